From an optimization exercise on the open Yosys and OpenROAD flow, aimed at small area; shortcuts taken in it are not production practice.
The RTL was checked by simulation tests, not by an equivalence proof against the original design.
The runs stand in the order in which they began. Some may have run side by side, so a run need not build on the results above it, and the first need not be the original design.
Some runs may be left out. An edit can pass the tests and still lose a function that they never use. The flow treats the clock pin as an ideal source, which a real chip does not have.

$ cat run.sh
#!/bin/bash
# synth_recipe.tcl (not shown) runs the flow's synth.tcl, then flattens the netlist and writes it again
# the make line also repeats each setting of config.mk as NAME=value (left out here)
make -C /OpenROAD-flow-scripts/flow DESIGN_CONFIG=/design/flow/config.mk WORK_HOME=/design/flow/orfs CLKGATE_MAP_FILE= SYNTH_SCRIPT=/design/flow/synth_recipe.tcl finish
$ cat config.mk
export PLATFORM = sky130hd
export DESIGN_NAME = conv_window_gen
export DESIGN_NICKNAME = conv_window_gen
export VERILOG_FILES = /design/flow/design.v
export SDC_FILE = /design/flow/constraint.sdc
export NUM_CORES = 4
export LEC_CHECK = 0
export CAP_MARGIN = 20
export CORE_MARGIN = 2
export CORE_UTILIZATION = 40
export SLEW_MARGIN = 20
$ cat constraint.sdc
create_clock -name core_clock -period 10.0 [get_ports {clk}]
set_input_delay 2.0000 -clock core_clock [delete_from_list [all_inputs] [get_ports {clk}]]
set_output_delay 2.0000 -clock core_clock [all_outputs]
set_load 0.01 [all_outputs]
$ cat design.v
module conv_window_gen #(
    parameter int IMG_W = 256,
    parameter int IMG_H = 256,
    parameter int PIX_W = 8
) (
    input  logic               clk,
    input  logic               rst,
    input  logic               go,
    input  logic [PIX_W-1:0]   pix_in,
    input  logic               pix_valid,
    output logic               pix_ready,
    output logic [9*PIX_W-1:0] win_out,
    output logic               win_valid,
    input  logic               win_ready,
    output logic               busy,
    output logic               done
);
    localparam int CW = $clog2(IMG_W);
    localparam int RW = $clog2(IMG_H);
    typedef enum logic [1:0] {IDLE, RUN, DRAIN, DONE} state_t;
    state_t           state;
    logic [CW-1:0]    col;
    logic [RW-1:0]    row;
    logic [PIX_W-1:0] lb0 [IMG_W];
    logic [PIX_W-1:0] lb1 [IMG_W];
    logic             pix_acc;
    logic             last_col;
    logic             last_row;
    logic             win_hs;
    logic [9*PIX_W-1:0] win_shift;
    assign pix_ready = (state == RUN) && (!win_valid || win_ready);
    assign pix_acc   = pix_valid && pix_ready;
    assign win_hs    = win_valid && win_ready;
    assign last_col  = (col == CW'(IMG_W - 1));
    assign last_row  = (row == RW'(IMG_H - 1));
    always_comb begin
        win_shift = '0;
        for (int r = 0; r < 3; r++) begin
            for (int c = 0; c < 2; c++) begin
                win_shift[PIX_W*(3*r+c) +: PIX_W] = win_out[PIX_W*(3*r+c+1) +: PIX_W];
            end
        end
        win_shift[PIX_W*2 +: PIX_W] = lb1[col];
        win_shift[PIX_W*5 +: PIX_W] = lb0[col];
        win_shift[PIX_W*8 +: PIX_W] = pix_in;
    end
    always_ff @(posedge clk) begin
        if (pix_acc) begin
            lb1[col] <= lb0[col];
            lb0[col] <= pix_in;
        end
    end
    always_ff @(posedge clk or posedge rst) begin
        if (rst) begin
            state     <= IDLE;
            col       <= '0;
            row       <= '0;
            win_out   <= '0;
            win_valid <= 1'b0;
            busy      <= 1'b0;
            done      <= 1'b0;
        end else begin
            case (state)
                IDLE: begin
                    if (go) begin
                        state <= RUN;
                        col   <= '0;
                        row   <= '0;
                        busy  <= 1'b1;
                    end
                end
                RUN: begin
                    if (pix_acc) begin
                        win_out   <= win_shift;
                        win_valid <= (row >= RW'(2)) && (col >= CW'(2));
                        if (last_col) begin
                            col <= '0;
                            if (last_row) begin
                                row   <= '0;
                                state <= DRAIN;
                            end else begin
                                row <= row + RW'(1);
                            end
                        end else begin
                            col <= col + CW'(1);
                        end
                    end else if (win_hs) begin
                        win_valid <= 1'b0;
                    end
                end
                DRAIN: begin
                    if (win_hs) begin
                        win_valid <= 1'b0;
                        busy      <= 1'b0;
                        done      <= 1'b1;
                        state     <= DONE;
                    end
                end
                DONE: begin
                    done  <= 1'b0;
                    state <= IDLE;
                end
                default: state <= IDLE;
            endcase
        end
    end
endmodule
==> results of run 1 <==
## critical path: cells and delay by family (launching register included)
kind / cells / cell delay [ps]
AOI/OAI and AO/OA: 1 / 350
and+or+nand+nor: 4 / 980
muxes: 1 / 160
DFF: 1 / 1120
buffers and inverters: 5 / 3230
## layout by cell type (no fill, tap or decap), types with 17 or more instances in the layout
cell             instances
nor2_2                  49
mux4_2                 867
nor2_1                 218
nor2_4                  23
o21ai_0                 52
edfxtp_1              4096
nand3_1                213
nand3b_1                17
buf_4                  400
clkinv_1               107
dfrtp_1                 85
mux2i_1                473
bufinv_16               45
clkbuf_1                71
a21oi_1                 61
clkinv_2                79
mux2_2                  21
clkdlybuf4s50_1         80
a31oi_1                 32
clkbuf_16              424
nand4_1                 35
buf_12                  21
nor3_1                  21
a32oi_1                 25
nand2_1                377
a22oi_1                243
a221oi_1                51
## worst max path at each step
stage / start / end / slack (ps) / cells after the start
2_1_floorplan: col[1]$_DFFE_PP0P_ / lb1[0][6]$_DFFE_PP_ / 1210 / 13
3_3_place_gp: win_ready / lb1[80][4]$_DFFE_PP_ / 3680 / 7
3_5_place_dp: col[0]$_DFFE_PP0P_ / lb1[126][7]$_DFFE_PP_ / 3520 / 9
4_1_cts: col[0]$_DFFE_PP0P_ / lb1[92][7]$_DFFE_PP_ / 3510 / 9
5_1_grt: col[1]$_DFFE_PP0P_ / lb1[126][2]$_DFFE_PP_ / 3220 / 11
6_report: col[1]$_DFFE_PP0P_ / lb1[119][2]$_DFFE_PP_ / 3430 / 11
## synthesized netlist by cell type, types with 8 or more instances
master	count	area, sq um
nor2_1	290	1090
a22o_1	9	78.8
nor4_1	13	81.3
o41ai_1	8	70.1
nand3_1	216	1080
o22ai_1	14	87.6
mux4_2	867	19500
mux2i_1	473	4730
a21oi_1	62	310
a32oi_1	25	219
nand4_1	35	219
edfxtp_1	4096	123000
o32ai_1	8	70.1
a221o_1	11	110
clkbuf_1	171	642
nand3b_1	17	128
nand2_1	378	1420
nor3_1	28	140
o221ai_1	10	87.6
buf_4	135	1010
a22oi_1	243	1820
o211ai_1	10	75.1
a31oi_1	32	200
buf_2	139	696
o21ai_0	58	290
a211oi_1	11	82.6
or3_1	10	62.6
buf_1	34	128
buf_6	32	360
and2_1	12	75.1
nor3b_2	8	100
ha_1	11	138
a221oi_1	51	447
inv_1	11	41.3
dfrtp_1	93	2330
nor2b_1	15	93.8
mux2_2	21	236
## metal layers
layer  GRT usage  wire length [um]
met3      0.0548             51600
met5           0                63
met4      0.0924             21900
met1       0.314            183000
met2       0.348            216000
## sequential cells by signal, indices dropped and copies added (netlist names)
| register | count |
|---|---|
| lb0 | 2048 |
| win_out | 72 |
| state | 2 |
| done | 1 |
| row | 8 |
| lb1 | 2048 |
| win_valid | 1 |
| busy | 1 |
| col | 8 |
## kinds of logic (layout without fill, tap and decap cells)
kind of cell | after synthesis | in the layout
mux | 1363 | 1363
buf+inv | 529 | 1301
fa+ha+maj | 11 | 11
compound gates | 613 | 613
xor+xnor | 3 | 3
other cells | 0 | 13
simple gates | 1062 | 1062
flops | 4189 | 4189
## metrics by stage
step,utilization,instances
after floorplan,-,7770
after global placement,0.424,13169
after detailed placement,0.424,13174
after CTS,0.458,13945
after global routing,0.458,13949
final,0.458,13960
## area by class of cell
cell class | count | area share
sequential | 4189 | 0.678
timing repair buffer | 517 | 0.0242
inverter | 13 | 0.000325
antenna | 13 | 0.000176
tap | 5405 | 0.0366
multi-input combinational | 3052 | 0.187
clock inverter | 269 | 0.0142
clock buffer | 502 | 0.0594
==> results_dict.tcl, run 1 <==
set metrics [dict create \
    cpMaxStageDelayCell "dfrtp_4" \
    rsz0062_at_grt "no" \
    whs_ps 471 \
    synth_cell_types 75 \
    synth_comb_area_leader "multiplexers" \
    rows 233 \
    route.detailed.drc 0 \
    grt.overflow.total 0 \
    arrival_ps 7170 \
    fmax_mhz 152 \
    clkLatencyLatePin_ps 1020 \
    grt_pass1_wl_mm 657 \
    drt_iter0_markers 12172 \
    cpMostUsedCell "buf_4" \
    synth_enable_flop_cells 4096 \
    min_path_type "flop to flop" \
    r2r_cells 11 \
    pin_count 89 \
    syn_area_per_cell_sq_um 20.9 \
    fin_area_sq_um 185000 \
    r2r-end "lb1[119][2]$_DFFE_PP_" \
    clk_path_buf_depth 4 \
    hold_viol_final 0 \
    drive_above_1_share 0.240 \
    fp.dieW_um 641 \
    post_cts_buffers 0 \
    start_util 0.402 \
    synth_area_sq_um 162000 \
    core-area_sq_um 403000 \
    dp_hpwl_mm 281 \
    ant_nets 0 \
    cts_resized 0 \
    cap_violations 0 \
    ff2ff_setup_slack_ps 3430 \
    fin_ws_ps 3430 \
    area_growth_pct 13.8 \
    slew_headroom 0.164 \
    r2r_start "col[1]$_DFFE_PP0P_" \
    avgRoutedWirePerCell_um 33.9 \
    min_path_cells 2 \
    viasPerCell 6.00 \
    gp_congestion 0.903 \
    cts_tree "done" \
    fin_crit_ps 6570 \
    dr.pass1.iters 6 \
    max_stage_delay_ps 1120 \
    routed_wirelength_mm 473 \
    syn_inst 7770 \
    vias 83786 \
    path_class "flop to flop" \
    ys_seq_area_frac 0.772 \
    multi_input_area_sq_um 34500 \
    cts_buffers 419 \
    whs_endpoint "win_out[6]$_DFFE_PP0P_" \
    synth-compound-area-share 0.0277 \
    yosys-mux-area-fraction 0.151 \
    antenna_found_initial 31 \
    postSynthNetCount 7794 \
    die_h_um 641 \
    worstPathMaxFanout 90 \
    fill_cells 33395 \
    cts-root-buf "clkbuf_16" \
    final.period_utilization 0.657 \
    synthAdderAreaFrac 0.000848 \
    die-area_sq_um 411000 \
    async_flop_share 0.0222 \
    worstHoldStart "win_out[6]$_DFFE_PP0P_" \
    status "timing/DRC/antenna clean" \
    end_kind "flop" \
    seq_area_sq_um 125000 \
    fin_setup_tns_ps 0 \
    cts_max_level 5 \
    placement.cell_area_sq_um 171000 \
    nets 8216 \
    yosys_warnings 1 \
    portBuffers 88 \
    cp_cell_sequence "buf_4 > buf_12 > buf_4 > mux2i_1 > a221oi_1 > nand2_1 > nand4_1 > nor3b_2 > nor3_4 > buf_4 > buf_4" \
    track_usage 0.228 \
    synthSimpleGateAreaFrac 0.0296 \
    final_max_slew_viol_count 0 \
    grt_max_degree 193 \
    cts_sinks 4189 \
    cp-start-kind "flop" \
    ys.flop_type "edfxtp_1" \
    synth_seq_cells 4189 \
    grt_pass1_vias 81641 \
    tightest_slew_ps 1250 \
    fin_skew_ps 84.3 \
    place_worst_setup_slack_ps 3520 \
    holdBufCountCts 0 \
    setup_viol 0 \
    worstPathRequired_ps 10600 \
    clkSlewWorstSetupHoldPaths_ps 60 \
    synth_xor_area_frac 0.000162 \
]
Power of run 1 is not shown: the default activity estimate is doubtful for this run.
==> run 2, diff against run 1 <==
==> design.v (replaced) <==
module conv_window_gen #(
    parameter int IMG_W = 256,
    parameter int IMG_H = 256,
    parameter int PIX_W = 8
) (
    input  logic               clk,
    input  logic               rst,
    input  logic               go,
    input  logic [PIX_W-1:0]   pix_in,
    input  logic               pix_valid,
    output logic               pix_ready,
    output logic [9*PIX_W-1:0] win_out,
    output logic               win_valid,
    input  logic               win_ready,
    output logic               busy,
    output logic               done
);
    localparam int CW = $clog2(IMG_W);
    localparam int RW = $clog2(IMG_H);
    localparam int N  = 2 * IMG_W + 3;
    logic             drain;
    logic [CW-1:0]    col;
    logic [RW-1:0]    row;
    logic [PIX_W-1:0] chain [N];
    logic             pix_acc;
    logic             win_hs;
    logic             last_col;
    logic             last_row;
    assign pix_ready = busy && !drain && (!win_valid || win_ready);
    assign pix_acc   = pix_valid && pix_ready;
    assign win_hs    = win_valid && win_ready;
    assign last_col  = (col == CW'(IMG_W - 1));
    assign last_row  = (row == RW'(IMG_H - 1));
    always_ff @(posedge clk) begin
        if (pix_acc) begin
            chain[0] <= pix_in;
            for (int k = 1; k < N; k++) chain[k] <= chain[k-1];
        end
    end
    always_comb begin
        for (int c = 0; c < 3; c++) begin
            win_out[PIX_W*(6+c) +: PIX_W] = chain[2 - c];
            win_out[PIX_W*(3+c) +: PIX_W] = chain[IMG_W + 2 - c];
            win_out[PIX_W*(0+c) +: PIX_W] = chain[2*IMG_W + 2 - c];
        end
    end
    always_ff @(posedge clk) begin
        if (!busy) begin
            col <= '0;
            row <= '0;
        end else if (pix_acc) begin
            col <= col + CW'(1);
            if (last_col) row <= row + RW'(1);
        end
    end
    always_ff @(posedge clk or posedge rst) begin
        if (rst) begin
            win_valid <= 1'b0;
            busy      <= 1'b0;
            drain     <= 1'b0;
            done      <= 1'b0;
        end else begin
            done <= 1'b0;
            if (!busy) begin
                if (go && !done) busy <= 1'b1;
            end else if (!drain) begin
                if (pix_acc) begin
                    win_valid <= (row >= RW'(2)) && (col >= CW'(2));
                    if (last_col && last_row) drain <= 1'b1;
                end else if (win_hs) begin
                    win_valid <= 1'b0;
                end
            end else if (win_hs) begin
                win_valid <= 1'b0;
                busy      <= 1'b0;
                drain     <= 1'b0;
                done      <= 1'b1;
            end
        end
    end
endmodule
--- a/config.mk
+++ b/config.mk
@@ -9,3 +9,3 @@
 export CORE_MARGIN = 2
-export CORE_UTILIZATION = 40
+export CORE_UTILIZATION = 70
 export SLEW_MARGIN = 20
==> run 2 against run 1 <==
Net effect: final area decreased by 24%; first-iteration DRC count decreased by 69%; die area decreased by 56%; still clean; flip-flop and latch count decreased by 49; sequential share of layout area increased by 20 points; global-route usage decreased by 5.1 points; clock skew decreased by 54 ps; final cell count decreased by 47%; non-clock buffer count decreased by 383; synthesized area decreased by 23%.
==> results_dict.tcl, run 2 <==
set metrics [dict create \
    status "timing/DRC/antenna clean" \
    portBuffers 88 \
    postSynthNetCount 4249 \
    fill_cells 8067 \
    top_regs "chain x4120, col x8, row x8" \
    pin_count 89 \
    fin_crit_ps 5320 \
    route.detailed.drc 0 \
    arrival_ps 3320 \
    cpMostUsedCell "clkdlybuf4s50_1" \
    yosys_warnings 2 \
    area_growth_pct 13.0 \
    fmax_mhz 188 \
    final_common_cell "edfxtp_1" \
    synth.most_common_cell "edfxtp_1" \
    avgRoutedWirePerCell_um 21.4 \
    max_stage_delay_ps 540 \
    largest_reg_flops 4120 \
    grt.overflow.total 0 \
    antenna_found_initial 2 \
    gr-max-usage-layer "met1" \
    ant_nets 0 \
    async_flop_share 0.000966 \
    cap_violations 0 \
    vias 40111 \
    synth_top_area_frac 0.992 \
    grtUsageMet2 0.252 \
    viasPerCell 5.44 \
    worstPathMaxFanout 4 \
    synth_cell_types 35 \
    seq_area_sq_um 124000 \
    hold_viol_final 0 \
    regMostFlops "chain" \
    slew_headroom 0.215 \
    setup_viol 0 \
    cts_buffers 386 \
    routed_wirelength_mm 158 \
    final.period_utilization 0.532 \
    die_h_um 426 \
    crit_buf_inv 2 \
    worstPathRequired_ps 8000 \
    fp.dieW_um 426 \
    grt_pass1_vias 40975 \
    synth_area_sq_um 125000 \
    start_util 0.707 \
    cp_top_family "buffers and inverters" \
    cts_max_level 5 \
    clk_path_buf_depth 4 \
    cp-start-kind "input port" \
    cts_resized 0 \
    cp_cell_sequence "clkdlybuf4s50_1 > nand2b_4 > and2_1 > clkdlybuf4s50_1" \
    synth_common_cells "edfxtp_1, dfxtp_1, nand2_1" \
    post_cts_buffers 0 \
    grt_max_degree 273 \
    synth_enable_flop_cells 4120 \
    syn_area_per_cell_sq_um 29.5 \
    min_path_type "flop to flop" \
    die-area_sq_um 182000 \
    whs_ps 402 \
    holdBufCountCts 0 \
    drt_iter0_markers 3821 \
    cts_sinks 4140 \
    clkSlewWorstSetupHoldPaths_ps 70 \
    synthTopCellsByArea "edfxtp_1, dfxtp_1, dfrtp_1" \
    grt_pass1_wl_mm 243 \
    final_max_slew_viol_count 0 \
    rsz0062_at_grt "no" \
    mostFrequentLayoutCells "edfxtp_1, clkbuf_16, clkdlybuf4s50_1" \
    gp_congestion 0.702 \
    cts-root-buf "clkbuf_16" \
    tightest_slew_ps 1180 \
    syn_inst 4232 \
    synth_seq_cells 4140 \
    drive_above_1_share 0.109 \
    end_kind "primary output" \
    rows 154 \
    multi_input_area_sq_um 554 \
    track_usage 0.177 \
    fin_skew_ps 30.1 \
    dp_hpwl_mm 54.1 \
    cpMaxStageDelayCell "clkdlybuf4s50_1" \
    ys_seq_area_frac 0.995 \
    path_class "input port to primary output" \
    nets 4768 \
    cts_tree "done" \
    core-area_sq_um 176000 \
    dr.pass1.iters 6 \
    clkLatencyLatePin_ps 940 \
    yosys.area.top_type "edfxtp_1" \
    ys.flop_type "edfxtp_1" \
    grt.met1_usage 0.289 \
    global_route.usage.met3 0.0333 \
]
==> run 2: metal layers <==
| metal | vias up | share of wire |
|---|---|---|
| met5 | - | 0 |
| met4 | 0 | 0.023 |
| met3 | 319 | 0.036 |
| met2 | 708 | 0.46 |
| met1 | 20760 | 0.48 |
| li1 | 18324 | - |
==> run 2: worst register-to-register path, delay by kind of cell (launching register included) <==
kind	cells	cell delay [ps]
buf+inv	3	2260
flops	1	580
simple gates	2	680
==> run 2: cell type report <==
cell class                      instances  area share
Clock inverter                        188      0.0116
Sequential cell                      4140       0.881
Timing Repair Buffer                  134      0.0103
Tap cell                             2340      0.0208
Clock buffer                          481      0.0724
Inverter                                5    0.000320
Antenna cell                            1   0.0000178
Multi-Input combinational cell         84     0.00393
==> run 2: worst paths after layout <==
kind                                         from                 endpoint  slack, ps  cells after the start
setup / recovery                        win_ready                pix_ready       4680                      4
hold / removal             chain[33][6]$_DFFE_PP_   chain[34][6]$_DFFE_PP_        400                      0
setup reg to reg                   busy$_DFF_PP0_  chain[467][2]$_DFFE_PP_       6030                      5
hold reg to reg            chain[33][6]$_DFFE_PP_   chain[34][6]$_DFFE_PP_        400                      0
max in group asynchronous                     rst        drain$_DFFE_PP0P_       8600                      2
min in group asynchronous                     rst           done$_DFF_PP0_       1260                      2
==> run 2: logic make-up (layout without fill, tap and decap cells) <==
| family | count (synthesis) | in the layout | synth area share |
|---|---|---|---|
| DFF | 4140 | 4140 | 0.995 |
| AOI/OAI and AO/OA | 20 | 20 | 0.00104 |
| xor gates and xnor gates | 2 | 2 | 0.000140 |
| buffers and inverters | 8 | 808 | 0.000301 |
| other | 0 | 1 | 0 |
| muxes | 5 | 5 | 0.000401 |
| adders and majority gates | 4 | 4 | 0.000401 |
| and+or+nand+nor | 53 | 53 | 0.00230 |
==> run 2: metrics by stage <==
stage          utilization  cells  instance area (sq um)  worst slack (ps)  setup TNS, ps
3_3_place_gp         0.732   6703                 129000              4580              0
2_1_floorplan            -   4232                 125000             -1730       -6035160
3_5_place_dp         0.732   6703                 129000              4540              0
6_report             0.799   7373                 141000              4680              0
5_1_grt              0.799   7373                 141000              4650              0
4_1_cts              0.799   7372                 141000              4680              0
Power of run 2 is not shown: the default activity estimate is doubtful for this run.
==> run 3, diff against run 2 <==
--- a/config.mk
+++ b/config.mk
@@ -10,2 +10,5 @@
 export CORE_UTILIZATION = 70
+export CTS_BUF_LIST = sky130_fd_sc_hd__clkbuf_8
+export CTS_CLUSTER_DIAMETER = 60
+export CTS_CLUSTER_SIZE = 22
 export SLEW_MARGIN = 20
==> run 3 against run 2 <==
Net effect: worst setup slack got worse by 8.8 ps; still clean on timing, DRC and antenna; register-to-register slack got worse by 20 ps; via count fell by 6.0%; clock skew is 5.3 ps lower; synthesized area unchanged; fmax decreased by 0.17%; final area down 6.0%; synthesized cell count stayed put; count of clock-buffer cells in the layout is 258 lower; routed wire length decreased by 21%; worst hold slack better by 6.5 ps.
==> results_dict.tcl, run 3 <==
set metrics [dict create \
    status "timing/DRC/antenna clean" \
    min_path_cells 0 \
    rows 154 \
    grt.overflow.total 0 \
    track_usage 0.139 \
    cts_max_level 4 \
    antenna_found_initial 2 \
    grt_pass1_vias 35483 \
    ff2ff_setup_slack_ps 6010 \
    cts_tree "done" \
    routed_wirelength_mm 125 \
    r2r-end "chain[459][7]$_DFFE_PP_" \
    cap_violations 0 \
    clkLatencyLatePin_ps 980 \
    dp_hpwl_mm 54.1 \
    fin_skew_ps 24.9 \
    vias 37702 \
    viasPerCell 5.41 \
    start_util 0.707 \
    slew_headroom 0.213 \
    die-area_sq_um 182000 \
    rsz0062_at_grt "no" \
    synth_seq_cells 4140 \
    fin_crit_ps 5320 \
    avgRoutedWirePerCell_um 18.0 \
    cts-root-buf "clkbuf_8" \
    fill_cells 9120 \
    syn_inst 4232 \
    yosys.area.top_type "edfxtp_1" \
    largest_reg_flops 4120 \
    placement.cell_area_sq_um 129000 \
    synthTopCellsByArea "edfxtp_1, dfxtp_1, dfrtp_1" \
    path_class "input port to primary output" \
    area_growth_pct 6.26 \
    final_common_cell "edfxtp_1" \
    ant_nets 0 \
    fmax_mhz 188 \
    pin_count 89 \
    cp-start-kind "input port" \
    clkSlewWorstSetupHoldPaths_ps 120 \
    fin_area_sq_um 133000 \
    ys_seq_area_frac 0.995 \
    synth_enable_flop_cells 4120 \
    core-area_sq_um 176000 \
    end_kind "primary output" \
    r2r_cells 5 \
    portBuffers 88 \
    r2r_start "busy$_DFF_PP0_" \
    tightest_slew_ps 1180 \
    cts_sinks 4140 \
    ys.flop_type "edfxtp_1" \
    synth.most_common_cell "edfxtp_1" \
    final_max_slew_viol_count 0 \
    regMostFlops "chain" \
    final.period_utilization 0.532 \
    async_flop_share 0.000966 \
    worstPathMaxFanout 4 \
    cts_buffers 211 \
    worstPathRequired_ps 8000 \
    worstHoldStart "chain[311][1]$_DFFE_PP_" \
    hold_viol_final 0 \
    holdBufCountCts 0 \
    syn_area_per_cell_sq_um 29.5 \
    whs_endpoint "chain[312][1]$_DFFE_PP_" \
    nets 4593 \
    drt_iter0_markers 3755 \
    mostFrequentLayoutCells "edfxtp_1, clkbuf_8, clkdlybuf4s50_1" \
    clk_path_buf_depth 3 \
    top_regs "chain x4120, col x8, row x8" \
    synth_cell_types 35 \
    synth_common_cells "edfxtp_1, dfxtp_1, nand2_1" \
    die_h_um 426 \
    cts_resized 0 \
    grt_pass1_wl_mm 197 \
    arrival_ps 3320 \
    route.detailed.drc 0 \
    synth_area_sq_um 125000 \
    post_cts_buffers 0 \
    fp.dieW_um 426 \
    synth_top_area_frac 0.992 \
    drive_above_1_share 0.0635 \
    min_path_type "flop to flop" \
    setup_viol 0 \
    yosys_warnings 2 \
    grt_max_degree 273 \
    postSynthNetCount 4249 \
    gp_congestion 0.702 \
    whs_ps 409 \
    dr.pass1.iters 5 \
]
==> run 3: cell types whose count changed in the layout (fill, tap and decap cells not counted), sizes merged <==
cell / previous run / this run
clkinv: 152 / 24
clkbuf: 481 / 223
inv: 5 / 15
bufinv: 31 / 4
diode: 1 / 6
==> run 3: through the flow <==
stage,setup slack [ps],util,std cells,setup TNS (ps)
floorplan,-1730,-,4232,-6035160
global placement,4580,0.732,6703,0
detailed placement,4540,0.732,6703,0
CTS,4680,0.751,6969,0
finish,4680,0.751,6975,0
global route,4650,0.751,6970,0
==> run 3: area by class of cell <==
| type | count | area, sq um | area share |
|---|---|---|---|
| Sequential cell | 4140 | 124000 | 0.937 |
| Clock buffer | 223 | 3070 | 0.0232 |
| Tap cell | 2340 | 2930 | 0.0221 |
| Timing Repair Buffer | 134 | 1450 | 0.0110 |
| Multi-Input combinational cell | 84 | 554 | 0.00418 |
| Clock inverter | 43 | 322 | 0.00243 |
| Inverter | 5 | 45.0 | 0.000340 |
| Antenna cell | 6 | 15.0 | 0.000113 |
==> run 3: how the worst max path moves through the flow <==
| stage | start | endpoint | slack, ps | depth (start not counted) |
|---|---|---|---|---|
| 4_1_cts | win_ready | pix_ready | 4680 | 4 |
| 5_1_grt | win_ready | pix_ready | 4650 | 4 |
| 2_1_floorplan | win_ready | col[4]$_SDFFE_PN0P_ | -1730 | 5 |
| 6_report | win_ready | pix_ready | 4680 | 4 |
| 3_5_place_dp | win_ready | chain[480][3]$_DFFE_PP_ | 4540 | 6 |
| 3_3_place_gp | win_ready | chain[493][1]$_DFFE_PP_ | 4580 | 6 |
==> run 3: logic make-up (layout without fill, tap and decap cells) <==
logic type	after synthesis	after routing	share of synthesized area
compound gates	20	20	0.00104
simple gates	53	53	0.00230
mux	5	5	0.000401
other cells	0	6	0
buf+inv	8	405	0.000301
flops	4140	4140	0.995
xor+xnor	2	2	0.000140
fa+ha+maj	4	4	0.000401
==> run 3: critical path, stage by stage <==
cell and delay, ps:
clkdlybuf4s50_1 490, nand2b_4 160, and2_1 140, clkdlybuf4s50_1 540
==> run 3: routing by layer <==
layer / vias up / track usage / share of wire
li1: 17696 / - / -
met5: - / 0 / 0
met3: 232 / 0.0272 / 0.033
met4: 0 / 0.0444 / 0.023
met2: 423 / 0.167 / 0.39
met1: 19351 / 0.258 / 0.55
Power of run 3 is not shown: the default activity estimate is doubtful for this run.
==> run 4, diff against run 3 <==
==> flow/run.sh (new file) <==
#!/bin/bash
# Standard layout (standard.sh, standard synthesis unchanged) with CTS
# tuned for area: small clock buffers, no dummy loads, and port buffers of the
# smallest buffer cell.
set -euo pipefail
cd "$(dirname "$0")/.."
source flow/knobs.sh
cat >> config.mk <<EOC
export CTS_ARGS = -sink_clustering_enable -repair_clock_nets -dont_use_dummy_load -sink_clustering_size $CTS_SIZE -sink_clustering_max_diameter $CTS_DIAM -buf_list $CTS_BUFS
export BUFFER_PORTS_ARGS = -buffer_cell sky130_fd_sc_hd__buf_1
EOC
bash standard.sh finish > flow_make.log 2>&1
==> flow/knobs.sh (new file) <==
CTS_SIZE=22
CTS_DIAM=60
CTS_BUFS=sky130_fd_sc_hd__clkbuf_8
==> standard.sh (new file) <==
#!/bin/bash
# synth_recipe.tcl (not shown) runs the flow's synth.tcl, then flattens the netlist and writes it again
# the make line also repeats each setting of config.mk as NAME=value (left out here)
make -C /OpenROAD-flow-scripts/flow DESIGN_CONFIG=/design/flow/config.mk WORK_HOME=/design/flow/orfs CLKGATE_MAP_FILE= SYNTH_SCRIPT=/design/flow/synth_recipe.tcl "${@:-finish}"
--- a/config.mk
+++ b/config.mk
@@ -10,5 +10,4 @@
 export CORE_UTILIZATION = 70
-export CTS_BUF_LIST = sky130_fd_sc_hd__clkbuf_8
-export CTS_CLUSTER_DIAMETER = 60
-export CTS_CLUSTER_SIZE = 22
 export SLEW_MARGIN = 20
+export CTS_ARGS = -sink_clustering_enable -repair_clock_nets -dont_use_dummy_load -sink_clustering_size 22 -sink_clustering_max_diameter 60 -buf_list sky130_fd_sc_hd__clkbuf_8
+export BUFFER_PORTS_ARGS = -buffer_cell sky130_fd_sc_hd__buf_1
removed: run.sh
==> run 4 against run 3 <==
Net effect: still clean on timing, DRC and antenna; synthesized area stayed put; register-to-register slack about the same; worst hold slack worse by 16 ps; synthesized cell count unchanged; count of clock-buffer cells in the layout fell by 13; critical path type unchanged; critical endpoint unchanged.
==> results_dict.tcl, run 4 <==
set metrics [dict create \
    status "timing/DRC/antenna clean" \
    synth_top_area_frac 0.992 \
    hold_viol_final 0 \
    whs_ps 393 \
    async_flop_share 0.000966 \
    grt_pass1_wl_mm 196 \
    cts_resized 0 \
    nets 4582 \
    top_regs "chain x4120, col x8, row x8" \
    grt_pass1_vias 35233 \
    routed_wirelength_mm 125 \
    ys_seq_area_frac 0.995 \
    core-area_sq_um 176000 \
    pin_count 89 \
    wl_met1_mm 68.7 \
    die-area_sq_um 182000 \
    ys.flop_type "edfxtp_1" \
    post_cts_buffers 0 \
    cts_buffers 210 \
    viasPerCell 5.45 \
    vias 37596 \
    ant_nets 0 \
    end_kind "primary output" \
    syn_area_per_cell_sq_um 29.5 \
    fmax_mhz 219 \
    cp-start-kind "input port" \
    arrival_ps 2560 \
    start_util 0.707 \
    synth_comb_area_leader "simple AND/OR/NAND/NOR gates" \
    top_layer_used "met4" \
    fp.dieW_um 426 \
    postSynthNetCount 4249 \
    final.period_utilization 0.456 \
    grt_max_degree 250 \
    final_max_slew_viol_count 0 \
    clkSlewWorstSetupHoldPaths_ps 120 \
    setup_viol 0 \
    worstPathRequired_ps 8000 \
    cts_max_level 4 \
    grt.overflow.total 0 \
    cap_violations 0 \
    synth.most_common_cell "edfxtp_1" \
    synth_xor_area_frac 0.000140 \
    drt_iter0_markers 3725 \
    cts_sinks 4140 \
    worstPathMaxFanout 4 \
    synthTopCellsByArea "edfxtp_1, dfxtp_1, dfrtp_1" \
    largest_reg_flops 4120 \
    slew_headroom 0.267 \
    fin_setup_tns_ps 0 \
    dr.pass1.iters 5 \
    rsz0062_at_grt "no" \
    yosys_warnings 2 \
    dr_wl_met3_mm 4.03 \
    cts_tree "done" \
    path_class "input port to primary output" \
    portBuffers 88 \
    avgRoutedWirePerCell_um 18.0 \
    track_usage 0.138 \
    gp_congestion 0.683 \
    area_growth_pct 5.37 \
    min_path_type "flop to flop" \
    clkLatencyLatePin_ps 960 \
    drive_above_1_share 0.0550 \
    synth_enable_flop_cells 4120 \
    yosys-mux-area-fraction 0.000401 \
    synthSimpleGateAreaFrac 0.00230 \
    synth_common_cells "edfxtp_1, dfxtp_1, nand2_1" \
    final_common_cell "edfxtp_1" \
    route.detailed.drc 0 \
    holdBufCountCts 0 \
    tightest_slew_ps 1100 \
    synth_cell_types 35 \
    yosys.area.top_type "edfxtp_1" \
    synthAdderAreaFrac 0.000401 \
    syn_inst 4232 \
    cts-root-buf "clkbuf_8" \
    synth-compound-area-share 0.00104 \
    rows 154 \
    regMostFlops "chain" \
    fin_skew_ps 32.3 \
    dp_hpwl_mm 53.9 \
    die_h_um 426 \
    fin_crit_ps 4560 \
    synth_area_sq_um 125000 \
    clk_path_buf_depth 3 \
    antenna_found_initial 2 \
    wl_met2_mm 48.8 \
    synth_seq_cells 4140 \
    mostFrequentLayoutCells "edfxtp_1, clkbuf_8, buf_1" \
]
==> run 4: layout make-up <==
class	count	area [sq um]
fill	9180	45100
sequential	4140	124000
antenna	1	2.50
inverter	5	45.0
multi-input combinational	84	554
tap	2340	2930
timing repair buffer	124	851
clock buffer	210	2890
==> run 4: worst paths after layout <==
check	slack [ps]	from	end	depth (start not counted)
max	5440	win_ready	pix_ready	4
min	390	chain[23][3]$_DFFE_PP_	chain[24][3]$_DFFE_PP_	0
max reg2reg	6020	busy$_DFF_PP0_	chain[110][2]$_DFFE_PP_	5
min reg2reg	390	chain[23][3]$_DFFE_PP_	chain[24][3]$_DFFE_PP_	0
max in group asynchronous	8950	rst	win_valid$_DFFE_PP0P_	2
min in group asynchronous	900	rst	done$_DFF_PP0_	2
==> run 4: cell families after synthesis <==
logic type,count (synthesis)
AO/OA/AOI/OAI,20
XOR/XNOR,2
adder cells (fa/ha/maj),4
buffers and inverters,8
flip-flops,4140
multiplexers,5
AND/OR/NAND/NOR,53
==> run 4: metrics by stage <==
step | setup WS, ps | area, sq um | cells | util
6_report | 5440 | 131000 | 6904 | 0.745
5_1_grt | 5390 | 131000 | 6904 | 0.745
4_1_cts | 5440 | 131000 | 6903 | 0.745
3_5_place_dp | 4840 | 129000 | 6693 | 0.728
3_3_place_gp | 4940 | 129000 | 6693 | 0.728
2_1_floorplan | -1730 | 125000 | 4232 | -
==> run 4: layer usage <==
metal	up-vias	GRT usage
li1	17608	-
met1	19351	0.257
met2	407	0.166
met3	230	0.0262
met4	0	0.0426
met5	-	0
==> run 4: critical path, cell delays in order <==
cell and delay, ps:
buf_1 100, nand2b_4 160, and2_1 140, buf_1 150
Power of run 4 is not shown: the default activity estimate is doubtful for this run.
==> run 5, diff against run 4 <==
==> flow/knobs.sh (replaced) <==
CTS_SIZE=36
CTS_DIAM=80
CTS_BUFS=sky130_fd_sc_hd__clkbuf_16
--- a/config.mk
+++ b/config.mk
@@ -11,3 +11,3 @@
 export SLEW_MARGIN = 20
-export CTS_ARGS = -sink_clustering_enable -repair_clock_nets -dont_use_dummy_load -sink_clustering_size 22 -sink_clustering_max_diameter 60 -buf_list sky130_fd_sc_hd__clkbuf_8
+export CTS_ARGS = -sink_clustering_enable -repair_clock_nets -dont_use_dummy_load -sink_clustering_size 36 -sink_clustering_max_diameter 80 -buf_list sky130_fd_sc_hd__clkbuf_16
 export BUFFER_PORTS_ARGS = -buffer_cell sky130_fd_sc_hd__buf_1
==> run 5 against run 4 <==
Net effect: synthesized area did not move; routed wire length fell by 0.31%; die area did not move; flip-flop and latch count did not move; global-route usage fell by 0.069 points; largest cell class unchanged.
==> results_dict.tcl, run 5 <==
set metrics [dict create \
    status "timing/DRC/antenna clean" \
    cp-start-kind "input port" \
    cts_sinks 4140 \
    synth_enable_flop_cells 4120 \
    min_path_type "flop to flop" \
    tightest_slew_ps 1210 \
    cts_max_level 4 \
    synthTopCellsByArea "edfxtp_1, dfxtp_1, dfrtp_1" \
    arrival_ps 2560 \
    postSynthNetCount 4249 \
    cts-root-buf "clkbuf_16" \
    track_usage 0.137 \
    r2r_cells 5 \
    cts_buffers 145 \
    rows 154 \
    yosys_warnings 2 \
    mostFrequentLayoutCells "edfxtp_1, clkbuf_16, buf_1" \
    fin_crit_ps 4560 \
    holdBufCountCts 0 \
    route.detailed.drc 0 \
    clkLatencyLatePin_ps 820 \
    post-place-cells 6693 \
    setup_viol 0 \
    start_util 0.707 \
    synth_common_cells "edfxtp_1, dfxtp_1, nand2_1" \
    instances_no_fill 6839 \
    dr.pass1.iters 5 \
    core-area_sq_um 176000 \
    synth_seq_cells 4140 \
    fp.dieW_um 426 \
    synth_area_sq_um 125000 \
    grt_pass1_wl_mm 194 \
    fin_skew_ps 47.2 \
    drive_above_1_share 0.0414 \
    drt_iter0_markers 3991 \
    antenna_found_initial 3 \
    routed_wirelength_mm 124 \
    vias 37352 \
    worstPathMaxFanout 4 \
    synth.most_common_cell "edfxtp_1" \
    syn_inst 4232 \
    grt_max_degree 250 \
    async_flop_share 0.000966 \
    die_h_um 426 \
    regMostFlops "chain" \
    slew_headroom 0.194 \
    synth_cell_types 35 \
    cap_violations 0 \
    final_common_cell "edfxtp_1" \
    fmax_mhz 220 \
    cts_tree "done" \
    hold_viol_final 0 \
    clkSlewWorstSetupHoldPaths_ps 110 \
    dp_hpwl_mm 53.9 \
    cp_cell_sequence "buf_1 > nand2b_4 > and2_1 > buf_1" \
    clk_path_buf_depth 3 \
    path_class "input port to primary output" \
    synth_top_area_frac 0.992 \
    fill_cells 9187 \
    largest_reg_flops 4120 \
    ys.flop_type "edfxtp_1" \
    final.period_utilization 0.456 \
    avgRoutedWirePerCell_um 18.2 \
    fin_setup_tns_ps 0 \
    end_kind "primary output" \
    portBuffers 88 \
    viasPerCell 5.46 \
    cpMostUsedCell "buf_1" \
    worstPathRequired_ps 8000 \
    grt_pass1_vias 34695 \
    nets 4517 \
    die-area_sq_um 182000 \
    rsz0062_at_grt "no" \
    ant_nets 0 \
    max_stage_delay_ps 160 \
    pin_count 89 \
    grt.overflow.total 0 \
    cts_resized 0 \
    syn_area_per_cell_sq_um 29.5 \
    gp_congestion 0.683 \
    yosys.area.top_type "edfxtp_1" \
    post_cts_buffers 0 \
    min_path_cells 0 \
    final_max_slew_viol_count 0 \
    top_regs "chain x4120, col x8, row x8" \
    ys_seq_area_frac 0.995 \
    area_growth_pct 5.96 \
    cpMaxStageDelayCell "nand2b_4" \
]
-- run 5: cell type report --
class	instances	area [sq um]	share of cell area
Timing Repair Buffer	124	851	0.00644
Multi-Input combinational cell	84	554	0.00419
Inverter	5	45.0	0.000341
Sequential cell	4140	124000	0.939
Antenna cell	1	2.50	0.0000189
Clock buffer	145	3630	0.0275
Tap cell	2340	2930	0.0222
-- run 5: per-stage QoR --
stage                util  setup slack (ps)  hold WS [ps]  area [sq um]
floorplan               -             -1730           400        125000
detailed placement  0.728              4840           405        129000
CTS                 0.749              5440           379        132000
global placement    0.728              4940           400        129000
finish              0.749              5440           375        132000
global route        0.749              5390           391        132000
-- run 5: cell families after synthesis --
kind of cell / Yosys count / share of synthesized area
buffers and inverters: 8 / 0.000301
multiplexers: 5 / 0.000401
AO/OA/AOI/OAI: 20 / 0.00104
flip-flops: 4140 / 0.995
adder cells (fa/ha/maj): 4 / 0.000401
AND/OR/NAND/NOR: 53 / 0.00230
XOR/XNOR: 2 / 0.000140
-- run 5: critical path: cells and delay by family --
kind                   cells  cell delay, ps
buffers and inverters      2             250
and+or+nand+nor            2             300
-- run 5: path summary, 6_finish.rpt --
| kind | slack [ps] | from | endpoint |
|---|---|---|---|
| setup / recovery | 5440 | win_ready | pix_ready |
| hold / removal | 380 | chain[3][1]$_DFFE_PP_ | chain[4][1]$_DFFE_PP_ |
| setup reg to reg | 6080 | busy$_DFF_PP0_ | chain[57][1]$_DFFE_PP_ |
| hold reg to reg | 380 | chain[3][1]$_DFFE_PP_ | chain[4][1]$_DFFE_PP_ |
| max in group asynchronous | 8790 | rst | win_valid$_DFFE_PP0P_ |
| min in group asynchronous | 1060 | rst | done$_DFF_PP0_ |
-- run 5: routing by layer --
metal  track usage  vias to the layer above  wire length, um
li1              -                    17530                -
met1         0.255                    19298            68200
met2         0.170                      352            49800
met3        0.0223                      172             3460
met4        0.0393                        0             2740
met5             0                        -                0
Power of run 5 is not shown: the default activity estimate is doubtful for this run.
==> run 6, diff against run 5 <==
==> run.sh (new file) <==
#!/bin/bash
# synth_recipe.tcl (not shown) runs the flow's synth.tcl, then flattens the netlist and writes it again
# the make line also repeats each setting of config.mk as NAME=value (left out here)
make -C /OpenROAD-flow-scripts/flow DESIGN_CONFIG=/design/flow/config.mk WORK_HOME=/design/flow/orfs CLKGATE_MAP_FILE= SYNTH_SCRIPT=/design/flow/synth_recipe.tcl finish
==> config.mk (replaced) <==
export PLATFORM = sky130hd
export DESIGN_NAME = conv_window_gen
export DESIGN_NICKNAME = conv_window_gen
export VERILOG_FILES = /design/flow/design.v
export SDC_FILE = /design/flow/constraint.sdc
export NUM_CORES = 4
export LEC_CHECK = 0
export CAP_MARGIN = 20
export CORE_MARGIN = 2
export CORE_UTILIZATION = 70
export CTS_BUF_LIST = sky130_fd_sc_hd__clkbuf_8
export CTS_CLUSTER_DIAMETER = 50
export CTS_CLUSTER_SIZE = 18
export SLEW_MARGIN = 20
removed: flow/run.sh
removed: flow/knobs.sh
removed: standard.sh
==> run 6 against run 5 <==
Net effect: flip-flop and latch count is the same; via count up 2.6%; fmax down 14%; die area unchanged; critical path depth did not move; worst setup slack worse by 760 ps; worst hold slack improved by 25 ps; critical endpoint unchanged.
==> results_dict.tcl, run 6 <==
set metrics [dict create \
    status "timing/DRC/antenna clean" \
    rsz0062_at_grt "no" \
    place_worst_setup_slack_ps 4540 \
    cpMostUsedCell "clkdlybuf4s50_1" \
    ys_seq_area_frac 0.995 \
    min_path_cells 0 \
    start_util 0.707 \
    syn_area_per_cell_sq_um 29.5 \
    fp.dieW_um 426 \
    final.period_utilization 0.532 \
    fin_setup_tns_ps 0 \
    mostFrequentLayoutCells "edfxtp_1, clkbuf_8, clkdlybuf4s50_1" \
    path_class "input port to primary output" \
    clk_path_buf_depth 4 \
    cts_resized 0 \
    track_usage 0.142 \
    min_path_type "flop to flop" \
    largest_reg_flops 4120 \
    antenna_found_initial 3 \
    avgRoutedWirePerCell_um 18.1 \
    final_max_slew_viol_count 0 \
    arrival_ps 3320 \
    regMostFlops "chain" \
    worstPathRequired_ps 8000 \
    final_common_cell "edfxtp_1" \
    vias 38341 \
    die_h_um 426 \
    routed_wirelength_mm 128 \
    crit_buf_inv 2 \
    async_flop_share 0.000966 \
    core-area_sq_um 176000 \
    synth.most_common_cell "edfxtp_1" \
    drt_iter0_markers 3762 \
    dp_hpwl_mm 54.1 \
    cp-start-kind "input port" \
    cp_cell_sequence "clkdlybuf4s50_1 > nand2b_4 > and2_1 > clkdlybuf4s50_1" \
    ant_nets 0 \
    cap_violations 0 \
    fin_skew_ps 28.6 \
    synthAdderAreaFrac 0.000401 \
    synth_comb_area_leader "simple AND/OR/NAND/NOR gates" \
    wl_met1_mm 69.7 \
    worstSetupStartpoint "win_ready" \
    grt_max_degree 273 \
    whs_ps 400 \
    grt.overflow.total 0 \
    grt_pass1_vias 36273 \
    rows 154 \
    synth-compound-area-share 0.00104 \
    postSynthNetCount 4249 \
    area_growth_pct 7.23 \
    setup_viol 0 \
    die-area_sq_um 182000 \
    yosys-mux-area-fraction 0.000401 \
    holdBufCountCts 0 \
    wl_met2_mm 49.5 \
    cts_max_level 5 \
    pin_count 89 \
    r2r_start "busy$_DFF_PP0_" \
    route.detailed.drc 0 \
    ys.flop_type "edfxtp_1" \
    dr_wl_met3_mm 4.75 \
    synthSimpleGateAreaFrac 0.00230 \
    yosys.area.top_type "edfxtp_1" \
    cts_sinks 4140 \
    viasPerCell 5.42 \
    postLayoutCoreUtil 0.758 \
    end_kind "primary output" \
    hold_viol_final 0 \
    clkLatencyLatePin_ps 1040 \
    fmax_mhz 188 \
    synth_common_cells "edfxtp_1, dfxtp_1, nand2_1" \
    cts_buffers 288 \
    max_stage_delay_ps 540 \
    r2r_cells 5 \
    synth_enable_flop_cells 4120 \
    synth_xor_area_frac 0.000140 \
    clkSlewWorstSetupHoldPaths_ps 100 \
    top_regs "chain x4120, col x8, row x8" \
    portBuffers 88 \
    crit_cells 4 \
    synth_area_sq_um 125000 \
    grt_pass1_wl_mm 201 \
    yosys_warnings 2 \
    fin_ws_ps 4680 \
    worstHoldStart "chain[119][3]$_DFFE_PP_" \
    gp_congestion 0.702 \
    cp_top_family "buffers and inverters" \
    drive_above_1_share 0.0793 \
    synthTopCellsByArea "edfxtp_1, dfxtp_1, dfrtp_1" \
    syn_inst 4232 \
    cts-root-buf "clkbuf_8" \
    tightest_slew_ps 1090 \
    slew_headroom 0.273 \
    cts_tree "done" \
    synth_top_area_frac 0.992 \
    synth_cell_types 35 \
    post_cts_buffers 0 \
    fin_crit_ps 5320 \
    top_layer_used "met4" \
    synth_seq_cells 4140 \
    cpMaxStageDelayCell "clkdlybuf4s50_1" \
    dr.pass1.iters 5 \
    worstPathMaxFanout 4 \
    nets 4670 \
]
==> run 6: cell count changes in the layout (fill, tap and decap cells not counted), moves of 6 or more <==
cell	before	now
clkbuf_16	145	0
clkbuf_8	0	299
diode_2	1	8
clkinv_1	1	13
inv_1	3	34
clkinv_2	0	11
clkdlybuf4s50_1	0	88
buf_4	16	28
bufinv_16	0	6
buf_1	88	0
==> run 6: routing by layer <==
layer  vias to the layer above  global-route usage
met5                         -                   0
met4                         0              0.0536
met3                       323              0.0294
met2                       526               0.167
met1                     19609               0.262
li1                      17883                   -
==> run 6: path summary, 6_finish.rpt <==
| check | to | slack [ps] |
|---|---|---|
| setup / recovery | pix_ready | 4680 |
| hold / removal | chain[120][3]$_DFFE_PP_ | 400 |
| setup reg to reg | chain[495][1]$_DFFE_PP_ | 6030 |
| hold reg to reg | chain[120][3]$_DFFE_PP_ | 400 |
| max in group asynchronous | done$_DFF_PP0_ | 8700 |
| min in group asynchronous | drain$_DFFE_PP0P_ | 1140 |
==> run 6: final cells by class <==
| class | count | area [sq um] |
|---|---|---|
| Sequential cell | 4140 | 124000 |
| Clock buffer | 299 | 4120 |
| Timing Repair Buffer | 134 | 1450 |
| Tap cell | 2340 | 2930 |
| Multi-Input combinational cell | 84 | 554 |
| Clock inverter | 68 | 474 |
| Fill cell | 8971 | 42800 |
| Inverter | 5 | 45.0 |
| Antenna cell | 8 | 20.0 |
==> run 6: logic make-up (layout without fill, tap and decap cells) <==
logic type	count (synthesis)	in the layout
adder cells (fa/ha/maj)	4	4
flip-flops	4140	4140
buffers and inverters	8	506
AND/OR/NAND/NOR	53	53
AO/OA/AOI/OAI	20	20
multiplexers	5	5
XOR/XNOR	2	2
other	0	8
==> run 6: through the flow <==
stage	std cells	area, sq um
final	7078	134000
after global routing	7072	134000
after CTS	7070	134000
after detailed placement	6703	129000
after global placement	6703	129000
after floorplan	4232	125000
Power of run 6 is not shown: the default activity estimate is doubtful for this run.
==> run 7, diff against run 6 <==
==> flow/run.sh (new file) <==
#!/bin/bash
# Standard layout (standard.sh, standard synthesis unchanged) with CTS
# tuned for area: small clock buffers, no dummy loads, and port buffers of the
# smallest buffer cell.
set -euo pipefail
cd "$(dirname "$0")/.."
source flow/knobs.sh
cat >> config.mk <<EOC
export CTS_ARGS = -sink_clustering_enable -repair_clock_nets -dont_use_dummy_load -sink_clustering_size $CTS_SIZE -sink_clustering_max_diameter $CTS_DIAM -buf_list $CTS_BUFS
export BUFFER_PORTS_ARGS = -buffer_cell sky130_fd_sc_hd__buf_1
EOC
bash standard.sh finish > flow_make.log 2>&1
==> flow/knobs.sh (new file) <==
CTS_SIZE=18
CTS_DIAM=50
CTS_BUFS=sky130_fd_sc_hd__clkbuf_8
==> standard.sh (new file) <==
#!/bin/bash
# synth_recipe.tcl (not shown) runs the flow's synth.tcl, then flattens the netlist and writes it again
# the make line also repeats each setting of config.mk as NAME=value (left out here)
make -C /OpenROAD-flow-scripts/flow DESIGN_CONFIG=/design/flow/config.mk WORK_HOME=/design/flow/orfs CLKGATE_MAP_FILE= SYNTH_SCRIPT=/design/flow/synth_recipe.tcl "${@:-finish}"
--- a/config.mk
+++ b/config.mk
@@ -10,5 +10,4 @@
 export CORE_UTILIZATION = 70
-export CTS_BUF_LIST = sky130_fd_sc_hd__clkbuf_8
-export CTS_CLUSTER_DIAMETER = 50
-export CTS_CLUSTER_SIZE = 18
 export SLEW_MARGIN = 20
+export CTS_ARGS = -sink_clustering_enable -repair_clock_nets -dont_use_dummy_load -sink_clustering_size 18 -sink_clustering_max_diameter 50 -buf_list sky130_fd_sc_hd__clkbuf_8
+export BUFFER_PORTS_ARGS = -buffer_cell sky130_fd_sc_hd__buf_1
removed: run.sh
==> run 7 against run 6 <==
Net effect: fmax is 17% higher; utilization is 0.71 points lower; die area stayed put; first-iteration DRC count is 2.7% lower; worst setup slack better by 760 ps; highest routed layer unchanged; synthesized area stayed put; register-to-register slack better by 70 ps; flip-flop and latch count stayed put; synthesized cell count stayed put.
==> results_dict.tcl, run 7 <==
set metrics [dict create \
    status "timing/DRC/antenna clean" \
    clk_path_buf_depth 4 \
    cp-start-kind "input port" \
    yosys.area.top_type "edfxtp_1" \
    cap_violations 0 \
    antenna_found_initial 2 \
    routed_wirelength_mm 128 \
    regMostFlops "chain" \
    syn_area_per_cell_sq_um 29.5 \
    fp.dieW_um 426 \
    pin_count 89 \
    cts_max_level 5 \
    final.period_utilization 0.456 \
    clkLatencyLatePin_ps 1030 \
    cp_cell_sequence "buf_1 > nand2b_4 > and2_1 > buf_1" \
    drt_iter0_markers 3659 \
    mostFrequentLayoutCells "edfxtp_1, clkbuf_8, buf_1" \
    largest_reg_flops 4120 \
    min_path_type "flop to flop" \
    cts_sinks 4140 \
    ant_nets 0 \
    dp_hpwl_mm 53.9 \
    r2r-end "chain[66][1]$_DFFE_PP_" \
    synth_cell_types 35 \
    ys_seq_area_frac 0.995 \
    synth_enable_flop_cells 4120 \
    cts_buffers 287 \
    die_h_um 426 \
    fin_area_sq_um 132000 \
    drive_above_1_share 0.0707 \
    r2r_cells 5 \
    dr.pass1.iters 5 \
    rsz0062_at_grt "no" \
    fill_cells 9012 \
    fin_crit_ps 4560 \
    slew_headroom 0.239 \
    grt_pass1_vias 36027 \
    postLayoutCoreUtil 0.751 \
    synth.most_common_cell "edfxtp_1" \
    worstPathRequired_ps 8000 \
    postSynthNetCount 4249 \
    portBuffers 88 \
    final_max_slew_viol_count 0 \
    die-area_sq_um 182000 \
    vias 38110 \
    synth_top_area_frac 0.992 \
    post_cts_buffers 0 \
    synth_common_cells "edfxtp_1, dfxtp_1, nand2_1" \
    worstPathMaxFanout 4 \
    min_path_cells 0 \
    end_kind "primary output" \
    hold_viol_final 0 \
    core-area_sq_um 176000 \
    track_usage 0.141 \
    cts-root-buf "clkbuf_8" \
    viasPerCell 5.46 \
    synthTopCellsByArea "edfxtp_1, dfxtp_1, dfrtp_1" \
    async_flop_share 0.000966 \
    start_util 0.707 \
    worstHoldStart "chain[80][7]$_DFFE_PP_" \
    post-place-cells 6693 \
    grt_max_degree 250 \
    holdBufCountCts 0 \
    ff2ff_setup_slack_ps 6100 \
    top_regs "chain x4120, col x8, row x8" \
    placement.cell_area_sq_um 129000 \
    nets 4659 \
    cts_tree "done" \
    whs_endpoint "chain[81][7]$_DFFE_PP_" \
    ys.flop_type "edfxtp_1" \
    r2r_start "busy$_DFF_PP0_" \
    grt_pass1_wl_mm 200 \
    fin_skew_ps 60.0 \
    max_stage_delay_ps 160 \
    avgRoutedWirePerCell_um 18.3 \
    path_class "input port to primary output" \
    route.detailed.drc 0 \
    cpMostUsedCell "buf_1" \
    rows 154 \
    synth_area_sq_um 125000 \
    synth_seq_cells 4140 \
    cpMaxStageDelayCell "nand2b_4" \
    final_common_cell "edfxtp_1" \
    yosys_warnings 2 \
    area_growth_pct 6.23 \
    arrival_ps 2560 \
    setup_viol 0 \
    clkSlewWorstSetupHoldPaths_ps 90 \
    grt.overflow.total 0 \
    gp_congestion 0.683 \
    syn_inst 4232 \
    fmax_mhz 220 \
    tightest_slew_ps 1140 \
    instances_no_fill 6984 \
    cts_resized 0 \
]
[run 7: changes by cell type in the layout (fill, tap and decap cells not counted), moves of 4 or more]
| cell | before | now |
|---|---|---|
| buf_1 | 0 | 88 |
| clkdlybuf4s50_1 | 88 | 0 |
| diode_2 | 8 | 4 |
| inv_1 | 34 | 3 |
| clkbuf_8 | 299 | 287 |
| clkinv_1 | 13 | 1 |
| buf_4 | 28 | 16 |
| bufinv_16 | 6 | 0 |
| clkinv_2 | 11 | 0 |
[run 7: cell type report]
| class | instances | area, sq um | area share |
|---|---|---|---|
| Sequential cell | 4140 | 124000 | 0.937 |
| Multi-Input combinational cell | 84 | 554 | 0.00418 |
| Tap cell | 2340 | 2930 | 0.0221 |
| Clock buffer | 287 | 3950 | 0.0298 |
| Timing Repair Buffer | 124 | 851 | 0.00642 |
| Antenna cell | 4 | 10.0 | 0.0000756 |
| Inverter | 5 | 45.0 | 0.000340 |
[run 7: logic make-up (layout without fill, tap and decap cells)]
family          after synthesis  after routing  share of synthesized area
fa+ha+maj                     4              4                   0.000401
xor+xnor                      2              2                   0.000140
other cells                   0              4                          0
buf+inv                       8            416                   0.000301
compound gates               20             20                    0.00104
mux                           5              5                   0.000401
flops                      4140           4140                      0.995
simple gates                 53             53                    0.00230
[run 7: layer usage]
metal | GRT usage | routed length [um] | vias to the layer above
met1 | 0.260 | 69600 | 19485
met5 | 0 | 0 | -
met4 | 0.0541 | 3880 | 0
met2 | 0.167 | 49300 | 536
li1 | - | - | 17771
met3 | 0.0287 | 4810 | 318
[run 7: worst max path at each step]
stage | startpoint | to | slack, ps | cells after the start
6_report | win_ready | pix_ready | 5440 | 4
5_1_grt | win_ready | pix_ready | 5390 | 4
4_1_cts | win_ready | pix_ready | 5440 | 4
3_5_place_dp | win_ready | chain[63][1]$_DFFE_PP_ | 4840 | 6
3_3_place_gp | win_ready | chain[56][1]$_DFFE_PP_ | 4940 | 6
2_1_floorplan | win_ready | col[4]$_SDFFE_PN0P_ | -1730 | 5
[run 7: critical path, delay by kind of cell]
family / cells / cell delay (ps)
AND/OR/NAND/NOR: 2 / 300
buffers and inverters: 2 / 250
[run 7: stage by stage]
| step | worst slack [ps] | hold slack, ps | TNS, ps |
|---|---|---|---|
| 3_5_place_dp | 4840 | 405 | 0 |
| 2_1_floorplan | -1730 | 400 | -6035160 |
| 5_1_grt | 5390 | 372 | 0 |
| 4_1_cts | 5440 | 365 | 0 |
| 3_3_place_gp | 4940 | 400 | 0 |
| 6_report | 5440 | 372 | 0 |
Power of run 7 is not shown: the default activity estimate is doubtful for this run.
==> run 8, diff against run 7 <==
==> flow/knobs.sh (replaced) <==
CTS_SIZE=30
CTS_DIAM=60
CTS_BUFS=sky130_fd_sc_hd__clkbuf_16
--- a/config.mk
+++ b/config.mk
@@ -11,3 +11,3 @@
 export SLEW_MARGIN = 20
-export CTS_ARGS = -sink_clustering_enable -repair_clock_nets -dont_use_dummy_load -sink_clustering_size 18 -sink_clustering_max_diameter 50 -buf_list sky130_fd_sc_hd__clkbuf_8
+export CTS_ARGS = -sink_clustering_enable -repair_clock_nets -dont_use_dummy_load -sink_clustering_size 30 -sink_clustering_max_diameter 60 -buf_list sky130_fd_sc_hd__clkbuf_16
 export BUFFER_PORTS_ARGS = -buffer_cell sky130_fd_sc_hd__buf_1
==> run 8 against run 7 <==
Net effect: still clean; global-route usage shrank 0.20 points; flip-flop and latch count is the same; synthesized area is the same; count of clock-buffer cells in the layout shrank 100; sequential share of layout area shrank 0.51 points; via count shrank 1.0%; utilization grew 0.41 points; final cell count shrank 1.5%; synthesized cell count is the same; critical path type unchanged.
==> results_dict.tcl, run 8 <==
set metrics [dict create \
    end_kind "primary output" \
    nets 4559 \
    r2r_start "busy$_DFF_PP0_" \
    cap_violations 0 \
    final_common_cell "edfxtp_1" \
    ys_seq_area_frac 0.995 \
    clkLatencyLatePin_ps 820 \
    async_flop_share 0.000966 \
    drive_above_1_share 0.0502 \
    drt_iter0_markers 3893 \
    grt_max_degree 250 \
    mostFrequentLayoutCells "edfxtp_1, clkbuf_16, buf_1" \
    largest_reg_flops 4120 \
    cp_cell_sequence "buf_1 > nand2b_4 > and2_1 > buf_1" \
    antenna_found_initial 1 \
    avgRoutedWirePerCell_um 18.3 \
    synth_area_sq_um 125000 \
    worstPathRequired_ps 8000 \
    die_h_um 426 \
    pin_count 89 \
    syn_inst 4232 \
    holdBufCountCts 0 \
    synthTopCellsByArea "edfxtp_1, dfxtp_1, dfrtp_1" \
    postSynthNetCount 4249 \
    cts_resized 0 \
    clkSlewWorstSetupHoldPaths_ps 100 \
    gp_congestion 0.683 \
    yosys_warnings 2 \
    crit_buf_inv 2 \
    start_util 0.707 \
    grt.overflow.total 0 \
    dr.pass1.iters 5 \
    fin_setup_tns_ps 0 \
    routed_wirelength_mm 126 \
    post_cts_buffers 0 \
    final_max_slew_viol_count 0 \
    grt_pass1_vias 35136 \
    route.detailed.drc 0 \
    core-area_sq_um 176000 \
    viasPerCell 5.48 \
    rsz0062_at_grt "no" \
    cpMaxStageDelayCell "nand2b_4" \
    status "timing/DRC/antenna clean" \
    fp.dieW_um 426 \
    area_growth_pct 6.81 \
    synth_cell_types 35 \
    fin_skew_ps 46.4 \
    max_stage_delay_ps 160 \
    ys.flop_type "edfxtp_1" \
    crit_cells 4 \
    synth_common_cells "edfxtp_1, dfxtp_1, nand2_1" \
    final.period_utilization 0.456 \
    cts_tree "done" \
    cp_top_family "simple AND/OR/NAND/NOR gates" \
    die-area_sq_um 182000 \
    yosys.area.top_type "edfxtp_1" \
    worstPathMaxFanout 4 \
    dp_hpwl_mm 53.9 \
    r2r_cells 5 \
    hold_viol_final 0 \
    vias 37710 \
    synth_seq_cells 4140 \
    regMostFlops "chain" \
    clk_path_buf_depth 3 \
    rows 154 \
    slew_headroom 0.234 \
    setup_viol 0 \
    worstSetupStartpoint "win_ready" \
    fmax_mhz 219 \
    cts_sinks 4140 \
    arrival_ps 2560 \
    top_regs "chain x4120, col x8, row x8" \
    tightest_slew_ps 1150 \
    synth.most_common_cell "edfxtp_1" \
    min_path_type "flop to flop" \
    cp-start-kind "input port" \
    worstHoldStart "chain[260][3]$_DFFE_PP_" \
    fin_crit_ps 4560 \
    syn_area_per_cell_sq_um 29.5 \
    grt_pass1_wl_mm 197 \
    synth_top_area_frac 0.992 \
    synth_enable_flop_cells 4120 \
    min_path_cells 0 \
    portBuffers 88 \
    cpMostUsedCell "buf_1" \
    ant_nets 0 \
    fill_cells 9075 \
    cts_buffers 187 \
    cts_max_level 4 \
    cts-root-buf "clkbuf_16" \
    path_class "input port to primary output" \
    track_usage 0.139 \
]
-- run 8: final timing paths --
check | end | slack, ps
worst max-delay path | pix_ready | 5440
worst min-delay path | chain[261][3]$_DFFE_PP_ | 380
worst max register to register | chain[195][0]$_DFFE_PP_ | 6100
worst min register to register | chain[261][3]$_DFFE_PP_ | 380
max in group asynchronous | drain$_DFFE_PP0P_ | 8790
min in group asynchronous | busy$_DFF_PP0_ | 1060
-- run 8: area by class of cell --
type	count	area [sq um]	area share
diodes	2	5.00	0.0000376
clock buffers	187	4680	0.0351
inverters	5	45.0	0.000338
multi-input cells	84	554	0.00416
flip-flops and latches	4140	124000	0.932
well taps	2340	2930	0.0220
repair buffers	124	851	0.00639
-- run 8: through the flow --
| step | hold slack (ps) | setup WS [ps] | std cells | instance area [sq um] | utilization |
|---|---|---|---|---|---|
| 5_1_grt | 385 | 5390 | 6880 | 133000 | 0.755 |
| 4_1_cts | 384 | 5440 | 6880 | 133000 | 0.755 |
| 2_1_floorplan | 400 | -1730 | 4232 | 125000 | - |
| 6_report | 381 | 5440 | 6882 | 133000 | 0.755 |
| 3_3_place_gp | 400 | 4940 | 6693 | 129000 | 0.728 |
| 3_5_place_dp | 405 | 4840 | 6693 | 129000 | 0.728 |
-- run 8: kinds of logic (layout without fill, tap and decap cells) --
logic type | count (synthesis) | in the layout | share of synthesized area
AO/OA/AOI/OAI | 20 | 20 | 0.00104
multiplexers | 5 | 5 | 0.000401
other | 0 | 2 | 0
buffers and inverters | 8 | 316 | 0.000301
AND/OR/NAND/NOR | 53 | 53 | 0.00230
XOR/XNOR | 2 | 2 | 0.000140
flip-flops | 4140 | 4140 | 0.995
adder cells (fa/ha/maj) | 4 | 4 | 0.000401
-- run 8: metal layers --
layer / GRT usage / routed length, um / part of all wire / vias to the layer above
met5: 0 / 0 / 0 / -
met4: 0.0410 / 2820 / 0.022 / 0
met3: 0.0256 / 4100 / 0.033 / 195
met2: 0.172 / 50400 / 0.40 / 404
met1: 0.257 / 68800 / 0.55 / 19469
li1: - / - / - / 17642
-- run 8: worst register-to-register path, delay by kind of cell (launching register included) --
kind | cells | cell delay [ps]
buf+inv | 3 | 2280
flops | 1 | 600
simple gates | 2 | 670
Power of run 8 is not shown: the default activity estimate is doubtful for this run.
==> run 9, diff against run 8 <==
==> flow/knobs.sh (replaced) <==
CTS_SIZE=20
CTS_DIAM=45
CTS_BUFS=sky130_fd_sc_hd__clkbuf_8
--- a/config.mk
+++ b/config.mk
@@ -11,3 +11,3 @@
 export SLEW_MARGIN = 20
-export CTS_ARGS = -sink_clustering_enable -repair_clock_nets -dont_use_dummy_load -sink_clustering_size 30 -sink_clustering_max_diameter 60 -buf_list sky130_fd_sc_hd__clkbuf_16
+export CTS_ARGS = -sink_clustering_enable -repair_clock_nets -dont_use_dummy_load -sink_clustering_size 20 -sink_clustering_max_diameter 45 -buf_list sky130_fd_sc_hd__clkbuf_8
 export BUFFER_PORTS_ARGS = -buffer_cell sky130_fd_sc_hd__buf_1
==> run 9 against run 8 <==
Net effect: still clean on timing, DRC and antenna; non-clock buffer count is the same; utilization down 0.19 points; sequential share of layout area up 0.24 points; synthesized cell count stayed put; die area unchanged; worst hold slack worse by 26 ps; via count rose by 1.4%; final cell count is 1.9% higher; largest cell class unchanged.
==> results_dict.tcl, run 9 <==
set metrics [dict create \
    cts_buffers 315 \
    syn_inst 4232 \
    clkLatencyLatePin_ps 1030 \
    arrival_ps 2550 \
    clkSlewWorstSetupHoldPaths_ps 110 \
    regMostFlops "chain" \
    cpMaxStageDelayCell "nand2b_4" \
    area_growth_pct 6.53 \
    final_max_slew_viol_count 0 \
    worstHoldStart "chain[41][1]$_DFFE_PP_" \
    wl_met2_mm 49.2 \
    track_usage 0.142 \
    yosys.area.top_type "edfxtp_1" \
    mostFrequentLayoutCells "edfxtp_1, clkbuf_8, buf_1" \
    tightest_slew_ps 1100 \
    cts_max_level 5 \
    nets 4687 \
    ant_nets 0 \
    dr.pass1.iters 5 \
    whs_ps 356 \
    route.detailed.drc 0 \
    cap_violations 0 \
    top_regs "chain x4120, col x8, row x8" \
    die-area_sq_um 182000 \
    top_layer_used "met4" \
    viasPerCell 5.46 \
    grt_pass1_wl_mm 200 \
    rsz0062_at_grt "no" \
    synth_seq_cells 4140 \
    dr_wl_met3_mm 4.75 \
    synth_top_area_frac 0.992 \
    cts_resized 0 \
    holdBufCountCts 0 \
    synthTopCellsByArea "edfxtp_1, dfxtp_1, dfrtp_1" \
    drt_iter0_markers 3693 \
    end_kind "primary output" \
    post_cts_buffers 0 \
    synth_cell_types 35 \
    setup_viol 0 \
    final_common_cell "edfxtp_1" \
    portBuffers 88 \
    rows 154 \
    cts_sinks 4140 \
    worstPathRequired_ps 8000 \
    fmax_mhz 220 \
    drive_above_1_share 0.0763 \
    clk_path_buf_depth 4 \
    wl_met1_mm 69.5 \
    vias 38256 \
    path_class "input port to primary output" \
    routed_wirelength_mm 128 \
    synth_area_sq_um 125000 \
    largest_reg_flops 4120 \
    fp.dieW_um 426 \
    syn_area_per_cell_sq_um 29.5 \
    core-area_sq_um 176000 \
    postSynthNetCount 4249 \
    slew_headroom 0.267 \
    die_h_um 426 \
    cp-start-kind "input port" \
    pin_count 89 \
    r2r_start "busy$_DFF_PP0_" \
    synth_common_cells "edfxtp_1, dfxtp_1, nand2_1" \
    cts_tree "done" \
    status "timing/DRC/antenna clean" \
    avgRoutedWirePerCell_um 18.2 \
    worstPathMaxFanout 4 \
    cpMostUsedCell "buf_1" \
    grt_max_degree 250 \
    antenna_found_initial 3 \
    grt.overflow.total 0 \
    synth_enable_flop_cells 4120 \
    cp_cell_sequence "buf_1 > nand2b_4 > and2_1 > buf_1" \
    worstSetupStartpoint "win_ready" \
    cts-root-buf "clkbuf_8" \
    grt_pass1_vias 36240 \
    synth.most_common_cell "edfxtp_1" \
    fin_setup_tns_ps 0 \
    yosys_warnings 2 \
    ys.flop_type "edfxtp_1" \
    gp_congestion 0.683 \
    fin_skew_ps 60.6 \
    async_flop_share 0.000966 \
    min_path_type "flop to flop" \
    fin_crit_ps 4550 \
    ys_seq_area_frac 0.995 \
    start_util 0.707 \
    dp_hpwl_mm 53.9 \
    max_stage_delay_ps 160 \
    hold_viol_final 0 \
    final.period_utilization 0.455 \
]
-- run 9: cell counts after synthesis --
Identical to the previous run, type by type.
-- run 9: layer usage --
metal	vias up	GRT usage
li1	17816	-
met1	19559	0.260
met2	555	0.166
met3	326	0.0296
met4	0	0.0563
met5	-	0
-- run 9: final cells by class --
class	instances	area, sq um
diodes	3	7.51
fillers	8979	43600
well taps	2340	2930
clock buffers	315	4340
inverters	5	45.0
repair buffers	124	851
multi-input cells	84	554
flip-flops and latches	4140	124000
-- run 9: worst paths after layout --
check | endpoint | cells after the start | slack, ps
worst max-delay path | pix_ready | 4 | 5450
worst min-delay path | chain[42][1]$_DFFE_PP_ | 0 | 360
worst max register to register | chain[63][1]$_DFFE_PP_ | 5 | 5980
worst min register to register | chain[42][1]$_DFFE_PP_ | 0 | 360
max in group asynchronous | drain$_DFFE_PP0P_ | 2 | 9010
min in group asynchronous | busy$_DFF_PP0_ | 2 | 840
-- run 9: cell families (layout without fill, tap and decap cells) --
| family | count (synthesis) | count (layout) | share of synthesized area |
|---|---|---|---|
| adder cells (fa/ha/maj) | 4 | 4 | 0.000401 |
| AND/OR/NAND/NOR | 53 | 53 | 0.00230 |
| multiplexers | 5 | 5 | 0.000401 |
| flip-flops | 4140 | 4140 | 0.995 |
| AO/OA/AOI/OAI | 20 | 20 | 0.00104 |
| buffers and inverters | 8 | 444 | 0.000301 |
| other | 0 | 3 | 0 |
| XOR/XNOR | 2 | 2 | 0.000140 |
-- run 9: worst max-delay path: cells and delay by family --
kind	cells	cell delay, ps
and+or+nand+nor	2	300
buffers and inverters	2	250
-- run 9: stage by stage --
step	worst slack, ps	instances	util	instance area (sq um)
final	5450	7011	0.753	133000
after global routing	5390	7011	0.753	133000
after CTS	5440	7008	0.753	133000
after detailed placement	4840	6693	0.728	129000
after global placement	4940	6693	0.728	129000
after floorplan	-1730	4232	-	125000
Power of run 9 is not shown: the default activity estimate is doubtful for this run.
==> run 10, diff against run 9 <==
==> flow/knobs.sh (replaced) <==
CTS_SIZE=20
CTS_DIAM=80
CTS_BUFS=sky130_fd_sc_hd__clkbuf_8
--- a/config.mk
+++ b/config.mk
@@ -11,3 +11,3 @@
 export SLEW_MARGIN = 20
-export CTS_ARGS = -sink_clustering_enable -repair_clock_nets -dont_use_dummy_load -sink_clustering_size 20 -sink_clustering_max_diameter 45 -buf_list sky130_fd_sc_hd__clkbuf_8
+export CTS_ARGS = -sink_clustering_enable -repair_clock_nets -dont_use_dummy_load -sink_clustering_size 20 -sink_clustering_max_diameter 80 -buf_list sky130_fd_sc_hd__clkbuf_8
 export BUFFER_PORTS_ARGS = -buffer_cell sky130_fd_sc_hd__buf_1
==> run 10 against run 9 <==
Net effect: non-clock buffer count unchanged; worst setup slack about the same; utilization down 0.70 points; flip-flop and latch count unchanged; count of clock-buffer cells in the layout down 91; critical endpoint unchanged; largest cell class unchanged.
==> results_dict.tcl, run 10 <==
set metrics [dict create \
    worstPathMaxFanout 4 \
    holdBufCountCts 0 \
    cap_violations 0 \
    cts_resized 0 \
    cp-start-kind "input port" \
    min_path_type "flop to flop" \
    path_class "input port to primary output" \
    dr.pass1.iters 5 \
    fmax_mhz 220 \
    arrival_ps 2560 \
    cts_max_level 4 \
    fin_skew_ps 33.8 \
    cp_top_family "simple AND/OR/NAND/NOR gates" \
    end_kind "primary output" \
    postLayoutCoreUtil 0.746 \
    max_stage_delay_ps 160 \
    viasPerCell 5.44 \
    hold_viol_final 0 \
    vias 37674 \
    slew_headroom 0.263 \
    post_cts_buffers 0 \
    core-area_sq_um 176000 \
    portBuffers 88 \
    routed_wirelength_mm 126 \
    clkLatencyLatePin_ps 980 \
    nets 4596 \
    fp.dieW_um 426 \
    fin_area_sq_um 132000 \
    setup_viol 0 \
    synth_area_sq_um 125000 \
    syn_inst 4232 \
    rsz0062_at_grt "no" \
    place_worst_setup_slack_ps 4840 \
    cpMaxStageDelayCell "nand2b_4" \
    cp_cell_sequence "buf_1 > nand2b_4 > and2_1 > buf_1" \
    fill_cells 9160 \
    grt.overflow.total 0 \
    postSynthNetCount 4249 \
    async_flop_share 0.000966 \
    fin_crit_ps 4560 \
    clkSlewWorstSetupHoldPaths_ps 110 \
    cts_buffers 224 \
    grt_pass1_vias 35383 \
    ys_seq_area_frac 0.995 \
    grt_pass1_wl_mm 197 \
    worstPathRequired_ps 8000 \
    status "timing/DRC/antenna clean" \
    synth_top_area_frac 0.992 \
    die_h_um 426 \
    synth_enable_flop_cells 4120 \
    grt_max_degree 250 \
    final.period_utilization 0.456 \
    crit_cells 4 \
    final_common_cell "edfxtp_1" \
    min_path_cells 0 \
    ys.flop_type "edfxtp_1" \
    synth_common_cells "edfxtp_1, dfxtp_1, nand2_1" \
    synth_seq_cells 4140 \
    drt_iter0_markers 3854 \
    cts_tree "done" \
    placement.cell_area_sq_um 129000 \
    start_util 0.707 \
    crit_buf_inv 2 \
    pin_count 89 \
    r2r_cells 5 \
    regMostFlops "chain" \
    yosys.area.top_type "edfxtp_1" \
    ant_nets 0 \
    yosys_warnings 2 \
    area_growth_pct 5.54 \
    top_regs "chain x4120, col x8, row x8" \
    route.detailed.drc 0 \
    avgRoutedWirePerCell_um 18.1 \
    track_usage 0.139 \
    syn_area_per_cell_sq_um 29.5 \
    clk_path_buf_depth 3 \
    gp_congestion 0.683 \
    rows 154 \
    drive_above_1_share 0.0579 \
    tightest_slew_ps 1110 \
    synth.most_common_cell "edfxtp_1" \
    largest_reg_flops 4120 \
    die-area_sq_um 182000 \
    cts-root-buf "clkbuf_8" \
    antenna_found_initial 2 \
    fin_setup_tns_ps 0 \
    dp_hpwl_mm 53.9 \
    final_max_slew_viol_count 0 \
    cpMostUsedCell "buf_1" \
    synthTopCellsByArea "edfxtp_1, dfxtp_1, dfrtp_1" \
    synth_cell_types 35 \
    cts_sinks 4140 \
    mostFrequentLayoutCells "edfxtp_1, clkbuf_8, buf_1" \
    fin_ws_ps 5440 \
]
run 10: cell count changes in the layout (fill, tap and decap cells not counted), sizes merged:
cell	delta
diode	+5
clkbuf	-91
run 10: routing by layer:
| metal | vias to the layer above | global-route usage | share of wire | wire (um) |
|---|---|---|---|---|
| li1 | 17643 | - | - | - |
| met1 | 19354 | 0.260 | 0.55 | 69400 |
| met2 | 428 | 0.166 | 0.39 | 48600 |
| met3 | 249 | 0.0270 | 0.035 | 4370 |
| met4 | 0 | 0.0428 | 0.025 | 3110 |
| met5 | - | 0 | 0 | 0 |
run 10: cells by family (layout without fill, tap and decap cells):
logic type	after synthesis	in the layout	synth area share
buffers and inverters	8	353	0.000301
multiplexers	5	5	0.000401
other	0	8	0
XOR/XNOR	2	2	0.000140
adder cells (fa/ha/maj)	4	4	0.000401
AO/OA/AOI/OAI	20	20	0.00104
flip-flops	4140	4140	0.995
AND/OR/NAND/NOR	53	53	0.00230
run 10: path summary, 6_finish.rpt:
check / startpoint / end / slack, ps
min reg2reg: chain[326][0]$_DFFE_PP_ / chain[327][0]$_DFFE_PP_ / 410
min in group asynchronous: rst / drain$_DFFE_PP0P_ / 850
max: win_ready / pix_ready / 5440
max reg2reg: busy$_DFF_PP0_ / chain[110][2]$_DFFE_PP_ / 5960
max in group asynchronous: rst / win_valid$_DFFE_PP0P_ / 9010
min: chain[326][0]$_DFFE_PP_ / chain[327][0]$_DFFE_PP_ / 410
run 10: area by class of cell:
cell class              instances  area [sq um]  area share
flip-flops and latches       4140        124000       0.943
diodes                          8          20.0    0.000152
clock buffers                 224          3080      0.0234
well taps                    2340          2930      0.0222
repair buffers                124           851     0.00646
inverters                       5          45.0    0.000342
multi-input cells              84           554     0.00421
run 10: stage by stage:
step | hold slack, ps | std cells
floorplan | 400 | 4232
global placement | 400 | 6693
detailed placement | 405 | 6693
CTS | 399 | 6917
global route | 419 | 6918
finish | 409 | 6925
Power of run 10 is not shown: the default activity estimate is doubtful for this run.
==> run 11, diff against run 10 <==
==> flow/knobs.sh (replaced) <==
CTS_SIZE=20
CTS_DIAM=60
CTS_BUFS=sky130_fd_sc_hd__clkbuf_8
--- a/config.mk
+++ b/config.mk
@@ -11,3 +11,3 @@
 export SLEW_MARGIN = 20
-export CTS_ARGS = -sink_clustering_enable -repair_clock_nets -dont_use_dummy_load -sink_clustering_size 20 -sink_clustering_max_diameter 80 -buf_list sky130_fd_sc_hd__clkbuf_8
+export CTS_ARGS = -sink_clustering_enable -repair_clock_nets -dont_use_dummy_load -sink_clustering_size 20 -sink_clustering_max_diameter 60 -buf_list sky130_fd_sc_hd__clkbuf_8
 export BUFFER_PORTS_ARGS = -buffer_cell sky130_fd_sc_hd__buf_1
==> run 11 against run 10 <==
Net effect: still clean on timing, DRC and antenna; via count about the same; final area about the same; non-clock buffer count did not move; register-to-register slack better by 130 ps.
==> results_dict.tcl, run 11 <==
set metrics [dict create \
    grt.overflow.total 0 \
    min_path_type "flop to flop" \
    worstHoldStart "chain[320][1]$_DFFE_PP_" \
    antenna_found_initial 2 \
    avgRoutedWirePerCell_um 18.1 \
    status "timing/DRC/antenna clean" \
    post_cts_buffers 0 \
    cts_tree "done" \
    pin_count 89 \
    synth_comb_area_leader "simple AND/OR/NAND/NOR gates" \
    fmax_mhz 219 \
    worstPathMaxFanout 4 \
    dp_hpwl_mm 53.9 \
    final_max_slew_viol_count 0 \
    grt_pass1_wl_mm 196 \
    yosys.area.top_type "edfxtp_1" \
    rows 154 \
    r2r_cells 5 \
    syn_inst 4232 \
    yosys_warnings 2 \
    hold_viol_final 0 \
    clkSlewWorstSetupHoldPaths_ps 110 \
    setup_viol 0 \
    cts_resized 0 \
    place_worst_setup_slack_ps 4840 \
    grt_pass1_vias 35353 \
    nets 4599 \
    yosys-mux-area-fraction 0.000401 \
    placement.cell_area_sq_um 129000 \
    viasPerCell 5.45 \
    portBuffers 88 \
    whs_ps 392 \
    worstPathRequired_ps 8000 \
    synth_cell_types 35 \
    synthAdderAreaFrac 0.000401 \
    core-area_sq_um 176000 \
    r2r-end "chain[66][1]$_DFFE_PP_" \
    synth_xor_area_frac 0.000140 \
    cts_max_level 4 \
    synth.most_common_cell "edfxtp_1" \
    ys.flop_type "edfxtp_1" \
    syn_area_per_cell_sq_um 29.5 \
    min_path_cells 0 \
    fin_ws_ps 5440 \
    die-area_sq_um 182000 \
    fp.dieW_um 426 \
    synth_top_area_frac 0.992 \
    ff2ff_setup_slack_ps 6090 \
    drt_iter0_markers 3781 \
    arrival_ps 2560 \
    largest_reg_flops 4120 \
    cts_sinks 4140 \
    ys_seq_area_frac 0.995 \
    cts-root-buf "clkbuf_8" \
    track_usage 0.139 \
    path_class "input port to primary output" \
    fin_skew_ps 43.4 \
    end_kind "primary output" \
    synth_seq_cells 4140 \
    die_h_um 426 \
    clkLatencyLatePin_ps 970 \
    route.detailed.drc 0 \
    dr.pass1.iters 5 \
    area_growth_pct 5.56 \
    final.period_utilization 0.456 \
    synthTopCellsByArea "edfxtp_1, dfxtp_1, dfrtp_1" \
    vias 37691 \
    clk_path_buf_depth 3 \
    synthSimpleGateAreaFrac 0.00230 \
    synth_area_sq_um 125000 \
    routed_wirelength_mm 125 \
    r2r_start "busy$_DFF_PP0_" \
    slew_headroom 0.238 \
    async_flop_share 0.000966 \
    synth-compound-area-share 0.00104 \
    ant_nets 0 \
    tightest_slew_ps 1140 \
    top_regs "chain x4120, col x8, row x8" \
    rsz0062_at_grt "no" \
    cp-start-kind "input port" \
    drive_above_1_share 0.0585 \
    fin_crit_ps 4560 \
    synth_common_cells "edfxtp_1, dfxtp_1, nand2_1" \
    fin_area_sq_um 132000 \
    regMostFlops "chain" \
    cts_buffers 227 \
    grt_max_degree 250 \
    gp_congestion 0.683 \
    mostFrequentLayoutCells "edfxtp_1, clkbuf_8, buf_1" \
    start_util 0.707 \
    postSynthNetCount 4249 \
    cap_violations 0 \
    final_common_cell "edfxtp_1" \
    whs_endpoint "chain[321][1]$_DFFE_PP_" \
    holdBufCountCts 0 \
    synth_enable_flop_cells 4120 \
]
[run 11: cell counts after synthesis]
No cell type changed its count.
[run 11: worst max-delay path by stage]
stage / from / end / slack (ps)
floorplan: win_ready / col[4]$_SDFFE_PN0P_ / -1730
global placement: win_ready / chain[56][1]$_DFFE_PP_ / 4940
detailed placement: win_ready / chain[63][1]$_DFFE_PP_ / 4840
CTS: win_ready / pix_ready / 5440
global route: win_ready / pix_ready / 5390
finish: win_ready / pix_ready / 5440
[run 11: critical path, cell delays in order]
cell and delay, ps:
buf_1 100, nand2b_4 160, and2_1 140, buf_1 150
[run 11: cell families (layout without fill, tap and decap cells)]
group / count (synthesis) / after routing
flip-flops: 4140 / 4140
AND/OR/NAND/NOR: 53 / 53
AO/OA/AOI/OAI: 20 / 20
buffers and inverters: 8 / 356
multiplexers: 5 / 5
adder cells (fa/ha/maj): 4 / 4
XOR/XNOR: 2 / 2
other: 0 / 1
[run 11: final cells by class]
| class | instances | area (sq um) |
|---|---|---|
| antenna | 1 | 2.50 |
| clock buffer | 227 | 3120 |
| fill | 9142 | 44900 |
| inverter | 5 | 45.0 |
| multi-input combinational | 84 | 554 |
| sequential | 4140 | 124000 |
| tap | 2340 | 2930 |
| timing repair buffer | 124 | 851 |
[run 11: per-layer routing]
metal  share of wire  track usage  vias to the layer above
met2            0.39        0.166                      430
met5               0            0                        -
li1                -            -                    17635
met3           0.035       0.0281                      227
met4           0.023       0.0418                        0
met1            0.55        0.258                    19399
[run 11: stage by stage]
stage / std cells / setup TNS (ps) / utilization
detailed placement: 6693 / 0 / 0.728
CTS: 6920 / 0 / 0.746
global route: 6921 / 0 / 0.746
floorplan: 4232 / -6035160 / -
global placement: 6693 / 0 / 0.728
finish: 6921 / 0 / 0.746
Power of run 11 is not shown: the default activity estimate is doubtful for this run.
==> run 12, diff against run 11 <==
--- a/config.mk
+++ b/config.mk
@@ -7,6 +7,7 @@
 export LEC_CHECK = 0
-export CAP_MARGIN = 20
+export ABC_AREA = 1
+export CAP_MARGIN = 0
 export CORE_MARGIN = 2
 export CORE_UTILIZATION = 70
-export SLEW_MARGIN = 20
+export SLEW_MARGIN = 0
 export CTS_ARGS = -sink_clustering_enable -repair_clock_nets -dont_use_dummy_load -sink_clustering_size 20 -sink_clustering_max_diameter 60 -buf_list sky130_fd_sc_hd__clkbuf_8
==> run 12 against run 11 <==
Net effect: sequential share of layout area fell by 0.12 points; routed wire length rose by 2.1%; highest routed layer unchanged; count of clock-buffer cells in the layout rose by 1; register-to-register slack got worse by 210 ps; worst hold slack got worse by 10 ps; fmax rose by 0.44%.
==> results_dict.tcl, run 12 <==
set metrics [dict create \
    cap_violations 0 \
    syn_area_per_cell_sq_um 29.1 \
    avgRoutedWirePerCell_um 18.3 \
    pin_count 89 \
    worstPathRequired_ps 8000 \
    core-area_sq_um 177000 \
    worstHoldStart "chain[157][5]$_DFFE_PP_" \
    synth_comb_area_leader "simple AND/OR/NAND/NOR gates" \
    largest_reg_flops 4120 \
    arrival_ps 2540 \
    min_path_type "flop to flop" \
    async_flop_share 0.000966 \
    min_path_cells 0 \
    cts_buffers 228 \
    fin_setup_tns_ps 0 \
    grt_pass1_vias 35858 \
    post_cts_buffers 0 \
    yosys-mux-area-fraction 0 \
    dr.pass1.iters 5 \
    global_route.usage.met3 0.0273 \
    grt_pass1_wl_mm 200 \
    ys.flop_type "edfxtp_1" \
    grt_max_degree 233 \
    r2r-end "chain[324][0]$_DFFE_PP_" \
    holdBufCountCts 0 \
    synth_xor_area_frac 0.000140 \
    yosys_warnings 2 \
    ys_seq_area_frac 0.995 \
    hold_viol_final 0 \
    antenna_found_initial 6 \
    postSynthNetCount 4303 \
    die_h_um 426 \
    path_class "input port to primary output" \
    cts_resized 0 \
    drt_iter0_markers 4019 \
    multi_input_area_sq_um 607 \
    clk_path_buf_depth 3 \
    synthAdderAreaFrac 0.000401 \
    vias 38078 \
    final_max_slew_viol_count 0 \
    clkLatencyLatePin_ps 970 \
    final_common_cell "edfxtp_1" \
    rows 154 \
    tightest_slew_ps 1250 \
    route.detailed.drc 0 \
    synth_top_area_frac 0.991 \
    cts_tree "done" \
    gp_congestion 0.690 \
    die-area_sq_um 182000 \
    place_worst_setup_slack_ps 4640 \
    grtUsageMet2 0.169 \
    fin_crit_ps 4540 \
    final.period_utilization 0.454 \
    synthSimpleGateAreaFrac 0.00352 \
    routed_wirelength_mm 128 \
    slew_headroom 0.165 \
    top_regs "chain x4120, col x8, row x8" \
    ff2ff_setup_slack_ps 5880 \
    seq_area_sq_um 124000 \
    clkSlewWorstSetupHoldPaths_ps 110 \
    worstPathMaxFanout 2 \
    synth_enable_flop_cells 4120 \
    fin_skew_ps 54.1 \
    viasPerCell 5.45 \
    grt.overflow.total 0 \
    synth.most_common_cell "edfxtp_1" \
    nets 4660 \
    r2r_cells 6 \
    whs_endpoint "chain[158][5]$_DFFE_PP_" \
    cts_sinks 4140 \
    fp.dieW_um 426 \
    cts_max_level 4 \
    synth_cell_types 20 \
    cp-start-kind "input port" \
    status "timing/DRC/antenna clean" \
    ant_nets 0 \
    syn_inst 4286 \
    yosys.area.top_type "edfxtp_1" \
    mostFrequentLayoutCells "edfxtp_1, clkbuf_8, buf_1" \
    rsz0062_at_grt "no" \
    fmax_mhz 220 \
    cts-root-buf "clkbuf_8" \
    drive_above_1_share 0.0599 \
    track_usage 0.141 \
    portBuffers 88 \
    fill_cells 8990 \
    r2r_start "busy$_DFF_PP0_" \
    synth_common_cells "edfxtp_1, nand2_1, nor2_1" \
    gr-max-usage-layer "met1" \
    setup_viol 0 \
    end_kind "primary output" \
    synth_seq_cells 4140 \
    regMostFlops "chain" \
    grt.met1_usage 0.263 \
    fin_ws_ps 5460 \
    synthTopCellsByArea "edfxtp_1, dfxtp_1, nand2_1" \
    synth_area_sq_um 125000 \
    dp_hpwl_mm 55.9 \
    area_growth_pct 5.59 \
    start_util 0.706 \
    synth-compound-area-share 0.000682 \
]
[run 12: how the worst max path moves through the flow]
stage,slack (ps),start,to
after floorplan,-53590,pix_valid,col[1]$_SDFFE_PN0P_
after global placement,4720,pix_valid,chain[258][0]$_DFFE_PP_
after detailed placement,4640,pix_valid,chain[272][0]$_DFFE_PP_
after CTS,5460,win_ready,pix_ready
after global routing,5400,win_ready,pix_ready
final,5460,win_ready,pix_ready
[run 12: logic make-up after synthesis]
kind of cell / after synthesis
DFF: 4140
buffers and inverters: 24
xor gates and xnor gates: 2
adders and majority gates: 4
and+or+nand+nor: 99
AOI/OAI and AO/OA: 17
[run 12: metrics by stage]
step                utilization  cells  hold WS [ps]  area [sq um]
detailed placement        0.728   6753           405        129000
global placement          0.728   6753           400        129000
CTS                       0.746   6981           381        132000
global route              0.746   6985           373        132000
floorplan                     -   4286           400        125000
finish                    0.746   6985           382        132000
[run 12: layout make-up]
type | instances | area share
Antenna cell | 4 | 0.0000759
Clock buffer | 228 | 0.0238
Inverter | 22 | 0.000740
Multi-Input combinational cell | 122 | 0.00460
Sequential cell | 4140 | 0.942
Tap cell | 2340 | 0.0222
Timing Repair Buffer | 129 | 0.00674
[run 12: critical path, cell delays in order]
cell and delay (ps):
buf_1 150, inv_4 50, nand2_4 80, nand2_4 60, inv_1 60, buf_1 140
[run 12: per-layer routing]
layer | vias up | share of wire
met4 | 0 | 0.024
met5 | - | 0
met3 | 235 | 0.035
met1 | 19621 | 0.55
li1 | 17766 | -
met2 | 456 | 0.39
Power of run 12 is not shown: the default activity estimate is doubtful for this run.
==> run 13, diff against run 12 <==
==> flow/knobs.sh (replaced) <==
CTS_SIZE=40
CTS_DIAM=80
CTS_BUFS=sky130_fd_sc_hd__clkbuf_16
==> config.mk (replaced) <==
export PLATFORM = sky130hd
export DESIGN_NAME = conv_window_gen
export DESIGN_NICKNAME = conv_window_gen
export VERILOG_FILES = /design/flow/design.v
export SDC_FILE = /design/flow/constraint.sdc
export NUM_CORES = 4
export LEC_CHECK = 0
export CAP_MARGIN = 20
export CORE_MARGIN = 2
export CORE_UTILIZATION = 70
export SLEW_MARGIN = 20
export CTS_ARGS = -sink_clustering_enable -repair_clock_nets -dont_use_dummy_load -sink_clustering_size 40 -sink_clustering_max_diameter 80 -buf_list sky130_fd_sc_hd__clkbuf_16
export BUFFER_PORTS_ARGS = -buffer_cell sky130_fd_sc_hd__buf_1
==> run 13 against run 12 <==
Net effect: count of clock-buffer cells in the layout shrank 83; register-to-register slack better by 210 ps; die area about the same; non-clock buffer count shrank 5; critical path type unchanged; routed wire length is 2.8% lower; flip-flop and latch count is the same.
==> results_dict.tcl, run 13 <==
set metrics [dict create \
    die_h_um 426 \
    ant_nets 0 \
    dr.pass1.iters 7 \
    synth_cell_types 35 \
    fin_area_sq_um 132000 \
    final_common_cell "edfxtp_1" \
    grt.overflow.total 0 \
    postSynthNetCount 4249 \
    path_class "input port to primary output" \
    status "timing/DRC/antenna clean" \
    async_flop_share 0.000966 \
    cap_violations 0 \
    tightest_slew_ps 1150 \
    die-area_sq_um 182000 \
    dp_hpwl_mm 53.9 \
    final.period_utilization 0.456 \
    clkSlewWorstSetupHoldPaths_ps 130 \
    syn_inst 4232 \
    arrival_ps 2560 \
    cts_tree "done" \
    routed_wirelength_mm 124 \
    fmax_mhz 220 \
    cp-start-kind "input port" \
    route.detailed.drc 0 \
    synthTopCellsByArea "edfxtp_1, dfxtp_1, dfrtp_1" \
    cts_resized 0 \
    hold_viol_final 0 \
    fin_skew_ps 53.4 \
    synth_common_cells "edfxtp_1, dfxtp_1, nand2_1" \
    mostFrequentLayoutCells "edfxtp_1, clkbuf_16, buf_1" \
    drt_iter0_markers 4028 \
    yosys.area.top_type "edfxtp_1" \
    placement.cell_area_sq_um 129000 \
    synth_seq_cells 4140 \
    end_kind "primary output" \
    cts_buffers 145 \
    avgRoutedWirePerCell_um 18.1 \
    synth_enable_flop_cells 4120 \
    yosys_warnings 2 \
    cts_sinks 4140 \
    post-place-cells 6693 \
    gp_congestion 0.683 \
    top_regs "chain x4120, col x8, row x8" \
    synth_area_sq_um 125000 \
    holdBufCountCts 0 \
    cts-root-buf "clkbuf_16" \
    start_util 0.707 \
    fin_crit_ps 4560 \
    min_path_type "flop to flop" \
    fp.dieW_um 426 \
    ys.flop_type "edfxtp_1" \
    synth.most_common_cell "edfxtp_1" \
    worstPathMaxFanout 4 \
    core-area_sq_um 176000 \
    syn_area_per_cell_sq_um 29.5 \
    rows 154 \
    vias 37389 \
    largest_reg_flops 4120 \
    nets 4517 \
    pin_count 89 \
    grt_pass1_wl_mm 194 \
    regMostFlops "chain" \
    clkLatencyLatePin_ps 820 \
    area_growth_pct 5.96 \
    worstPathRequired_ps 8000 \
    portBuffers 88 \
    rsz0062_at_grt "no" \
    final_max_slew_viol_count 0 \
    fin_setup_tns_ps 0 \
    synth_top_area_frac 0.992 \
    drive_above_1_share 0.0414 \
    slew_headroom 0.231 \
    ys_seq_area_frac 0.995 \
    grt_max_degree 250 \
    antenna_found_initial 3 \
    clk_path_buf_depth 3 \
    instances_no_fill 6839 \
    setup_viol 0 \
    post_cts_buffers 0 \
    grt_pass1_vias 34660 \
    viasPerCell 5.47 \
    track_usage 0.137 \
    cts_max_level 4 \
]
==> run 13: logic make-up (layout without fill, tap and decap cells) <==
family	Yosys count	after routing	synth area share
buf+inv	8	274	0.000301
fa+ha+maj	4	4	0.000401
xor+xnor	2	2	0.000140
flops	4140	4140	0.995
mux	5	5	0.000401
simple gates	53	53	0.00230
compound gates	20	20	0.00104
other cells	0	1	0
==> run 13: stage by stage <==
stage	utilization	setup slack (ps)	hold slack (ps)
4_1_cts	0.749	5440	379
3_3_place_gp	0.728	4940	400
3_5_place_dp	0.728	4840	405
5_1_grt	0.749	5390	371
2_1_floorplan	-	-1730	400
6_report	0.749	5440	377
==> run 13: final timing paths <==
kind,to,start,cells after the start,slack [ps]
setup reg to reg,chain[62][1]$_DFFE_PP_,busy$_DFF_PP0_,5,6090
hold reg to reg,chain[263][3]$_DFFE_PP_,chain[262][3]$_DFFE_PP_,0,380
hold / removal,chain[263][3]$_DFFE_PP_,chain[262][3]$_DFFE_PP_,0,380
max in group asynchronous,win_valid$_DFFE_PP0P_,rst,2,8790
setup / recovery,pix_ready,win_ready,4,5440
min in group asynchronous,done$_DFF_PP0_,rst,2,1070
==> run 13: layer usage <==
metal / track usage / vias to the layer above / routed length, um
li1: - / 17522 / -
met4: 0.0390 / 0 / 2690
met2: 0.170 / 341 / 49800
met3: 0.0220 / 162 / 3440
met5: 0 / - / 0
met1: 0.255 / 19364 / 68100
==> run 13: cell type report <==
| cell class | instances | area [sq um] |
|---|---|---|
| inverter | 5 | 45.0 |
| timing repair buffer | 124 | 851 |
| clock buffer | 145 | 3630 |
| sequential | 4140 | 124000 |
| fill | 9178 | 44400 |
| antenna | 1 | 2.50 |
| tap | 2340 | 2930 |
| multi-input combinational | 84 | 554 |
==> run 13: critical path, cell delays in order <==
cell	delay (ps)
buf_1	100
nand2b_4	160
and2_1	140
buf_1	150
Power of run 13 is not shown: the default activity estimate is doubtful for this run.
==> run 14, diff against run 13 <==
--- a/design.v
+++ b/design.v
@@ -21,2 +21,3 @@
     logic             drain;
+    logic             norun;
     logic [CW-1:0]    col;
@@ -25,7 +26,11 @@
     logic             pix_acc;
+    logic             pix_hold;
     logic             win_hs;
+    logic             stall;
     logic             last_col;
     logic             last_row;
-    assign pix_ready = busy && !drain && (!win_valid || win_ready);
+    assign stall     = win_valid && !win_ready;
+    assign pix_ready = busy && !drain && !stall;
     assign pix_acc   = pix_valid && pix_ready;
+    assign pix_hold  = !pix_valid || norun || stall;
     assign win_hs    = win_valid && win_ready;
@@ -34,6 +39,5 @@
     always_ff @(posedge clk) begin
-        if (pix_acc) begin
-            chain[0] <= pix_in;
-            for (int k = 1; k < N; k++) chain[k] <= chain[k-1];
-        end
+        chain[0] <= ({PIX_W{pix_acc}} & pix_in) | ({PIX_W{pix_hold}} & chain[0]);
+        for (int k = 1; k < N; k++)
+            chain[k] <= ({PIX_W{pix_acc}} & chain[k-1]) | ({PIX_W{pix_hold}} & chain[k]);
     end
@@ -60,2 +64,3 @@
             drain     <= 1'b0;
+            norun     <= 1'b1;
             done      <= 1'b0;
@@ -64,3 +69,6 @@
             if (!busy) begin
-                if (go && !done) busy <= 1'b1;
+                if (go && !done) begin
+                    busy  <= 1'b1;
+                    norun <= 1'b0;
+                end
             end else if (!drain) begin
@@ -68,3 +76,6 @@
                     win_valid <= (row >= RW'(2)) && (col >= CW'(2));
-                    if (last_col && last_row) drain <= 1'b1;
+                    if (last_col && last_row) begin
+                        drain <= 1'b1;
+                        norun <= 1'b1;
+                    end
                 end else if (win_hs) begin
==> flow/knobs.sh (replaced) <==
CTS_SIZE=20
CTS_DIAM=60
CTS_BUFS=sky130_fd_sc_hd__clkbuf_8
--- a/config.mk
+++ b/config.mk
@@ -11,3 +11,3 @@
 export SLEW_MARGIN = 20
-export CTS_ARGS = -sink_clustering_enable -repair_clock_nets -dont_use_dummy_load -sink_clustering_size 40 -sink_clustering_max_diameter 80 -buf_list sky130_fd_sc_hd__clkbuf_16
+export CTS_ARGS = -sink_clustering_enable -repair_clock_nets -dont_use_dummy_load -sink_clustering_size 20 -sink_clustering_max_diameter 60 -buf_list sky130_fd_sc_hd__clkbuf_8
 export BUFFER_PORTS_ARGS = -buffer_cell sky130_fd_sc_hd__buf_1
==> run 14 against run 13 <==
Net effect: non-clock buffer count rose by 14; die area rose by 1.6%; utilization fell by 4.5 points; global-route usage rose by 5.0 points; final area fell by 4.0%; flip-flop and latch count rose by 1; clock skew fell by 3.1 ps; largest cell class unchanged; sequential share of layout area fell by 29 points; fmax fell by 3.1%; first-iteration DRC count rose by 22%.
==> results_dict.tcl, run 14 <==
set metrics [dict create \
    die-area_sq_um 184000 \
    portBuffers 88 \
    holdBufCountCts 0 \
    cts_sinks 4141 \
    rows 156 \
    dr.pass1.iters 7 \
    hold_viol_final 0 \
    pin_count 89 \
    fp.dieW_um 429 \
    ys.flop_type "dfxtp_1" \
    synth_seq_cells 4141 \
    synth_common_cells "dfxtp_1, a22o_1, buf_6" \
    avgRoutedWirePerCell_um 16.1 \
    async_flop_share 0.00121 \
    postLayoutCoreUtil 0.703 \
    fin_skew_ps 50.3 \
    status "timing/DRC/antenna clean" \
    start_util 0.703 \
    synth_area_sq_um 127000 \
    multi_input_area_sq_um 36700 \
    synth.most_common_cell "dfxtp_1" \
    clkSlewWorstSetupHoldPaths_ps 110 \
    gp_congestion 0.700 \
    regMostFlops "chain" \
    routed_wirelength_mm 178 \
    nets 8747 \
    place_worst_setup_slack_ps 4870 \
    syn_inst 9283 \
    drt_iter0_markers 4927 \
    end_kind "primary output" \
    final_max_slew_viol_count 0 \
    vias 69587 \
    slew_headroom 0.110 \
    track_usage 0.187 \
    final_common_cell "dfxtp_1" \
    cap_violations 0 \
    cts_resized 0 \
    synth_cell_types 36 \
    clk_path_buf_depth 3 \
    syn_area_per_cell_sq_um 13.7 \
    synth_top_area_frac 0.653 \
    worstPathRequired_ps 8000 \
    rsz0062_at_grt "no" \
    seq_area_sq_um 82900 \
    fill_cells 12528 \
    cp-start-kind "input port" \
    postSynthNetCount 9300 \
    path_class "input port to primary output" \
    drive_above_1_share 0.0324 \
    post_cts_buffers 0 \
    cts_max_level 4 \
    final.period_utilization 0.470 \
    antenna_found_initial 1 \
    worstPathMaxFanout 8 \
    area_growth_pct 0.0939 \
    placement.cell_area_sq_um 124000 \
    yosys_warnings 2 \
    dp_hpwl_mm 90.6 \
    setup_viol 0 \
    top_regs "chain x4120, col x8, row x8" \
    largest_reg_flops 4120 \
    route.detailed.drc 0 \
    cts_tree "done" \
    fin_area_sq_um 127000 \
    fin_crit_ps 4700 \
    arrival_ps 2700 \
    yosys.area.top_type "dfxtp_1" \
    synth_enable_flop_cells 0 \
    grt_max_degree 269 \
    fmax_mhz 213 \
    grt_pass1_wl_mm 311 \
    die_h_um 429 \
    grt.overflow.total 0 \
    min_path_type "flop to flop" \
    ant_nets 0 \
    tightest_slew_ps 1330 \
    mostFrequentLayoutCells "dfxtp_1, a22o_1, clkbuf_8" \
    viasPerCell 6.27 \
    fin_ws_ps 5300 \
    synthTopCellsByArea "dfxtp_1, a22o_1, buf_6" \
    clkLatencyLatePin_ps 1000 \
    grt_pass1_vias 66335 \
    cts-root-buf "clkbuf_8" \
    fin_setup_tns_ps 0 \
    ys_seq_area_frac 0.654 \
    cts_buffers 228 \
    core-area_sq_um 180000 \
]
-- run 14: changes by cell type after synthesis, sizes merged, moves of 3 or more --
| cell | change |
|---|---|
| a22o | +4120 |
| dfxtp | +4120 |
| edfxtp | -4120 |
| buf | +753 |
| clkbuf | +165 |
| and3 | +5 |
| inv | +4 |
| nand4 | +3 |
| o21ai | +3 |
-- run 14: per-layer routing --
layer	global-route usage	routed length, um	vias up
met3	0.0276	4590	245
met5	0	0	-
met4	0.0438	3170	0
met2	0.293	76400	621
li1	-	-	34428
met1	0.274	94300	34293
-- run 14: layout make-up --
type	count	area share
flip-flops and latches	4141	0.654
diodes	1	0.0000197
repair buffers	138	0.00872
multi-input cells	4213	0.289
well taps	2370	0.0234
inverters	8	0.000237
clock buffers	228	0.0247
-- run 14: cell families (layout without fill, tap and decap cells) --
| family | Yosys count | after routing | share of synthesized area |
|---|---|---|---|
| flip-flops | 4141 | 4141 | 0.654 |
| AO/OA/AOI/OAI | 4140 | 4140 | 0.286 |
| buffers and inverters | 929 | 374 | 0.0563 |
| AND/OR/NAND/NOR | 62 | 62 | 0.00271 |
| adder cells (fa/ha/maj) | 4 | 4 | 0.000395 |
| XOR/XNOR | 4 | 4 | 0.000277 |
| multiplexers | 3 | 3 | 0.000237 |
| other | 0 | 1 | 0 |
-- run 14: critical path, cell delays in order --
cell	delay [ps]
buf_1	100
nand2b_1	260
and2_1	170
buf_1	160
-- run 14: worst paths after layout --
path | to | slack (ps) | depth (start not counted) | start
max | pix_ready | 5300 | 4 | win_ready
min reg2reg | chain[45][3]$_DFF_P_ | 430 | 1 | chain[44][3]$_DFF_P_
max in group asynchronous | norun$_DFFE_PP1P_ | 8880 | 2 | rst
min | chain[45][3]$_DFF_P_ | 430 | 1 | chain[44][3]$_DFF_P_
max reg2reg | chain[41][2]$_DFF_P_ | 6390 | 5 | busy$_DFF_PP0_
min in group asynchronous | win_valid$_DFFE_PP0P_ | 880 | 2 | rst
-- run 14: stage by stage --
| step | instances | hold slack, ps |
|---|---|---|
| 6_report | 11099 | 429 |
| 5_1_grt | 11099 | 459 |
| 4_1_cts | 11098 | 432 |
| 3_5_place_dp | 10870 | 455 |
| 3_3_place_gp | 10870 | 455 |
| 2_1_floorplan | 9283 | 443 |
Power of run 14 is not shown: the default activity estimate is doubtful for this run.
==> run 15, diff against run 14 <==
--- a/config.mk
+++ b/config.mk
@@ -9,3 +9,3 @@
 export CORE_MARGIN = 2
-export CORE_UTILIZATION = 70
+export CORE_UTILIZATION = 77
 export SLEW_MARGIN = 20
==> run 15 against run 14 <==
Net effect: first-iteration DRC count grew 4.5%; worst hold slack improved by 5.7 ps; die area is 9.0% lower; critical path depth did not move; still clean; final area decreased by 0.17%; synthesized area is the same; via count up 0.35%; synthesized cell count stayed put; clock skew decreased by 6.5 ps; critical path type unchanged.
==> results_dict.tcl, run 15 <==
set metrics [dict create \
    synth_common_cells "dfxtp_1, a22o_1, buf_6" \
    clkSlewWorstSetupHoldPaths_ps 110 \
    drive_above_1_share 0.0329 \
    final.period_utilization 0.472 \
    vias 69832 \
    synth_area_sq_um 127000 \
    start_util 0.777 \
    yosys.area.top_type "dfxtp_1" \
    min_path_type "flop to flop" \
    cts_sinks 4141 \
    ant_nets 0 \
    area_growth_pct -0.0782 \
    cap_violations 0 \
    cp_top_family "simple AND/OR/NAND/NOR gates" \
    fin_setup_tns_ps 0 \
    worstPathMaxFanout 8 \
    fin_ws_ps 5280 \
    cpMaxStageDelayCell "nand2b_1" \
    fin_crit_ps 4720 \
    antenna_found_initial 2 \
    cpMostUsedCell "buf_1" \
    top_regs "chain x4120, col x8, row x8" \
    min_path_cells 1 \
    postSynthNetCount 9300 \
    cts_max_level 4 \
    dp_hpwl_mm 93.0 \
    whs_ps 435 \
    fp.dieW_um 410 \
    synthTopCellsByArea "dfxtp_1, a22o_1, buf_6" \
    r2r-end "chain[106][2]$_DFF_P_" \
    worstHoldStart "chain[42][6]$_DFF_P_" \
    crit_buf_inv 2 \
    grt_pass1_vias 66829 \
    synth_top_area_frac 0.653 \
    syn_inst 9283 \
    holdBufCountCts 0 \
    seq_area_sq_um 82900 \
    viasPerCell 6.40 \
    instances_no_fill 10910 \
    core-area_sq_um 163000 \
    avgRoutedWirePerCell_um 16.3 \
    grt_pass1_wl_mm 310 \
    post-place-cells 10681 \
    nets 8751 \
    gp_congestion 0.726 \
    grt_max_degree 255 \
    cp_cell_sequence "buf_1 > nand2b_1 > and2_1 > buf_1" \
    hold_viol_final 0 \
    grt.overflow.total 0 \
    rsz0062_at_grt "no" \
    max_stage_delay_ps 280 \
    fill_cells 10278 \
    cts_resized 0 \
    ys_seq_area_frac 0.654 \
    ff2ff_setup_slack_ps 6360 \
    track_usage 0.205 \
    async_flop_share 0.00121 \
    route.detailed.drc 0 \
    cts_tree "done" \
    post_cts_buffers 0 \
    whs_endpoint "chain[43][6]$_DFF_P_" \
    synth_enable_flop_cells 0 \
    final_common_cell "dfxtp_1" \
    mostFrequentLayoutCells "dfxtp_1, a22o_1, clkbuf_8" \
    clk_path_buf_depth 3 \
    worstPathRequired_ps 8000 \
    final_max_slew_viol_count 0 \
    cp-start-kind "input port" \
    setup_viol 0 \
    end_kind "primary output" \
    r2r_cells 5 \
    die-area_sq_um 168000 \
    multi_input_area_sq_um 36700 \
    ys.flop_type "dfxtp_1" \
    cts_buffers 226 \
    yosys_warnings 2 \
    largest_reg_flops 4120 \
    regMostFlops "chain" \
    fin_skew_ps 43.8 \
    drt_iter0_markers 5151 \
    path_class "input port to primary output" \
    synth_cell_types 36 \
    rows 148 \
    synth.most_common_cell "dfxtp_1" \
    clkLatencyLatePin_ps 990 \
    fmax_mhz 212 \
    cts-root-buf "clkbuf_8" \
    tightest_slew_ps 1240 \
    pin_count 89 \
    die_h_um 410 \
    r2r_start "busy$_DFF_PP0_" \
    arrival_ps 2720 \
    portBuffers 88 \
    dr.pass1.iters 5 \
    syn_area_per_cell_sq_um 13.7 \
    synth_seq_cells 4141 \
    slew_headroom 0.172 \
    place_worst_setup_slack_ps 4850 \
    routed_wirelength_mm 178 \
    status "timing/DRC/antenna clean" \
]
-- run 15: cell counts after synthesis --
No cell type changed its count.
-- run 15: kinds of logic (layout without fill, tap and decap cells) --
logic type / after synthesis / in the layout / synth area share
compound gates: 4140 / 4140 / 0.286
flops: 4141 / 4141 / 0.654
mux: 3 / 3 / 0.000237
xor+xnor: 4 / 4 / 0.000277
fa+ha+maj: 4 / 4 / 0.000395
buf+inv: 929 / 378 / 0.0563
other cells: 0 / 3 / 0
simple gates: 62 / 62 / 0.00271
-- run 15: final cells by class --
cell class	count	share of cell area
Tap cell	2175	0.0215
Antenna cell	3	0.0000593
Clock buffer	226	0.0246
Inverter	8	0.000237
Sequential cell	4141	0.655
Timing Repair Buffer	144	0.00912
Multi-Input combinational cell	4213	0.290
-- run 15: layer usage --
metal	vias up	share of wire	GRT usage
li1	34474	-	-
met1	34469	0.52	0.296
met2	664	0.43	0.329
met3	225	0.026	0.0285
met4	0	0.016	0.0483
met5	-	0	0
-- run 15: stage by stage --
step,util,area (sq um)
finish,0.776,127000
global route,0.776,127000
CTS,0.776,127000
detailed placement,0.757,123000
global placement,0.757,123000
floorplan,-,127000
-- run 15: how the worst max path moves through the flow --
stage | from | to | depth (start not counted)
CTS | win_ready | pix_ready | 4
detailed placement | win_ready | chain[106][2]$_DFF_P_ | 6
global route | win_ready | pix_ready | 4
finish | win_ready | pix_ready | 4
global placement | win_ready | chain[129][2]$_DFF_P_ | 6
floorplan | win_ready | pix_ready | 3
Power of run 15 is not shown: the default activity estimate is doubtful for this run.
==> run 16, diff against run 15 <==
==> flow/knobs.sh (replaced) <==
CTS_SIZE=21
CTS_DIAM=60
CTS_BUFS=sky130_fd_sc_hd__clkbuf_8
--- a/config.mk
+++ b/config.mk
@@ -9,5 +9,5 @@
 export CORE_MARGIN = 2
-export CORE_UTILIZATION = 77
+export CORE_UTILIZATION = 70
 export SLEW_MARGIN = 20
-export CTS_ARGS = -sink_clustering_enable -repair_clock_nets -dont_use_dummy_load -sink_clustering_size 20 -sink_clustering_max_diameter 60 -buf_list sky130_fd_sc_hd__clkbuf_8
+export CTS_ARGS = -sink_clustering_enable -repair_clock_nets -dont_use_dummy_load -sink_clustering_size 21 -sink_clustering_max_diameter 60 -buf_list sky130_fd_sc_hd__clkbuf_8
 export BUFFER_PORTS_ARGS = -buffer_cell sky130_fd_sc_hd__buf_1
==> run 16 against run 15 <==
Net effect: via count is 0.38% lower; clock skew is 14 ps higher; final cell count is 1.7% higher; sequential share of layout area is 0.080 points lower; global-route usage is 1.9 points lower; count of clock-buffer cells in the layout is 6 lower; register-to-register slack better by 50 ps; highest routed layer unchanged; final area is 0.12% higher; fmax is 0.21% higher; non-clock buffer count is 5 lower; worst setup slack better by 9.7 ps.
==> results_dict.tcl, run 16 <==
set metrics [dict create \
    synth.most_common_cell "dfxtp_1" \
    ys_seq_area_frac 0.654 \
    holdBufCountCts 0 \
    dr.pass1.iters 5 \
    route.detailed.drc 0 \
    worstPathMaxFanout 8 \
    min_path_type "flop to flop" \
    dp_hpwl_mm 90.6 \
    cts_sinks 4141 \
    start_util 0.703 \
    clkLatencyLatePin_ps 990 \
    cp-start-kind "input port" \
    fp.dieW_um 429 \
    grt_pass1_wl_mm 311 \
    die-area_sq_um 184000 \
    fin_skew_ps 57.6 \
    syn_area_per_cell_sq_um 13.7 \
    synthAdderAreaFrac 0.000395 \
    rsz0062_at_grt "no" \
    synth_common_cells "dfxtp_1, a22o_1, buf_6" \
    drive_above_1_share 0.0316 \
    postSynthNetCount 9300 \
    async_flop_share 0.00121 \
    routed_wirelength_mm 178 \
    fin_crit_ps 4710 \
    synth-compound-area-share 0.286 \
    clkSlewWorstSetupHoldPaths_ps 110 \
    fmax_mhz 212 \
    fin_ws_ps 5290 \
    ff2ff_setup_slack_ps 6410 \
    end_kind "primary output" \
    post_cts_buffers 0 \
    vias 69566 \
    max_stage_delay_ps 270 \
    synth_xor_area_frac 0.000276 \
    status "timing/DRC/antenna clean" \
    min_path_cells 1 \
    portBuffers 88 \
    path_class "input port to primary output" \
    grt_pass1_vias 66239 \
    track_usage 0.186 \
    mostFrequentLayoutCells "dfxtp_1, a22o_1, clkbuf_8" \
    synth_comb_area_leader "compound AO/OA/AOI/OAI gates" \
    r2r-end "chain[138][5]$_DFF_P_" \
    gp_congestion 0.700 \
    worstHoldStart "chain[31][2]$_DFF_P_" \
    core-area_sq_um 180000 \
    multi_input_area_sq_um 36700 \
    antenna_found_initial 2 \
    worstPathRequired_ps 8000 \
    cts_max_level 4 \
    cap_violations 0 \
    die_h_um 429 \
    fill_cells 12570 \
    setup_viol 0 \
    clk_path_buf_depth 3 \
    drt_iter0_markers 4753 \
    cts-root-buf "clkbuf_8" \
    cts_resized 0 \
    synth_seq_cells 4141 \
    synth_enable_flop_cells 0 \
    syn_inst 9283 \
    r2r_cells 5 \
    grt_max_degree 269 \
    cp_cell_sequence "buf_1 > nand2b_1 > and2_1 > buf_1" \
    top_regs "chain x4120, col x8, row x8" \
    nets 8740 \
    final_max_slew_viol_count 0 \
    whs_ps 405 \
    synth_cell_types 36 \
    final.period_utilization 0.471 \
    ys.flop_type "dfxtp_1" \
    tightest_slew_ps 1170 \
    synth_top_area_frac 0.653 \
    cpMaxStageDelayCell "nand2b_1" \
    regMostFlops "chain" \
    slew_headroom 0.219 \
    synth_area_sq_um 127000 \
    cpMostUsedCell "buf_1" \
    seq_area_sq_um 82900 \
    area_growth_pct 0.0442 \
    synthSimpleGateAreaFrac 0.00271 \
    yosys.area.top_type "dfxtp_1" \
    place_worst_setup_slack_ps 4870 \
    hold_viol_final 0 \
    cts_tree "done" \
    viasPerCell 6.27 \
    cts_buffers 220 \
    avgRoutedWirePerCell_um 16.0 \
    yosys-mux-area-fraction 0.000237 \
    r2r_start "busy$_DFF_PP0_" \
    ant_nets 0 \
    largest_reg_flops 4120 \
    whs_endpoint "chain[32][2]$_DFF_P_" \
    grt.overflow.total 0 \
    post-place-cells 10870 \
    synthTopCellsByArea "dfxtp_1, a22o_1, buf_6" \
    instances_no_fill 11100 \
    yosys_warnings 2 \
    final_common_cell "dfxtp_1" \
    rows 156 \
    fin_setup_tns_ps 0 \
    pin_count 89 \
    arrival_ps 2710 \
]
==> run 16: cell type report <==
cell class / count / share of cell area
inverters: 8 / 0.000237
diodes: 9 / 0.000178
clock buffers: 220 / 0.0239
repair buffers: 139 / 0.00894
flip-flops and latches: 4141 / 0.654
multi-input cells: 4213 / 0.289
well taps: 2370 / 0.0234
==> run 16: through the flow <==
stage	util	instance area, sq um
2_1_floorplan	-	127000
3_3_place_gp	0.686	124000
3_5_place_dp	0.686	124000
4_1_cts	0.703	127000
5_1_grt	0.703	127000
6_report	0.703	127000
==> run 16: cells by family after synthesis <==
logic type	after synthesis
flops	4141
compound gates	4140
buf+inv	929
simple gates	62
xor+xnor	4
fa+ha+maj	4
mux	3
==> run 16: worst max-delay path: cells and delay by family <==
kind / cells / cell delay (ps)
and+or+nand+nor: 2 / 440
buffers and inverters: 2 / 260
==> run 16: worst max-delay path by stage <==
| stage | start | end | cells past startpoint |
|---|---|---|---|
| after global placement | win_ready | chain[275][2]$_DFF_P_ | 6 |
| after floorplan | win_ready | pix_ready | 3 |
| after global routing | win_ready | pix_ready | 4 |
| after detailed placement | win_ready | chain[252][1]$_DFF_P_ | 6 |
| after CTS | win_ready | pix_ready | 4 |
| final | win_ready | pix_ready | 4 |
==> run 16: routing by layer <==
| layer | up-vias | wire, um | GRT usage |
|---|---|---|---|
| li1 | 34449 | - | - |
| met1 | 34282 | 94700 | 0.273 |
| met2 | 602 | 75600 | 0.293 |
| met3 | 233 | 4800 | 0.0280 |
| met4 | 0 | 3010 | 0.0421 |
| met5 | - | 0 | 0 |
Power of run 16 is not shown: the default activity estimate is doubtful for this run.

-- port drivers added, routing unchanged --
In the flow no input, the clock included, has a driving cell. The finished layouts below were timed again as built, in two steps.
Step 1 sets driving cells, clkbuf_16 on the clock port and buf_2 on the other inputs (assumed; they add their load-dependent delay and slew).
Step 2 times the ports against the registers' clock, not the clock port: input delays grow and output delays shrink by t, the midpoint of the rising clock arrivals with the driver on.
Three values: ideal, step 1, step 2; two values: the first two.
run	t, ns	slack for setup (ns)	hold slack, ns	cell pins on the clock port's net
run 1	1.090	3.428 / 3.428 / 3.428	0.471 / 0.471 / 0.471	1
run 2	1.005	4.685 / 4.661 / 4.400	0.402 / 0.402 / 0.402	1
run 3	1.038	4.676 / 4.653 / 4.413	0.409 / 0.409 / 0.409	1
run 4	1.003	5.443 / 5.421 / 4.799	0.393 / 0.393 / 0.393	1
run 5	0.873	5.445 / 5.422 / 4.844	0.375 / 0.375 / 0.375	1
run 6	1.107	4.685 / 4.662 / 4.420	0.400 / 0.400 / 0.400	1
run 7	1.074	5.445 / 5.423 / 4.849	0.372 / 0.372 / 0.372	1
run 8	0.884	5.442 / 5.420 / 4.847	0.381 / 0.381 / 0.381	1
run 9	1.069	5.445 / 5.423 / 4.761	0.356 / 0.356 / 0.356	1
run 10	1.038	5.445 / 5.423 / 4.782	0.409 / 0.409 / 0.409	1
run 11	1.022	5.443 / 5.421 / 4.849	0.392 / 0.392 / 0.392	1
run 12	1.024	5.463 / 5.441 / 4.619	0.382 / 0.382 / 0.382	1
run 13	0.872	5.444 / 5.422 / 4.846	0.377 / 0.377 / 0.377	1
run 14	1.042	5.300 / 5.276 / 4.756	0.429 / 0.429 / 0.429	1
run 15	1.042	5.278 / 5.252 / 4.780	0.435 / 0.435 / 0.435	1
run 16	1.047	5.288 / 5.264 / 4.723	0.405 / 0.405 / 0.405	1
After both steps setup and hold are still met in every run listed. The setup slack of run 12, which loses most, moves by -0.022 ns with the drivers and by -0.844 ns with both steps.
